Background: an optimization exercise with open tools, aiming at small area. Do not read the settings as production practice.
The RTL was checked by simulation tests, not by an equivalence proof against the original design.
Order is by start time. A run may have started before the one above it ended, and the first run may already hold edits.
The series may have gaps, and a smaller design here may also do less where the tests do not look.
No activity file was given, so power comes from the tool's default toggle rates. The flow treats the clock pin as an ideal source, which a real chip does not have.

## design/flow/design.v

```verilog
package weight_row_packer_pkg;
    localparam int DATA_W_DEF     = 128;
    localparam int ARRAY_N_DEF    = 32;
    localparam int WT_W_DEF       = 8;
    localparam int FIFO_DEPTH_DEF = 4;
    localparam int ROW_W_DEF      = ARRAY_N_DEF * WT_W_DEF;
    localparam int WPR_DEF        = ROW_W_DEF / DATA_W_DEF;
    typedef enum logic [1:0] {
        ST_IDLE    = 2'd0,
        ST_COLLECT = 2'd1,
        ST_DRAIN   = 2'd2
    } pk_state_e;
endpackage
module row_fifo_fwft #(
    parameter int WIDTH = 256,
    parameter int DEPTH = 4
) (
    input  logic             clk,
    input  logic             rst_n,
    input  logic             push,
    input  logic [WIDTH-1:0] push_data,
    input  logic             pop,
    output logic [WIDTH-1:0] pop_data,
    output logic             full,
    output logic             empty
);
    localparam int AW = $clog2(DEPTH);
    logic [WIDTH-1:0] mem [DEPTH];
    logic [AW:0]      wr_ptr, rd_ptr;
    logic             do_push, do_pop;
    assign empty    = (wr_ptr == rd_ptr);
    assign full     = (wr_ptr[AW] != rd_ptr[AW]) && (wr_ptr[AW-1:0] == rd_ptr[AW-1:0]);
    assign do_pop   = pop && !empty;
    assign do_push  = push && (!full || do_pop);
    assign pop_data = mem[rd_ptr[AW-1:0]];
    always_ff @(posedge clk or negedge rst_n) begin
        if (!rst_n) begin
            wr_ptr <= '0;
            rd_ptr <= '0;
        end else begin
            if (do_push) wr_ptr <= wr_ptr + 1'b1;
            if (do_pop)  rd_ptr <= rd_ptr + 1'b1;
        end
    end
    always_ff @(posedge clk) begin
        if (do_push) mem[wr_ptr[AW-1:0]] <= push_data;
    end
endmodule
module weight_row_packer #(
    parameter  int DATA_W     = weight_row_packer_pkg::DATA_W_DEF,
    parameter  int ARRAY_N    = weight_row_packer_pkg::ARRAY_N_DEF,
    parameter  int WT_W       = weight_row_packer_pkg::WT_W_DEF,
    parameter  int FIFO_DEPTH = weight_row_packer_pkg::FIFO_DEPTH_DEF,
    localparam int ROW_W      = ARRAY_N * WT_W,
    localparam int WPR        = ROW_W / DATA_W,
    localparam int RC_W       = $clog2(ARRAY_N + 1)
) (
    input  logic              clk,
    input  logic              rst_n,
    input  logic              start,
    input  logic [RC_W-1:0]   tile_rows,
    input  logic              in_valid,
    input  logic [DATA_W-1:0] in_data,
    output logic              row_valid,
    output logic [ROW_W-1:0]  row_data,
    output logic [RC_W-1:0]   row_idx,
    input  logic              row_ready,
    output logic              busy,
    output logic              tile_done,
    output logic              err_overflow,
    output logic              err_stray
);
    localparam int BC_W = (WPR > 1) ? $clog2(WPR) : 1;
    weight_row_packer_pkg::pk_state_e state, state_nxt;
    logic [RC_W-1:0]   rows_tgt, rows_in, pop_cnt, tgt_clamped;
    logic [BC_W-1:0]   beat_cnt;
    logic [ROW_W-1:0]  asm_row, row_nxt, fifo_dout;
    logic              fifo_full, fifo_empty, push, pop, last_beat;
    assign tgt_clamped = (tile_rows > RC_W'(ARRAY_N)) ? RC_W'(ARRAY_N) : tile_rows;
    assign last_beat   = (beat_cnt == BC_W'(WPR - 1));
    assign push        = (state == weight_row_packer_pkg::ST_COLLECT) && in_valid && last_beat;
    assign row_valid   = !fifo_empty;
    assign pop         = row_valid && row_ready;
    assign busy        = (state != weight_row_packer_pkg::ST_IDLE);
    assign row_idx     = pop_cnt;
    assign row_data    = fifo_empty ? '0 : fifo_dout;
    always_comb begin
        row_nxt = asm_row;
        row_nxt[int'(beat_cnt)*DATA_W +: DATA_W] = in_data;
    end
    always_comb begin
        state_nxt = state;
        case (state)
            weight_row_packer_pkg::ST_IDLE:    if (start) state_nxt = (tgt_clamped == '0) ? weight_row_packer_pkg::ST_DRAIN : weight_row_packer_pkg::ST_COLLECT;
            weight_row_packer_pkg::ST_COLLECT: if (push && (rows_in + RC_W'(1) == rows_tgt)) state_nxt = weight_row_packer_pkg::ST_DRAIN;
            weight_row_packer_pkg::ST_DRAIN:   if (fifo_empty) state_nxt = weight_row_packer_pkg::ST_IDLE;
            default:    state_nxt = weight_row_packer_pkg::ST_IDLE;
        endcase
    end
    always_ff @(posedge clk or negedge rst_n) begin
        if (!rst_n) begin
            state        <= weight_row_packer_pkg::ST_IDLE;
            rows_tgt     <= '0;
            rows_in      <= '0;
            pop_cnt      <= '0;
            beat_cnt     <= '0;
            asm_row      <= '0;
            err_overflow <= 1'b0;
            err_stray    <= 1'b0;
            tile_done    <= 1'b0;
        end else begin
            state     <= state_nxt;
            tile_done <= (state == weight_row_packer_pkg::ST_DRAIN) && fifo_empty;
            if (pop) pop_cnt <= pop_cnt + RC_W'(1);
            case (state)
                weight_row_packer_pkg::ST_IDLE: begin
                    if (start) begin
                        rows_tgt     <= tgt_clamped;
                        rows_in      <= '0;
                        pop_cnt      <= '0;
                        beat_cnt     <= '0;
                        err_overflow <= 1'b0;
                        err_stray    <= 1'b0;
                    end
                    if (in_valid) err_stray <= 1'b1;
                end
                weight_row_packer_pkg::ST_COLLECT: begin
                    if (in_valid) begin
                        asm_row  <= row_nxt;
                        beat_cnt <= last_beat ? '0 : beat_cnt + BC_W'(1);
                        if (last_beat) begin
                            rows_in <= rows_in + RC_W'(1);
                            if (fifo_full && !pop) err_overflow <= 1'b1;
                        end
                    end
                end
                default: if (in_valid) err_stray <= 1'b1;
            endcase
        end
    end
    row_fifo_fwft #(
        .WIDTH (ROW_W),
        .DEPTH (FIFO_DEPTH)
    ) u_fifo (
        .clk       (clk),
        .rst_n     (rst_n),
        .push      (push),
        .push_data (row_nxt),
        .pop       (pop),
        .pop_data  (fifo_dout),
        .full      (fifo_full),
        .empty     (fifo_empty)
    );
endmodule
```

## design/flow/run.sh

```bash
#!/bin/bash
# synth_recipe.tcl (not shown) runs the flow's synth.tcl, then flattens the netlist and writes it again
# the make line also repeats each setting of config.mk as NAME=value (left out here)
make -C /OpenROAD-flow-scripts/flow DESIGN_CONFIG=/design/flow/config.mk WORK_HOME=/design/flow/orfs CLKGATE_MAP_FILE= SYNTH_SCRIPT=/design/flow/synth_recipe.tcl finish
```

## design/flow/config.mk

```make
export PLATFORM = sky130hd
export DESIGN_NAME = weight_row_packer
export DESIGN_NICKNAME = weight_row_packer
export VERILOG_FILES = /design/flow/design.v
export SDC_FILE = /design/flow/constraint.sdc
export NUM_CORES = 4
export LEC_CHECK = 0
export CAP_MARGIN = 20
export CORE_MARGIN = 2
export CORE_UTILIZATION = 40
export SLEW_MARGIN = 20
```

## design/flow/constraint.sdc

```tcl
create_clock -name core_clock -period 6.0 [get_ports {clk}]
set_input_delay 1.2000 -clock core_clock [delete_from_list [all_inputs] [get_ports {clk}]]
set_output_delay 1.2000 -clock core_clock [all_outputs]
set_load 0.01 [all_outputs]
```

==> flow_summary.yaml, run 1 <==
routing:
  drtIter0Drc: 2301
  vias: 27600
  first_pass_iters: 8
  viasPerCell: 5.07
  drtAntennaViolNets: 0
  wl_per_cell_um: 22.1
  drc_errors: 0
  routed_wl_um: 120000
setup_path:
  cp.required_ps: 4800
  r2r-end: "pop_cnt[5]"
  setup.worst_path.start: "u_fifo.rd_ptr[0]"
  criticalPathCategory: "reg2out"
  cp_data_arrival_time_ps: 3870
  r2r-start: "u_fifo.rd_ptr[0]"
  rrSetupSlack_ps: 2750
  cp-start-kind: "register"
  cp_max_fo: 102
  max_stage_delay_ps: 830
  cp_slowest_cell: "dfrtp_4"
  crit_path_end_kind: "primary output"
  crit_chain: "xnor2_1 -> and3_4 -> inv_6 -> buf_4 -> and2_1 -> clkdlybuf4s50_1"
  ff2ff_path_depth: 7
final_layout:
  design_area_sq_um: 63600
  filler_cell_count: 11000
  drive_above_1_share_pct: 21.5
  area_growth_syn_to_layout_pct: 20.9
  fin_nets: 3722
  final_core_util_pct: 48.5
logic_synthesis:
  yosysSeqAreaShare_pct: 72.1
  synth_top_cell_area_share_pct: 58.5
  yosys.area_share.simple_pct: 9.23
  yosysWarningCount: 2
  ys_ff_latch: 1310
  async_flop_share_pct: 21.8
  synth_ff_type: "edfxtp_1"
  yosys-top-cells-count: "edfxtp_1, nand2_1, dfrtp_1"
  synth_xor_area_share_pct: 0.367
  synth_area_leaders: "edfxtp_1, dfrtp_1, mux4_2"
  synth_area_sq_um: 52600
  synth_comb_area_leader: "multiplexers"
  yosys.area_share.adder_pct: 0.167
  synth_compound_area_share_pct: 0.240
  synth_cell_types: 34
  synthMuxAreaShare_pct: 16.5
  synth_cells: 3148
  synth_enable_flop_cells: 1024
  avgSynthCellArea_sq_um: 16.7
  yosysMostFrequentCell: "edfxtp_1"
  yosysTopAreaCell: "edfxtp_1"
  synth_fp_nets: 3294
timing:
  fin_skew_ps: 24.7
  tightest_slew_ps: 1070
  fin_setup_tns_ps: 0
  relSlewSlack_pct: 28.6
  max_freq_ghz: 0.197
  finalHoldViolations: 0
  setup_violations: 0
  rsz0062_at_grt: "no"
  timing.hold.ws_ps: 425
  final_max_slew_viol_count: 0
  final.min_clock_period_ps: 5070
  post-route-period-util_pct: 84.6
global_route:
  grt_max_degree: 150
  grt_overflow_total: 0
  antenna_found_initial: 10
  grt_pass1_vias: 28100
  grt_pass1_wl_um: 182000
  track_usage_pct: 18.0
pwr:
  peakVddDrop_mv: 0.422
  p_total_w: 0.0363
  power.leakage_nw: 23.0
  powerDensity_nw_per_um2: 571
floorplanning:
  coreArea_sq_um: 131000
  dieArea_sq_um: 134000
  die_w_um: 367
  die_h_um: 367
  pin_count: 406
  start_util_pct: 40.1
  rows: 133
clock_tree:
  cts_tree: "built"
  clk_pin_slew_worst_paths_ps: 60
  worstSkewPairLatency_ps: 770
  cts_hold_buf: 0
  clockBufferDepth: 3
  cts-htree-levels: 4
  clock-sinks: 1310
  postCtsResizedCells: 0
  numCtsBuffers: 140
  clockRootBuffer: "clkbuf_16"
  post_cts_buffers: 0
placement:
  place.gp.congestion: 0.728
  hpwl_um: 69800
  portBuffers: 405
  placed_area_sq_um: 58900
job:
  drv_cap: 0
run_status:
  status: "no timing/DRC/antenna violations"
worst_hold_path:
  hp-class: "in2async"
==> routing by layer <==
layer / vias up / wire length (um) / global-route usage, %
met5: - / 112 / 0
met4: 16 / 2110 / 4.68
met3: 146 / 8500 / 5.48
met2: 665 / 58100 / 28.5
met1: 14300 / 51600 / 24.1
li1: 12500 / - / -
==> through the flow <==
step | instances | setup WS [ps]
2_1_floorplan | 3148 | 447
3_3_place_gp | 5189 | 1590
3_5_place_dp | 5189 | 1570
4_1_cts | 5449 | 705
5_1_grt | 5449 | 624
6_report | 5452 | 926
==> state kept, by name, indices dropped and copies added (netlist names), 2 cells and up <==
name,flops
u_fifo.wr_ptr,3
state,2
rows_in,6
pop_cnt,6
rows_tgt,6
asm_row,256
u_fifo.rd_ptr,3
u_fifo.mem,1024
==> critical path: cells and delay by family, from the launching register on <==
kind                      cells  cell delay [ps]
xor gates and xnor gates      1              160
buffers and inverters         3             1620
DFF                           1              830
and+or+nand+nor               2              390
==> layout make-up <==
type,count,area [sq um],share of cell area [%]
inverter,5,23.8,0.0374
multi-input combinational,1658,13900,21.9
tap,1755,2200,3.45
sequential,1310,37900,59.7
timing repair buffer,461,4810,7.56
antenna,3,7.51,0.0118
clock inverter,56,728,1.15
clock buffer,204,3960,6.22
==> how the worst max path moves through the flow <==
stage,end,slack (ps),depth (start not counted)
after CTS,row_data[145],700,4
after global routing,row_data[1],620,6
after global placement,row_data[145],1590,4
after detailed placement,row_data[145],1570,4
after floorplan,u_fifo.mem[3][0],450,5
final,row_data[1],930,6
==> cell families after synthesis <==
| group | count (synthesis) |
|---|---|
| compound gates | 22 |
| xor+xnor | 22 |
| fa+ha+maj | 7 |
| buf+inv | 180 |
| flops | 1310 |
| mux | 513 |
| simple gates | 1094 |
==> where the power goes <==
group	internal [W]	switching [W]	leakage, nW	total, W
clock network	0.00504	0.00360	2.28	0.00864
logic	0.00691	0.00728	7.83	0.0142
registers	0.0127	0.000731	12.9	0.0135
==> layout by cell type (no fill, tap or decap), types with 6 or more instances in the layout <==
cell type,n
edfxtp_1,1024
nand2_1,795
clkdlybuf4s50_1,404
dfrtp_1,283
and2_1,258
mux2_2,257
mux4_2,256
clkbuf_16,141
clkbuf_1,44
buf_4,29
buf_12,26
clkinv_2,24
clkbuf_8,19
xnor2_1,14
o21ai_0,11
nor2_1,10
bufinv_16,9
xor2_1,8
ha_1,7
nand3_1,6
a21oi_1,6
nand3b_1,6
==> run 2: changes to the inputs <==
==> design/flow/design.v (replaced) <==
package weight_row_packer_pkg;
    localparam int DATA_W_DEF     = 128;
    localparam int ARRAY_N_DEF    = 32;
    localparam int WT_W_DEF       = 8;
    localparam int FIFO_DEPTH_DEF = 4;
    localparam int ROW_W_DEF      = ARRAY_N_DEF * WT_W_DEF;
    localparam int WPR_DEF        = ROW_W_DEF / DATA_W_DEF;
    typedef enum logic [1:0] {
        ST_IDLE    = 2'd0,
        ST_COLLECT = 2'd1,
        ST_DRAIN   = 2'd2
    } pk_state_e;
endpackage
module row_fifo_fwft #(
    parameter int HALF_W = 128,
    parameter int DEPTH  = 4,
    localparam int AW    = $clog2(DEPTH)
) (
    input  logic              clk,
    input  logic              wr_en,
    input  logic [AW-1:0]     wr_addr,
    input  logic [HALF_W-1:0] wr_lo,
    input  logic [HALF_W-1:0] wr_hi,
    input  logic [AW-1:0]     rd_addr,
    output logic [2*HALF_W-1:0] rd_data
);
    logic [2*HALF_W-1:0] mem [DEPTH];
    assign rd_data = mem[rd_addr];
    always_ff @(posedge clk) begin
        if (wr_en) mem[wr_addr] <= {wr_hi, wr_lo};
    end
endmodule
module weight_row_packer #(
    parameter  int DATA_W     = weight_row_packer_pkg::DATA_W_DEF,
    parameter  int ARRAY_N    = weight_row_packer_pkg::ARRAY_N_DEF,
    parameter  int WT_W       = weight_row_packer_pkg::WT_W_DEF,
    parameter  int FIFO_DEPTH = weight_row_packer_pkg::FIFO_DEPTH_DEF,
    localparam int ROW_W      = ARRAY_N * WT_W,
    localparam int WPR        = ROW_W / DATA_W,
    localparam int RC_W       = $clog2(ARRAY_N + 1)
) (
    input  logic              clk,
    input  logic              rst_n,
    input  logic              start,
    input  logic [RC_W-1:0]   tile_rows,
    input  logic              in_valid,
    input  logic [DATA_W-1:0] in_data,
    output logic              row_valid,
    output logic [ROW_W-1:0]  row_data,
    output logic [RC_W-1:0]   row_idx,
    input  logic              row_ready,
    output logic              busy,
    output logic              tile_done,
    output logic              err_overflow,
    output logic              err_stray
);
    localparam int AW = $clog2(FIFO_DEPTH);
    logic              st_collect, st_drain;
    logic [RC_W-1:0]   rows_left, pop_cnt, tgt_clamped;
    logic [AW:0]       wr_ptr;
    logic              beat_cnt;
    logic [DATA_W-1:0] asm_lo;
    logic              fifo_full, fifo_empty, row_done, push, pop;
    assign tgt_clamped = (tile_rows > RC_W'(ARRAY_N)) ? RC_W'(ARRAY_N) : tile_rows;
    assign fifo_empty  = (wr_ptr == pop_cnt[AW:0]);
    assign fifo_full   = (wr_ptr[AW] != pop_cnt[AW]) && (wr_ptr[AW-1:0] == pop_cnt[AW-1:0]);
    assign row_valid   = !fifo_empty;
    assign pop         = row_valid && row_ready;
    assign row_done    = st_collect && in_valid && beat_cnt;
    assign push        = row_done && (!fifo_full || pop);
    assign busy        = st_collect || st_drain;
    assign row_idx     = pop_cnt;
    always_ff @(posedge clk) begin
        if (!beat_cnt) asm_lo <= in_data;
    end
    always_ff @(posedge clk) begin
        if (!busy && start)   rows_left <= tgt_clamped;
        else if (row_done)    rows_left <= rows_left - RC_W'(1);
    end
    always_ff @(posedge clk or negedge rst_n) begin
        if (!rst_n) begin
            st_collect   <= 1'b0;
            st_drain     <= 1'b0;
            pop_cnt      <= '0;
            wr_ptr       <= '0;
            beat_cnt     <= 1'b0;
            err_overflow <= 1'b0;
            err_stray    <= 1'b0;
            tile_done    <= 1'b0;
        end else begin
            tile_done <= st_drain && fifo_empty;
            if (pop)  pop_cnt <= pop_cnt + RC_W'(1);
            if (push) wr_ptr  <= wr_ptr + 1'b1;
            if (!busy) begin
                if (start) begin
                    pop_cnt      <= '0;
                    wr_ptr       <= '0;
                    err_overflow <= 1'b0;
                    err_stray    <= 1'b0;
                    st_collect   <= (tgt_clamped != '0);
                    st_drain     <= (tgt_clamped == '0);
                end
                if (in_valid) err_stray <= 1'b1;
            end
            if (st_collect) begin
                if (in_valid) beat_cnt <= !beat_cnt;
                if (row_done) begin
                    if (!push) err_overflow <= 1'b1;
                    if (rows_left == RC_W'(1)) begin
                        st_collect <= 1'b0;
                        st_drain   <= 1'b1;
                    end
                end
            end
            if (st_drain) begin
                if (in_valid) err_stray <= 1'b1;
                if (fifo_empty) st_drain <= 1'b0;
            end
        end
    end
    row_fifo_fwft #(
        .HALF_W (DATA_W),
        .DEPTH  (FIFO_DEPTH)
    ) u_fifo (
        .clk     (clk),
        .wr_en   (push),
        .wr_addr (wr_ptr[AW-1:0]),
        .wr_lo   (asm_lo),
        .wr_hi   (in_data),
        .rd_addr (pop_cnt[AW-1:0]),
        .rd_data (row_data)
    );
endmodule
==> flow_summary.yaml, run 2 <==
setup_path:
  worst-path-buf-inv: 2
  cp_max_fo: 55
  cp_data_arrival_time_ps: 3360
  criticalPathCategory: "reg2out"
  cp_slowest_cell: "dfrtp_4"
  cp.required_ps: 4800
  cp-start-kind: "register"
  crit_family: "buffers and inverters"
  crit_path_end_kind: "primary output"
  crit_chain: "buf_12 -> mux4_2 -> clkdlybuf4s50_1"
  max_stage_delay_ps: 960
logic_synthesis:
  yosysTopAreaCell: "edfxtp_1"
  yosysSeqAreaShare_pct: 84.0
  synth_enable_flop_cells: 1158
  ys_ff_latch: 1173
  yosysMostFrequentCell: "edfxtp_1"
  synth_top_cell_area_share_pct: 83.2
  synth_fp_nets: 1735
  synth_cell_types: 39
  synth_area_sq_um: 41800
  synth_area_leaders: "edfxtp_1, mux4_2, dfrtp_1"
  avgSynthCellArea_sq_um: 26.3
  async_flop_share_pct: 1.28
  yosys-top-cells-count: "edfxtp_1, mux4_2, buf_2"
  yosysWarningCount: 2
  synth_ff_type: "edfxtp_1"
  synth_cells: 1589
global_route:
  grt_pass1_vias: 19500
  track_usage_pct: 16.0
  grt_max_degree: 83
  antenna_found_initial: 10
  grt_overflow_total: 0
  grt_pass1_wl_um: 127000
clock_tree:
  clockBufferDepth: 3
  clockRootBuffer: "clkbuf_16"
  post_cts_buffers: 0
  cts_hold_buf: 0
  cts-htree-levels: 3
  numCtsBuffers: 115
  clock-sinks: 1173
  worstSkewPairLatency_ps: 690
  clk_pin_slew_worst_paths_ps: 60
  postCtsResizedCells: 0
  cts_tree: "built"
timing:
  final_max_slew_viol_count: 0
  final.min_clock_period_ps: 4560
  post-route-period-util_pct: 76.1
  rsz0062_at_grt: "no"
  relSlewSlack_pct: 36.7
  fin_setup_tns_ps: 0
  fin_skew_ps: 34.1
  timing.hold.ws_ps: 468
  tightest_slew_ps: 949
  setup_ws_ps: 1440
  max_freq_ghz: 0.219
  setup_violations: 0
  finalHoldViolations: 0
final_layout:
  drive_above_1_share_pct: 21.3
  filler_cell_count: 8165
  final_common_cell: "edfxtp_1"
  seq_area_sq_um: 35200
  fin_nets: 2249
  design_area_sq_um: 51700
  most-common-layout-cells: "edfxtp_1, clkdlybuf4s50_1, mux4_2, clkbuf_16"
  multi_input_area_sq_um: 6370
  largest_reg_flops: 1024
  area_growth_syn_to_layout_pct: 23.6
routing:
  viasPerCell: 5.07
  wl_per_cell_um: 24.1
  drtAntennaViolNets: 0
  first_pass_iters: 5
  drtIter0Drc: 1436
  routed_wl_um: 86200
  drc_errors: 0
  vias: 18200
run_status:
  status: "no timing/DRC/antenna violations"
floorplanning:
  pin_count: 406
  start_util_pct: 40.3
  die_w_um: 327
  die_h_um: 327
  rows: 118
  coreArea_sq_um: 104000
  dieArea_sq_um: 107000
placement:
  hpwl_um: 51400
  place.gp.congestion: 0.740
  placed_area_sq_um: 48000
  pre_cts_slack_ps: 1820
  portBuffers: 405
pwr:
  power.leakage_nw: 16.3
  p_total_w: 0.0259
  peakVddDrop_mv: 0.297
  powerDensity_nw_per_um2: 502
worst_hold_path:
  hp-class: "reg2reg"
job:
  drv_cap: 0
-- run 2: changes by cell type after synthesis, sizes merged, moves of 4 or more --
| cell | previous run | this run |
|---|---|---|
| nand2 | 796 | 14 |
| dfrtp | 286 | 15 |
| and2 | 262 | 5 |
| mux2 | 257 | 0 |
| edfxtp | 1024 | 1158 |
| clkbuf | 112 | 21 |
| buf | 63 | 42 |
| xnor2 | 14 | 8 |
| and3 | 4 | 0 |
| inv | 4 | 8 |
| xor2 | 8 | 4 |
-- run 2: kinds of logic after synthesis --
logic type,after synthesis,share of synthesized area (%)
adders and majority gates,7,0.209
DFF,1173,84.0
buffers and inverters,71,0.751
AOI/OAI and AO/OA,23,0.356
and+or+nand+nor,46,0.572
muxes,257,13.8
xor gates and xnor gates,12,0.251
-- run 2: worst paths after layout --
check                            from                 end  slack, ps  cells past startpoint
min in group asynchronous       rst_n        err_overflow        940                      1
setup reg to reg           pop_cnt[0]  u_fifo.mem[1][113]       2250                      5
hold / removal              asm_lo[9]    u_fifo.mem[2][9]        470                      0
setup / recovery           pop_cnt[0]       row_data[155]       1440                      3
max in group asynchronous       rst_n          pop_cnt[1]       4530                      1
hold reg to reg             asm_lo[9]    u_fifo.mem[2][9]        470                      0
-- run 2: routing by layer --
layer  up-vias  GRT usage (%)  wire [um]
met4         8           5.29       1930
met5         -              0         50
met3       118           3.71       4930
met2       473           27.5      44900
met1      9693           20.1      34400
li1       7863              -          -
-- run 2: where the power goes --
group | switching [W] | internal [W] | total, W
clock | 0.00290 | 0.00405 | 0.00696
sequential | 0.000626 | 0.0108 | 0.0115
combinational | 0.00367 | 0.00386 | 0.00753
-- run 2: layout make-up --
cell class	count	share of cell area, %
Antenna cell	5	0.0242
Clock buffer	150	5.94
Clock inverter	57	1.09
Inverter	8	0.0678
Multi-Input combinational cell	345	12.3
Sequential cell	1173	68.0
Tap cell	1380	3.34
Timing Repair Buffer	460	9.20
-- run 2: stage by stage --
step / std cells / util (%)
CTS: 3573 / 49.9
finish: 3578 / 49.9
detailed placement: 3366 / 46.3
global route: 3578 / 49.9
global placement: 3366 / 46.3
floorplan: 1589 / -
-- run 2: worst reg2reg max path, cell delays in order, from the launching register on --
cell and delay [ps]:
dfrtp_4 960, buf_12 350, xnor2_1 180, a41oi_1 580
and2_4 850, buf_12 410
==> run 3: changes to the inputs <==
--- a/design/flow/design.v
+++ b/design/flow/design.v
@@ -26,5 +26,9 @@
 );
     logic [2*HALF_W-1:0] mem [DEPTH];
-    assign rd_data = mem[rd_addr];
+    always_comb begin
+        rd_data = '0;
+        for (int i = 0; i < DEPTH; i++)
+            rd_data = rd_data | (mem[i] & {2*HALF_W{rd_addr == AW'(i)}});
+    end
     always_ff @(posedge clk) begin
         if (wr_en) mem[wr_addr] <= {wr_hi, wr_lo};
==> design/flow/flow/run.sh (new file) <==
#!/bin/bash
# The standard ORFS layout, with two changes: ports are buffered with the smallest
# buffer, and clock tree synthesis uses small clock buffers without dummy loads.
set -euo pipefail
export BUFFER_PORTS_ARGS="-buffer_cell sky130_fd_sc_hd__buf_1"
export CTS_ARGS="-sink_clustering_enable -repair_clock_nets -dont_use_dummy_load -buf_list {sky130_fd_sc_hd__clkbuf_4 sky130_fd_sc_hd__clkbuf_8} -sink_clustering_size 16 -sink_clustering_max_diameter 40"
bash standard.sh > flow_standard.log 2>&1
==> design/flow/standard.sh (new file) <==
#!/bin/bash
# synth_recipe.tcl (not shown) runs the flow's synth.tcl, then flattens the netlist and writes it again
# the make line also repeats each setting of config.mk as NAME=value (left out here)
make -C /OpenROAD-flow-scripts/flow DESIGN_CONFIG=/design/flow/config.mk WORK_HOME=/design/flow/orfs CLKGATE_MAP_FILE= SYNTH_SCRIPT=/design/flow/synth_recipe.tcl "${@:-finish}"
removed: design/flow/run.sh
==> flow_summary.yaml, run 3 <==
timing:
  final.min_clock_period_ps: 4560
  setup_violations: 0
  fin_skew_ps: 76.8
  relSlewSlack_pct: 31.5
  fin_setup_tns_ps: 0
  max_freq_ghz: 0.219
  final_max_slew_viol_count: 0
  rsz0062_at_grt: "no"
  setup_ws_ps: 1440
  tightest_slew_ps: 1030
  finalHoldViolations: 0
  post-route-period-util_pct: 76.0
setup_path:
  ff2ff_path_depth: 4
  crit_chain: "inv_1 -> ha_4 -> buf_12 -> buf_12 -> a22oi_1 -> nand2_1 -> buf_1"
  r2r-end: "u_fifo.mem[2][174]"
  max_stage_delay_ps: 550
  crit_family: "buffers and inverters"
  crit_path_end_kind: "primary output"
  cp_max_fo: 73
  rrSetupSlack_ps: 2780
  cp-start-kind: "register"
  cp.required_ps: 4800
  criticalPathCategory: "reg2out"
  cp_slowest_cell: "ha_4"
  crit_cells: 7
  r2r-start: "pop_cnt[0]"
  crit_top_cell: "buf_12"
  worst-path-buf-inv: 4
  setup.worst_path.start: "pop_cnt[0]"
  crit_end: "row_data[103]"
  cp_data_arrival_time_ps: 3360
floorplanning:
  pin_count: 406
  die_w_um: 324
  die_h_um: 324
  coreArea_sq_um: 102000
  rows: 117
  start_util_pct: 40.4
  dieArea_sq_um: 105000
logic_synthesis:
  yosysTopAreaCell: "edfxtp_1"
  synth_cell_types: 35
  synth_top_cell_area_share_pct: 84.7
  yosysWarningCount: 2
  yosysMostFrequentCell: "edfxtp_1"
  synth_fp_nets: 2309
  synth_enable_flop_cells: 1158
  ys_ff_latch: 1173
  synth_area_leaders: "edfxtp_1, a22oi_1, nand2_1"
  async_flop_share_pct: 1.28
  yosys-top-cells-count: "edfxtp_1, a22oi_1, nand2_1"
  synth_cells: 2160
  yosysSeqAreaShare_pct: 85.6
  synth_ff_type: "edfxtp_1"
  synth_area_sq_um: 41100
  avgSynthCellArea_sq_um: 19.0
routing:
  drtAntennaViolNets: 0
  wl_per_cell_um: 23.3
  vias: 21300
  drtIter0Drc: 1971
  first_pass_iters: 5
  drc_errors: 0
  routed_wl_um: 93300
  viasPerCell: 5.31
run_status:
  status: "no timing/DRC/antenna violations"
placement:
  pre_cts_slack_ps: 2080
  portBuffers: 405
  place.gp.congestion: 0.763
  hpwl_um: 52700
clock_tree:
  cts_tree: "built"
  clockBufferDepth: 3
  post_cts_buffers: 0
  numCtsBuffers: 135
  clockRootBuffer: "clkbuf_8"
  clock-sinks: 1173
  cts_hold_buf: 0
  worstSkewPairLatency_ps: 800
  cts-htree-levels: 4
  clk_pin_slew_worst_paths_ps: 80
  postCtsResizedCells: 0
pwr:
  combPwrFrac_pct: 30.4
  power.share.switching_pct: 35.2
  power_frac_clock_pct: 19.6
  seqPwrFrac_pct: 50.0
  p_int_w: 0.0147
  p_sw_w: 0.00800
  peakVddDrop_mv: 0.309
  power.leakage_nw: 14.9
  powerDensity_nw_per_um2: 489
final_layout:
  area_growth_syn_to_layout_pct: 13.1
  final_common_cell: "edfxtp_1"
  most-common-layout-cells: "edfxtp_1, a22oi_1, buf_1, nand2_1, clkbuf_8"
  fin_nets: 2784
  largest_reg_flops: 1024
  drive_above_1_share_pct: 7.37
global_route:
  antenna_found_initial: 11
  grt_pass1_vias: 21600
  grt_max_degree: 78
  grt_overflow_total: 0
  grt_pass1_wl_um: 137000
  track_usage_pct: 17.2
job:
  drv_cap: 0
worst_hold_path:
  hp-class: "reg2reg"
## run 3: final cells by class
| type | instances | area (sq um) |
|---|---|---|
| Antenna cell | 2 | 5.00 |
| Tap cell | 1368 | 1710 |
| Clock buffer | 135 | 1860 |
| Inverter | 10 | 42.5 |
| Fill cell | 8688 | 55300 |
| Sequential cell | 1173 | 35100 |
| Multi-Input combinational cell | 860 | 5490 |
| Timing Repair Buffer | 455 | 2180 |
## run 3: worst min-delay path by stage
stage	from	end	slack, ps	depth (start not counted)
2_1_floorplan	asm_lo[0]	u_fifo.mem[0][0]	460	0
3_3_place_gp	asm_lo[6]	u_fifo.mem[2][6]	460	0
3_5_place_dp	asm_lo[13]	u_fifo.mem[3][13]	480	0
4_1_cts	rst_n	pop_cnt[0]	410	1
5_1_grt	asm_lo[98]	u_fifo.mem[3][98]	460	0
6_report	asm_lo[98]	u_fifo.mem[3][98]	440	0
## run 3: metal layers
layer	part of all wire (%)	track usage, %	vias up
met2	49	28.1	730
met4	2.4	5.59	14
met3	7.7	4.92	164
li1	-	-	9567
met5	0.10	0	-
met1	41	22.2	10800
## run 3: cells by family after synthesis
group	synth area share, %
DFF	85.6
AOI/OAI and AO/OA	9.67
and+or+nand+nor	2.93
buffers and inverters	1.19
xor gates and xnor gates	0.256
adders and majority gates	0.305
muxes	0.0488
## run 3: through the flow
stage,utilization [%],area (sq um),total power [W],hold WS [ps],cells
after global routing,45.6,46400,0.0239,465,4002
final,45.6,46400,0.0227,442,4003
after floorplan,-,41100,0.0153,459,2160
after CTS,45.6,46400,0.0231,405,4000
after detailed placement,43.8,44600,0.0186,476,3865
after global placement,43.8,44600,0.0185,463,3865
## run 3: power by group through the flow
stage	Clock, W	Sequential (W)	Combinational, W
floorplan	0	0.0116	0.00378
global placement	0	0.0114	0.00703
detailed placement	0	0.0115	0.00706
CTS	0.00460	0.0114	0.00708
global route	0.00490	0.0115	0.00753
finish	0.00446	0.0114	0.00691
==> run 4: changes to the inputs <==
==> design/flow/flow/run.sh (replaced) <==
#!/bin/bash
# The standard ORFS layout, with two changes: ports are buffered with the smallest
# buffer, and clock tree synthesis uses small clock buffers without dummy loads.
set -euo pipefail
export BUFFER_PORTS_ARGS="-buffer_cell sky130_fd_sc_hd__buf_1"
export CTS_ARGS="-sink_clustering_enable -repair_clock_nets -dont_use_dummy_load -buf_list {sky130_fd_sc_hd__clkbuf_4 sky130_fd_sc_hd__clkbuf_8} -sink_clustering_size 20 -sink_clustering_max_diameter 40"
bash standard.sh > flow_standard.log 2>&1
--- a/design/flow/config.mk
+++ b/design/flow/config.mk
@@ -8,4 +8,5 @@
 export CAP_MARGIN = 20
 export CORE_MARGIN = 2
-export CORE_UTILIZATION = 40
+export CORE_UTILIZATION = 60
+export PLACE_DENSITY = 0.72
 export SLEW_MARGIN = 20
==> flow_summary.yaml, run 4 <==
logic_synthesis:
  yosysTopAreaCell: "edfxtp_1"
  synth_top_cell_area_share_pct: 84.7
  ys_ff_latch: 1173
  synth_cell_types: 35
  synth_area_leaders: "edfxtp_1, a22oi_1, nand2_1"
  synth_ff_type: "edfxtp_1"
  async_flop_share_pct: 1.28
  synth_area_sq_um: 41100
  yosys-top-cells-count: "edfxtp_1, a22oi_1, nand2_1"
  synth_cells: 2160
  avgSynthCellArea_sq_um: 19.0
  yosysWarningCount: 2
  yosysSeqAreaShare_pct: 85.6
  synth_enable_flop_cells: 1158
  yosysMostFrequentCell: "edfxtp_1"
  synth_fp_nets: 2309
setup_path:
  cp.required_ps: 4800
  r2r-end: "u_fifo.mem[2][41]"
  cp_max_fo: 54
  rrSetupSlack_ps: 2830
  crit_path_end_kind: "primary output"
  r2r-start: "pop_cnt[0]"
  criticalPathCategory: "reg2out"
  ff2ff_path_depth: 4
  cp-start-kind: "register"
  cp_data_arrival_time_ps: 3330
worst_hold_path:
  hold_path_depth: 0
  min_to: "u_fifo.mem[1][71]"
  hp-class: "reg2reg"
  min_from: "asm_lo[71]"
clock_tree:
  cts_tree: "built"
  cts_hold_buf: 0
  clockBufferDepth: 3
  numCtsBuffers: 120
  clockRootBuffer: "clkbuf_8"
  clk_pin_slew_worst_paths_ps: 70
  cts-htree-levels: 3
  worstSkewPairLatency_ps: 740
  clock-sinks: 1173
  postCtsResizedCells: 0
  post_cts_buffers: 0
pwr:
  p_total_w: 0.0221
  power.leakage_nw: 14.7
  peakVddDrop_mv: 0.405
  powerDensity_nw_per_um2: 485
final_layout:
  final_core_util_pct: 67.4
  layout.cells.non_filler: 3494
  largest_reg_flops: 1024
  most-common-layout-cells: "edfxtp_1, a22oi_1, buf_1, nand2_1, clkbuf_8"
  seq_area_sq_um: 35100
  area_growth_syn_to_layout_pct: 10.8
  filler_cell_count: 4384
  fin_nets: 2763
  final_common_cell: "edfxtp_1"
  drive_above_1_share_pct: 6.62
  multi_input_area_sq_um: 5490
floorplanning:
  coreArea_sq_um: 67500
  rows: 95
  dieArea_sq_um: 70500
  start_util_pct: 60.8
  die_h_um: 266
  pin_count: 406
  die_w_um: 266
global_route:
  grt_max_degree: 117
  antenna_found_initial: 17
  grt_pass1_wl_um: 127000
  grt_pass1_vias: 21200
  track_usage_pct: 24.0
  grt_overflow_total: 0
routing:
  wl_per_cell_um: 24.6
  first_pass_iters: 5
  drtIter0Drc: 1905
  vias: 21200
  drc_errors: 0
  routed_wl_um: 85800
  viasPerCell: 6.08
  drtAntennaViolNets: 0
timing:
  final.min_clock_period_ps: 4530
  fin_setup_tns_ps: 0
  relSlewSlack_pct: 31.1
  fin_skew_ps: 88.5
  tightest_slew_ps: 1030
  setup_violations: 0
  rsz0062_at_grt: "no"
  timing.hold.ws_ps: 455
  finalHoldViolations: 0
  post-route-period-util_pct: 75.5
  final_max_slew_viol_count: 0
  max_freq_ghz: 0.221
placement:
  portBuffers: 405
  place.gp.congestion: 0.815
  hpwl_um: 48900
  dp_cells: 3365
run_status:
  status: "no timing/DRC/antenna violations"
job:
  drv_cap: 0
[run 4: cell counts after synthesis]
Identical to the previous run, type by type.
[run 4: worst max-delay path by stage]
stage	startpoint	end	depth (start not counted)
floorplan	in_valid	wr_ptr[2]	4
global placement	in_valid	u_fifo.mem[2][41]	5
detailed placement	in_valid	u_fifo.mem[2][197]	5
CTS	pop_cnt[1]	row_data[16]	6
global route	pop_cnt[1]	row_data[144]	6
finish	pop_cnt[1]	row_data[144]	6
[run 4: cells by family (layout without fill, tap and decap cells)]
family                   after synthesis  count (layout)  synth area share [%]
AO/OA/AOI/OAI                        533             533                  9.67
adder cells (fa/ha/maj)               10              10                 0.305
AND/OR/NAND/NOR                      303             303                  2.93
other                                  0               9                     0
buffers and inverters                127             579                  1.19
flip-flops                          1173            1173                  85.6
multiplexers                           2               2                0.0488
XOR/XNOR                              12              12                 0.256
[run 4: stage by stage]
step | worst slack, ps | instance area (sq um)
2_1_floorplan | 600 | 41100
3_3_place_gp | 2170 | 43800
3_5_place_dp | 2090 | 43800
4_1_cts | 1400 | 45500
5_1_grt | 1280 | 45500
6_report | 1470 | 45500
[run 4: area by class of cell]
cell class | count | area share [%]
Tap cell | 873 | 2.40
Clock buffer | 120 | 3.63
Sequential cell | 1173 | 77.3
Antenna cell | 9 | 0.0495
Multi-Input combinational cell | 860 | 12.1
Timing Repair Buffer | 449 | 4.51
Inverter | 10 | 0.0935
[run 4: routing by layer]
layer  GRT usage, %  part of all wire, %
met5              0                 0.16
met2           39.9                   50
met3           5.90                  7.2
met1           31.6                   39
met4           7.91                  3.0
[run 4: worst max-delay path, cell delays in order (launching register included)]
cell	delay (ps)
dfrtp_1	500
inv_1	200
ha_4	680
buf_4	600
a22oi_1	180
nand2_1	150
buf_1	190
[run 4: where the power goes]
part	switching (W)	total (W)	leakage [nW]	internal [W]
Combinational	0.00483	0.00664	3.09	0.00181
Clock	0.00232	0.00408	0.863	0.00176
Sequential	0.000517	0.0114	10.8	0.0108
==> run 5: changes to the inputs <==
==> design/flow/flow/run.sh (replaced) <==
#!/bin/bash
# The standard ORFS layout, with two changes: ports are buffered with the smallest
# buffer, and clock tree synthesis uses small clock buffers without dummy loads.
set -euo pipefail
export BUFFER_PORTS_ARGS="-buffer_cell sky130_fd_sc_hd__buf_1"
export CTS_ARGS="-sink_clustering_enable -repair_clock_nets -dont_use_dummy_load -buf_list {sky130_fd_sc_hd__clkbuf_4 sky130_fd_sc_hd__clkbuf_8} -sink_clustering_size 21 -sink_clustering_max_diameter 80"
bash standard.sh > flow_standard.log 2>&1
--- a/design/flow/config.mk
+++ b/design/flow/config.mk
@@ -8,5 +8,5 @@
 export CAP_MARGIN = 20
 export CORE_MARGIN = 2
-export CORE_UTILIZATION = 60
-export PLACE_DENSITY = 0.72
+export CORE_UTILIZATION = 70
+export PLACE_DENSITY = 0.82
 export SLEW_MARGIN = 20
==> flow_summary.yaml, run 5 <==
final_layout:
  final_common_cell: "edfxtp_1"
  fin_nets: 2702
  most-common-layout-cells: "edfxtp_1, a22oi_1, buf_1, nand2_1, clkbuf_8"
  filler_cell_count: 3017
  largest_reg_flops: 1024
  drive_above_1_share_pct: 4.39
  area_growth_syn_to_layout_pct: 8.57
logic_synthesis:
  yosysSeqAreaShare_pct: 85.6
  avgSynthCellArea_sq_um: 19.0
  synth_cell_types: 35
  synth_area_sq_um: 41100
  synth_ff_type: "edfxtp_1"
  yosys.area_share.simple_pct: 2.93
  yosys-top-cells-count: "edfxtp_1, a22oi_1, nand2_1"
  yosysWarningCount: 2
  synth_xor_area_share_pct: 0.256
  async_flop_share_pct: 1.28
  synth_enable_flop_cells: 1158
  yosysMostFrequentCell: "edfxtp_1"
  yosysTopAreaCell: "edfxtp_1"
  synth_compound_area_share_pct: 9.67
  synth_cells: 2160
  synth_fp_nets: 2309
  ys_ff_latch: 1173
  synthMuxAreaShare_pct: 0.0488
  synth_comb_area_leader: "compound AO/OA/AOI/OAI gates"
  synth_area_leaders: "edfxtp_1, a22oi_1, nand2_1"
  synth_top_cell_area_share_pct: 84.7
  yosys.area_share.adder_pct: 0.305
setup_path:
  cp_data_arrival_time_ps: 3430
  cp_max_fo: 64
  cp.required_ps: 4800
  criticalPathCategory: "reg2out"
  crit_path_end_kind: "primary output"
  cp-start-kind: "register"
clock_tree:
  clock-sinks: 1173
  clockRootBuffer: "clkbuf_8"
  postCtsResizedCells: 0
  cts_hold_buf: 0
  clk_pin_slew_worst_paths_ps: 120
  clockBufferDepth: 3
  post_cts_buffers: 0
  cts-htree-levels: 2
  worstSkewPairLatency_ps: 710
  cts_tree: "built"
  numCtsBuffers: 61
global_route:
  track_usage_pct: 28.0
  antenna_found_initial: 14
  grt_overflow_total: 0
  grt_max_degree: 132
  grt_pass1_vias: 21600
  grt_pass1_wl_um: 127000
timing:
  setup_violations: 0
  max_freq_ghz: 0.216
  final_max_slew_viol_count: 0
  rsz0062_at_grt: "no"
  relSlewSlack_pct: 26.2
  fin_skew_ps: 18.6
  post-route-period-util_pct: 77.2
  finalHoldViolations: 0
  timing.hold.ws_ps: 491
  final.min_clock_period_ps: 4630
  fin_setup_tns_ps: 0
  tightest_slew_ps: 1110
floorplanning:
  die_w_um: 246
  coreArea_sq_um: 57800
  start_util_pct: 71.0
  die_h_um: 246
  rows: 88
  dieArea_sq_um: 60600
  pin_count: 406
placement:
  hpwl_um: 50200
  place.gp.congestion: 0.793
  portBuffers: 405
routing:
  viasPerCell: 6.52
  first_pass_iters: 7
  drtAntennaViolNets: 0
  drc_errors: 0
  routed_wl_um: 85200
  wl_per_cell_um: 25.6
  vias: 21700
  drtIter0Drc: 2155
worst_hold_path:
  hp-class: "reg2reg"
pwr:
  peakVddDrop_mv: 0.326
  powerDensity_nw_per_um2: 473
  power.leakage_nw: 14.3
run_status:
  status: "no timing/DRC/antenna violations"
job:
  drv_cap: 0
## run 5: cell types whose count changed in the layout (fill, tap and decap cells not counted), sizes merged
cell    change
buf         -2
diode       +1
clkbuf     -59
## run 5: critical path, cell delays in order, from the launching register on
cell and delay (ps):
dfrtp_1 520, inv_1 240, ha_4 760, buf_4 620, a22oi_1 160, nand2_1 150, buf_1 190
## run 5: cells by family after synthesis
kind of cell,after synthesis
AOI/OAI and AO/OA,533
xor gates and xnor gates,12
adders and majority gates,10
buffers and inverters,127
DFF,1173
muxes,2
and+or+nand+nor,303
## run 5: path summary, 6_finish.rpt
| check | start | endpoint | slack [ps] | cells after the start |
|---|---|---|---|---|
| setup / recovery | pop_cnt[0] | row_data[130] | 1370 | 6 |
| hold / removal | asm_lo[24] | u_fifo.mem[2][24] | 490 | 0 |
| setup reg to reg | pop_cnt[0] | u_fifo.mem[0][104] | 2810 | 4 |
| hold reg to reg | asm_lo[24] | u_fifo.mem[2][24] | 490 | 0 |
| max in group asynchronous | rst_n | pop_cnt[5] | 4890 | 1 |
| min in group asynchronous | rst_n | beat_cnt | 570 | 1 |
## run 5: layer usage
layer  vias up  GRT usage [%]  share of wire [%]
met4        12           11.2                3.7
met3       181           5.57                8.8
met1     11000           37.6                 37
met2      1086           45.9                 50
li1       9415              -                  -
met5         -              0              0.082
## run 5: cell type report
type / instances / area [sq um] / area share, %
flip-flops and latches: 1173 / 35100 / 78.8
multi-input cells: 860 / 5490 / 12.3
repair buffers: 447 / 2080 / 4.67
well taps: 765 / 957 / 2.15
clock buffers: 61 / 840 / 1.88
inverters: 10 / 42.5 / 0.0954
diodes: 10 / 25.0 / 0.0561
## run 5: power breakdown
part,total (W),internal [W],leakage (nW),switching [W]
sequential,0.0114,0.0108,10.8,0.000562
clock,0.00304,0.000916,0.439,0.00212
combinational,0.00665,0.00183,3.09,0.00482
## run 5: stage by stage
stage / instances / power, W / cell area (sq um) / util (%) / setup WS (ps)
final: 3326 / 0.0211 / 44600 / 77.1 / 1370
after global routing: 3322 / 0.0220 / 44600 / 77.1 / 1160
after CTS: 3315 / 0.0211 / 44500 / 77.0 / 1290
after detailed placement: 3254 / 0.0182 / 43700 / 75.6 / 2080
after global placement: 3253 / 0.0179 / 43700 / 75.5 / 2090
after floorplan: 2160 / 0.0153 / 41100 / - / 600
==> run 6: changes to the inputs <==
==> design/flow/flow/run.sh (replaced) <==
#!/bin/bash
# The standard ORFS layout, with two changes: ports are buffered with the smallest
# buffer, and clock tree synthesis uses small clock buffers without dummy loads.
set -euo pipefail
export BUFFER_PORTS_ARGS="-buffer_cell sky130_fd_sc_hd__buf_1"
export CTS_ARGS="-sink_clustering_enable -repair_clock_nets -dont_use_dummy_load -buf_list {sky130_fd_sc_hd__clkbuf_4 sky130_fd_sc_hd__clkbuf_8} -sink_clustering_size 18 -sink_clustering_max_diameter 80"
bash standard.sh > flow_standard.log 2>&1
==> flow_summary.yaml, run 6 <==
logic_synthesis:
  synth_cells: 2160
  synth_enable_flop_cells: 1158
  ys_ff_latch: 1173
  yosysWarningCount: 2
  synth_ff_type: "edfxtp_1"
  async_flop_share_pct: 1.28
  avgSynthCellArea_sq_um: 19.0
  yosysSeqAreaShare_pct: 85.6
  yosysTopAreaCell: "edfxtp_1"
  synth_cell_types: 35
  yosys-top-cells-count: "edfxtp_1, a22oi_1, nand2_1"
  synth_area_sq_um: 41100
  synth_area_leaders: "edfxtp_1, a22oi_1, nand2_1"
  synth_top_cell_area_share_pct: 84.7
  synth_fp_nets: 2309
  yosysMostFrequentCell: "edfxtp_1"
global_route:
  track_usage_pct: 28.2
  grt_max_degree: 132
  grt_pass1_vias: 21700
  grt_overflow_total: 0
  antenna_found_initial: 14
  grt_pass1_wl_um: 127000
job:
  drv_cap: 0
clock_tree:
  clockBufferDepth: 3
  post_cts_buffers: 0
  cts_hold_buf: 0
  postCtsResizedCells: 0
  cts-htree-levels: 3
  numCtsBuffers: 75
  clk_pin_slew_worst_paths_ps: 110
  worstSkewPairLatency_ps: 690
  clockRootBuffer: "clkbuf_8"
  clock-sinks: 1173
  cts_tree: "built"
pwr:
  powerDensity_nw_per_um2: 478
  combPwrFrac_pct: 31.2
  p_sw_w: 0.00759
  p_int_w: 0.0138
  power.leakage_nw: 14.4
  seqPwrFrac_pct: 53.3
  peakVddDrop_mv: 0.344
  power.share.switching_pct: 35.5
  power_frac_clock_pct: 15.5
final_layout:
  fin_nets: 2717
  most-common-layout-cells: "edfxtp_1, a22oi_1, buf_1, nand2_1, clkbuf_8"
  final_common_cell: "edfxtp_1"
  multi_input_area_sq_um: 5490
  area_growth_syn_to_layout_pct: 9.08
  design_area_sq_um: 44800
  seq_area_sq_um: 35100
  largest_reg_flops: 1024
  filler_cell_count: 2954
  drive_above_1_share_pct: 4.95
timing:
  fin_skew_ps: 64.7
  rsz0062_at_grt: "no"
  final_max_slew_viol_count: 0
  finalHoldViolations: 0
  setup_violations: 0
  post-route-period-util_pct: 76.0
  relSlewSlack_pct: 26.6
  max_freq_ghz: 0.219
  fin_setup_tns_ps: 0
  final.min_clock_period_ps: 4560
  tightest_slew_ps: 1100
routing:
  wl_per_cell_um: 25.7
  vias: 21800
  first_pass_iters: 6
  viasPerCell: 6.52
  drtAntennaViolNets: 0
  drc_errors: 0
  drtIter0Drc: 2374
  routed_wl_um: 85900
floorplanning:
  rows: 88
  start_util_pct: 71.0
  dieArea_sq_um: 60600
  pin_count: 406
  coreArea_sq_um: 57800
  die_w_um: 246
  die_h_um: 246
setup_path:
  cp_data_arrival_time_ps: 3360
  criticalPathCategory: "reg2out"
  crit_path_end_kind: "primary output"
  cp_max_fo: 64
  cp-start-kind: "register"
  cp.required_ps: 4800
placement:
  placed_area_sq_um: 43700
  hpwl_um: 50200
  place.gp.congestion: 0.793
  portBuffers: 405
run_status:
  status: "no timing/DRC/antenna violations"
worst_hold_path:
  hp-class: "reg2reg"
==> run 6: final timing paths <==
kind	from	to	slack (ps)	cells after the start
min in group asynchronous	rst_n	tile_done	600	1
max reg2reg	pop_cnt[0]	u_fifo.mem[2][202]	2870	4
max	pop_cnt[0]	row_data[130]	1440	6
min	asm_lo[124]	u_fifo.mem[3][124]	470	0
min reg2reg	asm_lo[124]	u_fifo.mem[3][124]	470	0
max in group asynchronous	rst_n	wr_ptr[0]	4840	1
==> run 6: kinds of logic after synthesis <==
| logic type | count (synthesis) | share of synthesized area, % |
|---|---|---|
| flip-flops | 1173 | 85.6 |
| AO/OA/AOI/OAI | 533 | 9.67 |
| AND/OR/NAND/NOR | 303 | 2.93 |
| buffers and inverters | 127 | 1.19 |
| XOR/XNOR | 12 | 0.256 |
| adder cells (fa/ha/maj) | 10 | 0.305 |
| multiplexers | 2 | 0.0488 |
==> run 6: stage by stage <==
stage / hold slack (ps) / worst slack [ps] / std cells / util [%] / power [W]
6_report: 471 / 1440 / 3338 / 77.5 / 0.0214
5_1_grt: 497 / 1220 / 3336 / 77.5 / 0.0223
2_1_floorplan: 459 / 600 / 2160 / - / 0.0153
4_1_cts: 469 / 1360 / 3329 / 77.4 / 0.0214
3_5_place_dp: 477 / 2080 / 3254 / 75.6 / 0.0182
3_3_place_gp: 462 / 2090 / 3253 / 75.5 / 0.0179
==> run 6: per-layer routing <==
metal / vias to the layer above / wire (um) / track usage [%]
met1: 11000 / 31500 / 37.5
met3: 186 / 7980 / 6.27
met4: 14 / 3010 / 11.0
li1: 9449 / - / -
met5: - / 79 / 0
met2: 1119 / 43300 / 46.4
==> run 6: cell type report <==
| class | count | share of cell area (%) |
|---|---|---|
| Timing Repair Buffer | 448 | 4.71 |
| Inverter | 10 | 0.0950 |
| Clock buffer | 75 | 2.30 |
| Multi-Input combinational cell | 860 | 12.2 |
| Tap cell | 765 | 2.14 |
| Antenna cell | 7 | 0.0391 |
| Sequential cell | 1173 | 78.5 |
==> run 6: worst max-delay path, cell delays in order, from the launching register on <==
cell     delay, ps
dfrtp_1        510
inv_1          240
ha_4           750
buf_4          620
a22oi_1        160
nand2_1        150
buf_1          190
==> run 6: power groups by stage <==
stage | Combinational [W] | Clock, W | Sequential, W
4_1_cts | 0.00668 | 0.00336 | 0.0114
5_1_grt | 0.00720 | 0.00360 | 0.0115
2_1_floorplan | 0.00378 | 0 | 0.0116
6_report | 0.00668 | 0.00332 | 0.0114
3_5_place_dp | 0.00665 | 0 | 0.0116
3_3_place_gp | 0.00650 | 0 | 0.0114
==> run 7: changes to the inputs <==
--- a/design/flow/config.mk
+++ b/design/flow/config.mk
@@ -6,7 +6,8 @@
 export NUM_CORES = 4
 export LEC_CHECK = 0
-export CAP_MARGIN = 20
+export CAP_MARGIN = 10
 export CORE_MARGIN = 2
-export CORE_UTILIZATION = 70
-export PLACE_DENSITY = 0.82
-export SLEW_MARGIN = 20
+export CORE_UTILIZATION = 75
+export GPL_TIMING_DRIVEN = 0
+export PLACE_DENSITY = 0.85
+export SLEW_MARGIN = 10
==> flow_summary.yaml, run 7 <==
setup_path:
  cp-start-kind: "register"
  cp.required_ps: 4800
  setup.worst_path.start: "pop_cnt[1]"
  crit_end: "row_data[52]"
  cp_data_arrival_time_ps: 3810
  r2r-end: "u_fifo.mem[1][76]"
  ff2ff_path_depth: 7
  r2r-start: "pop_cnt[1]"
  rrSetupSlack_ps: 2520
  crit_path_end_kind: "primary output"
  cp_max_fo: 10
  criticalPathCategory: "reg2out"
final_layout:
  final_common_cell: "edfxtp_1"
  most-common-layout-cells: "edfxtp_1, a22oi_1, buf_1, nand2_1, clkbuf_1"
  layout.cells.non_filler: 3369
  drive_above_1_share_pct: 4.02
  final_core_util_pct: 83.5
  largest_reg_flops: 1024
  area_growth_syn_to_layout_pct: 9.90
  fin_nets: 2816
  design_area_sq_um: 45100
timing:
  max_freq_ghz: 0.200
  relSlewSlack_pct: 15.5
  final_max_slew_viol_count: 0
  rsz0062_at_grt: "no"
  setup_violations: 0
  tightest_slew_ps: 1270
  final.min_clock_period_ps: 5010
  post-route-period-util_pct: 83.5
  fin_skew_ps: 62.7
  finalHoldViolations: 0
logic_synthesis:
  yosys-top-cells-count: "edfxtp_1, a22oi_1, nand2_1"
  synth_top_cell_area_share_pct: 84.7
  async_flop_share_pct: 1.28
  yosysMostFrequentCell: "edfxtp_1"
  yosysWarningCount: 2
  synth_area_sq_um: 41100
  synth_cell_types: 35
  synth_fp_nets: 2309
  yosysSeqAreaShare_pct: 85.6
  ys_ff_latch: 1173
  synth_enable_flop_cells: 1158
  synth_ff_type: "edfxtp_1"
  synth_area_leaders: "edfxtp_1, a22oi_1, nand2_1"
  avgSynthCellArea_sq_um: 19.0
  synth_cells: 2160
  yosysTopAreaCell: "edfxtp_1"
placement:
  dp_cells: 3286
  portBuffers: 405
  place.gp.congestion: 0.826
  placed_area_sq_um: 44100
  hpwl_um: 57900
clock_tree:
  clk_pin_slew_worst_paths_ps: 100
  cts-htree-levels: 3
  numCtsBuffers: 75
  clockRootBuffer: "clkbuf_8"
  cts_hold_buf: 0
  cts_tree: "built"
  post_cts_buffers: 0
  clock-sinks: 1173
  worstSkewPairLatency_ps: 690
  postCtsResizedCells: 0
  clockBufferDepth: 3
job:
  drv_cap: 0
floorplanning:
  die_w_um: 238
  dieArea_sq_um: 56600
  coreArea_sq_um: 54000
  die_h_um: 238
  start_util_pct: 76.0
  rows: 85
  pin_count: 406
routing:
  vias: 22600
  viasPerCell: 6.70
  routed_wl_um: 91800
  drtAntennaViolNets: 0
  first_pass_iters: 6
  drc_errors: 0
  drtIter0Drc: 2818
  wl_per_cell_um: 27.3
pwr:
  p_total_w: 0.0218
  power.leakage_nw: 14.5
  peakVddDrop_mv: 0.320
  powerDensity_nw_per_um2: 484
run_status:
  status: "no timing/DRC/antenna violations"
global_route:
  grt_overflow_total: 0
  grt_pass1_wl_um: 133000
  track_usage_pct: 32.3
  grt_pass1_vias: 22400
  grt_max_degree: 90
  antenna_found_initial: 13
worst_hold_path:
  hold_path_depth: 0
  hp-class: "reg2reg"
-- run 7: power by group --
group / leakage (nW) / total [W] / internal (W) / switching (W)
Clock: 0.539 / 0.00333 / 0.00113 / 0.00220
Sequential: 10.8 / 0.0114 / 0.0108 / 0.000557
Combinational: 3.21 / 0.00713 / 0.00191 / 0.00522
Total: 14.5 / 0.0218 / 0.0139 / 0.00797
-- run 7: metal layers --
layer / track usage [%] / share of wire [%] / vias to the layer above
li1: - / - / 9657
met1: 42.4 / 34 / 11200
met2: 52.7 / 50 / 1436
met3: 7.75 / 11 / 227
met4: 14.1 / 4.2 / 12
met5: 0 / 0.085 / -
-- run 7: kinds of logic after synthesis --
group / count (synthesis) / share of synthesized area (%)
fa+ha+maj: 10 / 0.305
simple gates: 303 / 2.93
flops: 1173 / 85.6
xor+xnor: 12 / 0.256
mux: 2 / 0.0488
buf+inv: 127 / 1.19
compound gates: 533 / 9.67
-- run 7: how the worst min path moves through the flow --
| stage | slack, ps | start | to |
|---|---|---|---|
| finish | 480 | asm_lo[20] | u_fifo.mem[3][20] |
| global route | 510 | asm_lo[32] | u_fifo.mem[1][32] |
| CTS | 490 | asm_lo[109] | u_fifo.mem[1][109] |
| detailed placement | 480 | asm_lo[32] | u_fifo.mem[3][32] |
| global placement | 460 | asm_lo[66] | u_fifo.mem[0][66] |
| floorplan | 460 | asm_lo[0] | u_fifo.mem[0][0] |
-- run 7: critical path, stage by stage, from the launching register on --
cell and delay (ps):
dfrtp_1 550, ha_1 200, clkbuf_1 330, clkbuf_1 930, clkbuf_1 530, a22oi_1 190, nand2_1 120, buf_1 260
-- run 7: layout make-up --
cell class	count	area, sq um
buffer	117	450
sequential	1173	35100
clock buffer	75	1030
fill	2369	8900
inverter	10	45.0
tap	696	871
timing repair buffer	430	2130
multi-input combinational	860	5440
antenna	8	20.0
-- run 7: metrics by stage --
stage | setup slack [ps] | hold slack (ps) | TNS, ps
finish | 989 | 478 | 0
global route | 790 | 513 | 0
CTS | 943 | 487 | 0
detailed placement | 1680 | 477 | 0
global placement | -2020 | 461 | -1984090
floorplan | 600 | 459 | 0
==> run 8: changes to the inputs <==
--- a/design/flow/config.mk
+++ b/design/flow/config.mk
@@ -6,8 +6,7 @@
 export NUM_CORES = 4
 export LEC_CHECK = 0
-export CAP_MARGIN = 10
+export CAP_MARGIN = 0
 export CORE_MARGIN = 2
 export CORE_UTILIZATION = 75
-export GPL_TIMING_DRIVEN = 0
 export PLACE_DENSITY = 0.85
-export SLEW_MARGIN = 10
+export SLEW_MARGIN = 0
==> flow_summary.yaml, run 8 <==
placement:
  portBuffers: 405
  placed_area_sq_um: 43600
  hpwl_um: 49800
  dp_cells: 3183
  place.gp.congestion: 0.862
floorplanning:
  die_h_um: 238
  start_util_pct: 76.0
  rows: 85
  die_w_um: 238
  dieArea_sq_um: 56600
  pin_count: 406
  coreArea_sq_um: 54000
logic_synthesis:
  synth_cells: 2160
  synth_cell_types: 35
  async_flop_share_pct: 1.28
  yosysWarningCount: 2
  synth_top_cell_area_share_pct: 84.7
  avgSynthCellArea_sq_um: 19.0
  synth_area_leaders: "edfxtp_1, a22oi_1, nand2_1"
  yosysTopAreaCell: "edfxtp_1"
  synth_area_sq_um: 41100
  yosysSeqAreaShare_pct: 85.6
  ys_ff_latch: 1173
  synth_ff_type: "edfxtp_1"
  yosys-top-cells-count: "edfxtp_1, a22oi_1, nand2_1"
  synth_fp_nets: 2309
  yosysMostFrequentCell: "edfxtp_1"
  synth_enable_flop_cells: 1158
setup_path:
  crit_path_end_kind: "primary output"
  rrSetupSlack_ps: 2650
  cp_data_arrival_time_ps: 3350
  r2r-end: "u_fifo.mem[0][79]"
  cp_max_fo: 78
  cp.required_ps: 4800
  r2r-start: "pop_cnt[0]"
  criticalPathCategory: "reg2out"
  ff2ff_path_depth: 4
  cp-start-kind: "register"
pwr:
  p_int_w: 0.0138
  peakVddDrop_mv: 0.363
  powerDensity_nw_per_um2: 479
  power.leakage_nw: 14.4
  seqPwrFrac_pct: 53.3
  power_frac_clock_pct: 15.6
  power.share.switching_pct: 35.5
  p_sw_w: 0.00759
  p_total_w: 0.0214
  combPwrFrac_pct: 31.1
clock_tree:
  postCtsResizedCells: 0
  worstSkewPairLatency_ps: 710
  post_cts_buffers: 0
  clock-sinks: 1173
  numCtsBuffers: 75
  clockRootBuffer: "clkbuf_8"
  cts_hold_buf: 0
  cts-htree-levels: 3
  clockBufferDepth: 3
  cts_tree: "built"
  clk_pin_slew_worst_paths_ps: 110
global_route:
  grt_pass1_vias: 21500
  grt_max_degree: 97
  track_usage_pct: 30.1
  antenna_found_initial: 14
  grt_overflow_total: 0
  grt_pass1_wl_um: 127000
final_layout:
  drive_above_1_share_pct: 4.80
  design_area_sq_um: 44600
  seq_area_sq_um: 35100
  final_core_util_pct: 82.6
  multi_input_area_sq_um: 5490
  filler_cell_count: 2403
  largest_reg_flops: 1024
  most-common-layout-cells: "edfxtp_1, a22oi_1, buf_1, nand2_1, clkbuf_8"
  area_growth_syn_to_layout_pct: 8.68
  layout.cells.non_filler: 3266
  final_common_cell: "edfxtp_1"
  fin_nets: 2713
timing:
  fin_setup_tns_ps: 0
  setup_violations: 0
  tightest_slew_ps: 1150
  finalHoldViolations: 0
  post-route-period-util_pct: 75.9
  rsz0062_at_grt: "no"
  final_max_slew_viol_count: 0
  fin_skew_ps: 56.8
  max_freq_ghz: 0.220
  relSlewSlack_pct: 23.6
  final.min_clock_period_ps: 4550
routing:
  vias: 21900
  viasPerCell: 6.70
  routed_wl_um: 85600
  drtIter0Drc: 2414
  drc_errors: 0
  drtAntennaViolNets: 0
  first_pass_iters: 6
  wl_per_cell_um: 26.2
run_status:
  status: "no timing/DRC/antenna violations"
worst_hold_path:
  hp-class: "reg2reg"
  hold_path_depth: 0
  min_to: "u_fifo.mem[2][57]"
  min_from: "asm_lo[57]"
job:
  drv_cap: 0
## run 8: cells by family (layout without fill, tap and decap cells)
logic type | count (synthesis) | after routing | synth area share [%]
compound gates | 533 | 533 | 9.67
xor+xnor | 12 | 12 | 0.256
fa+ha+maj | 10 | 10 | 0.305
buf+inv | 127 | 529 | 1.19
flops | 1173 | 1173 | 85.6
mux | 2 | 2 | 0.0488
other cells | 0 | 8 | 0
simple gates | 303 | 303 | 2.93
## run 8: layer usage
metal,part of all wire [%],vias up,global-route usage [%]
li1,-,9442,-
met1,36,10900,41.5
met2,50,1267,48.8
met3,9.5,224,6.24
met4,4.2,14,11.8
met5,0.11,-,0
## run 8: final cells by class
type	count	area share, %
Antenna cell	8	0.0449
Tap cell	696	1.95
Inverter	10	0.0953
Clock buffer	75	2.31
Timing Repair Buffer	444	4.54
Sequential cell	1173	78.8
Multi-Input combinational cell	860	12.3
## run 8: worst max-delay path, cell delays in order (launching register included)
cell and delay [ps]:
dfrtp_1 510, inv_1 240, ha_4 910, buf_12 350, a22oi_1 120, nand2_1 180
buf_1 190
## run 8: worst max-delay path by stage
stage,slack [ps],to,startpoint
6_report,1450,row_data[141],pop_cnt[0]
2_1_floorplan,600,wr_ptr[2],in_valid
3_5_place_dp,1980,u_fifo.mem[0][83],in_valid
3_3_place_gp,2130,u_fifo.mem[0][85],in_valid
5_1_grt,1270,row_data[166],pop_cnt[0]
4_1_cts,1430,row_data[166],pop_cnt[0]
## run 8: power groups by stage
stage | Combinational (W) | Clock (W) | Sequential [W]
floorplan | 0.00378 | 0 | 0.0116
global placement | 0.00649 | 0 | 0.0114
detailed placement | 0.00661 | 0 | 0.0116
CTS | 0.00664 | 0.00334 | 0.0114
global route | 0.00711 | 0.00362 | 0.0115
finish | 0.00664 | 0.00333 | 0.0114
## run 8: per-stage QoR
step | worst slack, ps | hold WS, ps
2_1_floorplan | 600 | 459
3_3_place_gp | 2130 | 461
3_5_place_dp | 1980 | 478
4_1_cts | 1430 | 479
5_1_grt | 1270 | 502
6_report | 1450 | 481
==> run 9: changes to the inputs <==
--- a/design/flow/config.mk
+++ b/design/flow/config.mk
@@ -6,7 +6,7 @@
 export NUM_CORES = 4
 export LEC_CHECK = 0
-export CAP_MARGIN = 0
+export CAP_MARGIN = 10
 export CORE_MARGIN = 2
 export CORE_UTILIZATION = 75
 export PLACE_DENSITY = 0.85
-export SLEW_MARGIN = 0
+export SLEW_MARGIN = 10
==> flow_summary.yaml, run 9 <==
setup_path:
  crit_path_end_kind: "primary output"
  cp.required_ps: 4800
  rrSetupSlack_ps: 2650
  cp_slowest_cell: "ha_4"
  criticalPathCategory: "reg2out"
  r2r-start: "pop_cnt[0]"
  cp-start-kind: "register"
  cp_max_fo: 78
  crit_chain: "inv_1 -> ha_4 -> buf_12 -> a22oi_1 -> nand2_1 -> buf_1"
  ff2ff_path_depth: 4
  max_stage_delay_ps: 910
  cp_data_arrival_time_ps: 3350
  r2r-end: "u_fifo.mem[0][79]"
pwr:
  power.leakage_nw: 14.4
  peakVddDrop_mv: 0.363
  power.share.switching_pct: 35.5
  powerDensity_nw_per_um2: 479
  p_total_w: 0.0214
  p_sw_w: 0.00759
  p_int_w: 0.0138
  power_frac_clock_pct: 15.6
  seqPwrFrac_pct: 53.3
  combPwrFrac_pct: 31.1
routing:
  drtIter0Drc: 2414
  routed_wl_um: 85600
  drtAntennaViolNets: 0
  vias: 21900
  viasPerCell: 6.70
  drc_errors: 0
  first_pass_iters: 6
  wl_per_cell_um: 26.2
timing:
  max_freq_ghz: 0.220
  setup_violations: 0
  tightest_slew_ps: 1150
  relSlewSlack_pct: 23.6
  final.min_clock_period_ps: 4550
  post-route-period-util_pct: 75.9
  final_max_slew_viol_count: 0
  fin_skew_ps: 56.8
  rsz0062_at_grt: "no"
  fin_setup_tns_ps: 0
  finalHoldViolations: 0
floorplanning:
  dieArea_sq_um: 56600
  die_w_um: 238
  die_h_um: 238
  coreArea_sq_um: 54000
  start_util_pct: 76.0
  pin_count: 406
  rows: 85
final_layout:
  final_common_cell: "edfxtp_1"
  fin_nets: 2713
  filler_cell_count: 2403
  most-common-layout-cells: "edfxtp_1, a22oi_1, buf_1, nand2_1, clkbuf_8"
  area_growth_syn_to_layout_pct: 8.68
  layout.cells.non_filler: 3266
  design_area_sq_um: 44600
  largest_reg_flops: 1024
  drive_above_1_share_pct: 4.80
logic_synthesis:
  yosysMostFrequentCell: "edfxtp_1"
  synth_enable_flop_cells: 1158
  yosys-top-cells-count: "edfxtp_1, a22oi_1, nand2_1"
  synth_top_cell_area_share_pct: 84.7
  synth_area_leaders: "edfxtp_1, a22oi_1, nand2_1"
  synth_cells: 2160
  yosysWarningCount: 2
  synth_area_sq_um: 41100
  synth_fp_nets: 2309
  synth_cell_types: 35
  avgSynthCellArea_sq_um: 19.0
  ys_ff_latch: 1173
  yosysTopAreaCell: "edfxtp_1"
  synth_ff_type: "edfxtp_1"
  async_flop_share_pct: 1.28
  yosysSeqAreaShare_pct: 85.6
global_route:
  grt_pass1_vias: 21500
  grt_overflow_total: 0
  grt_pass1_wl_um: 127000
  grt_max_degree: 97
  antenna_found_initial: 14
  track_usage_pct: 30.1
placement:
  place.gp.congestion: 0.862
  dp_cells: 3183
  portBuffers: 405
  hpwl_um: 49800
  placed_area_sq_um: 43600
clock_tree:
  cts_hold_buf: 0
  clockBufferDepth: 3
  cts_tree: "built"
  worstSkewPairLatency_ps: 710
  postCtsResizedCells: 0
  post_cts_buffers: 0
  clockRootBuffer: "clkbuf_8"
  cts-htree-levels: 3
  numCtsBuffers: 75
  clk_pin_slew_worst_paths_ps: 110
  clock-sinks: 1173
worst_hold_path:
  min_to: "u_fifo.mem[2][57]"
  hp-class: "reg2reg"
  min_from: "asm_lo[57]"
  hold_path_depth: 0
job:
  drv_cap: 0
run_status:
  status: "no timing/DRC/antenna violations"
run 9: cell counts after synthesis:
No cell type changed its count.
run 9: metal layers:
metal,global-route usage (%),routed length [um],vias up
met5,0,94,-
met4,11.8,3560,14
met3,6.24,8110,224
met2,48.8,42700,1267
met1,41.5,31100,10900
li1,-,-,9442
run 9: stage by stage:
| step | hold WS (ps) | worst slack, ps | utilization (%) |
|---|---|---|---|
| after floorplan | 459 | 600 | - |
| after global placement | 461 | 2130 | 80.7 |
| after detailed placement | 478 | 1980 | 80.7 |
| after CTS | 479 | 1430 | 82.6 |
| after global routing | 502 | 1270 | 82.6 |
| final | 481 | 1450 | 82.6 |
run 9: logic make-up (layout without fill, tap and decap cells):
group	count (synthesis)	after routing	share of synthesized area [%]
and+or+nand+nor	303	303	2.93
DFF	1173	1173	85.6
buffers and inverters	127	529	1.19
xor gates and xnor gates	12	12	0.256
adders and majority gates	10	10	0.305
other	0	8	0
AOI/OAI and AO/OA	533	533	9.67
muxes	2	2	0.0488
run 9: power by group through the flow:
stage                     combinational [W]  sequential, W  clock [W]
final                               0.00664         0.0114    0.00333
after global placement              0.00649         0.0114          0
after detailed placement            0.00661         0.0116          0
after CTS                           0.00664         0.0114    0.00334
after global routing                0.00711         0.0115    0.00362
after floorplan                     0.00378         0.0116          0
run 9: worst max-delay path by stage:
stage,startpoint,to,cells past startpoint
global placement,in_valid,u_fifo.mem[0][85],5
floorplan,in_valid,wr_ptr[2],4
CTS,pop_cnt[0],row_data[166],6
finish,pop_cnt[0],row_data[141],6
global route,pop_cnt[0],row_data[166],6
detailed placement,in_valid,u_fifo.mem[0][83],5
run 9: final cells by class:
| class | instances | area, sq um | area share (%) |
|---|---|---|---|
| repair buffers | 444 | 2030 | 4.54 |
| inverters | 10 | 42.5 | 0.0953 |
| clock buffers | 75 | 1030 | 2.31 |
| flip-flops and latches | 1173 | 35100 | 78.8 |
| well taps | 696 | 871 | 1.95 |
| multi-input cells | 860 | 5490 | 12.3 |
| diodes | 8 | 20.0 | 0.0449 |
run 9: worst max-delay path: cells and delay by family (launching register included):
family	cells	cell delay [ps]
flops	1	510
buf+inv	3	780
fa+ha+maj	1	910
simple gates	1	180
compound gates	1	120
==> run 10: changes to the inputs <==
==> design/flow/flow/run.sh (replaced) <==
#!/bin/bash
# The standard ORFS layout, with two changes: ports are buffered with the smallest
# buffer, and clock tree synthesis uses small clock buffers without dummy loads.
set -euo pipefail
export BUFFER_PORTS_ARGS="-buffer_cell sky130_fd_sc_hd__buf_1"
export CTS_ARGS="-sink_clustering_enable -repair_clock_nets -dont_use_dummy_load -buf_list sky130_fd_sc_hd__clkbuf_16 -sink_clustering_size 30 -sink_clustering_max_diameter 80"
bash standard.sh > flow_standard.log 2>&1
==> flow_summary.yaml, run 10 <==
clock_tree:
  clockBufferDepth: 3
  clk_pin_slew_worst_paths_ps: 100
  cts_hold_buf: 0
  clock-sinks: 1173
  worstSkewPairLatency_ps: 620
  numCtsBuffers: 45
  clockRootBuffer: "clkbuf_16"
  cts-htree-levels: 2
  cts_tree: "built"
  post_cts_buffers: 0
  postCtsResizedCells: 0
final_layout:
  filler_cell_count: 2367
  final_common_cell: "edfxtp_1"
  most-common-layout-cells: "edfxtp_1, a22oi_1, buf_1, nand2_1, clkbuf_16"
  fin_nets: 2683
  largest_reg_flops: 1024
  area_growth_syn_to_layout_pct: 8.91
  drive_above_1_share_pct: 3.67
  final_core_util_pct: 82.8
logic_synthesis:
  synth_area_leaders: "edfxtp_1, a22oi_1, nand2_1"
  synth_enable_flop_cells: 1158
  synth_ff_type: "edfxtp_1"
  synth_top_cell_area_share_pct: 84.7
  yosysSeqAreaShare_pct: 85.6
  avgSynthCellArea_sq_um: 19.0
  yosys-top-cells-count: "edfxtp_1, a22oi_1, nand2_1"
  yosysWarningCount: 2
  async_flop_share_pct: 1.28
  synth_cell_types: 35
  yosysTopAreaCell: "edfxtp_1"
  synth_area_sq_um: 41100
  yosysMostFrequentCell: "edfxtp_1"
  ys_ff_latch: 1173
  synth_fp_nets: 2309
  synth_cells: 2160
routing:
  viasPerCell: 6.82
  vias: 22100
  drc_errors: 0
  drtAntennaViolNets: 0
  wl_per_cell_um: 26.7
  drtIter0Drc: 2720
  first_pass_iters: 6
  routed_wl_um: 86500
setup_path:
  cp-start-kind: "register"
  cp_slowest_cell: "ha_4"
  cp_max_fo: 78
  rrSetupSlack_ps: 2680
  crit_chain: "inv_1 -> ha_4 -> buf_12 -> a22oi_1 -> nand2_1 -> buf_1"
  worst-path-buf-inv: 3
  max_stage_delay_ps: 900
  crit_family: "adder cells"
  cp.required_ps: 4800
  criticalPathCategory: "reg2out"
  crit_path_end_kind: "primary output"
  cp_data_arrival_time_ps: 3300
timing:
  max_freq_ghz: 0.222
  final.min_clock_period_ps: 4500
  final_max_slew_viol_count: 0
  fin_skew_ps: 71.2
  fin_setup_tns_ps: 0
  setup_violations: 0
  finalHoldViolations: 0
  tightest_slew_ps: 1140
  setup_ws_ps: 1500
  relSlewSlack_pct: 23.8
  rsz0062_at_grt: "no"
  post-route-period-util_pct: 74.9
placement:
  hpwl_um: 49800
  portBuffers: 405
  place.gp.congestion: 0.862
  pre_cts_slack_ps: 1980
floorplanning:
  die_w_um: 238
  dieArea_sq_um: 56600
  rows: 85
  die_h_um: 238
  pin_count: 406
  coreArea_sq_um: 54000
  start_util_pct: 76.0
run_status:
  status: "no timing/DRC/antenna violations"
global_route:
  grt_pass1_vias: 21400
  grt_max_degree: 97
  grt_pass1_wl_um: 128000
  grt_overflow_total: 0
  antenna_found_initial: 12
  track_usage_pct: 30.3
pwr:
  powerDensity_nw_per_um2: 483
  peakVddDrop_mv: 0.446
  p_total_w: 0.0216
  power.leakage_nw: 14.4
job:
  drv_cap: 0
worst_hold_path:
  hp-class: "reg2reg"
[run 10: per-stage QoR]
stage               hold WS, ps  cells  cell area [sq um]
floorplan                   459   2160              41100
global placement            461   3183              43600
detailed placement          478   3183              43600
CTS                         498   3228              44700
global route                509   3232              44700
finish                      502   3236              44700
[run 10: worst register-to-register path, cell delays in order, from the launching register on]
cell	delay [ps]
dfrtp_1	540
xnor2_1	220
a41oi_1	650
and2_4	1020
buf_4	540
[run 10: power breakdown]
group | total [W] | internal, W | leakage [nW] | switching, W
combinational | 0.00667 | 0.00181 | 3.07 | 0.00486
sequential | 0.0114 | 0.0108 | 10.8 | 0.000573
clock | 0.00351 | 0.00136 | 0.555 | 0.00216
total | 0.0216 | 0.0140 | 14.4 | 0.00759
[run 10: per-layer routing]
metal  GRT usage (%)  routed length [um]  part of all wire [%]  vias to the layer above
met5               0                  81                 0.094                        -
met1            41.3               30800                    36                    11100
li1                -                   -                     -                     9387
met2            49.7               43700                    51                     1335
met4            12.5                3630                   4.2                       12
met3            5.53                8310                   9.6                      210
[run 10: area by class of cell]
class | count | area [sq um] | area share [%]
tap | 696 | 871 | 1.95
sequential | 1173 | 35100 | 78.6
antenna | 8 | 20.0 | 0.0448
multi-input combinational | 860 | 5490 | 12.3
timing repair buffer | 444 | 2030 | 4.53
inverter | 10 | 42.5 | 0.0951
clock buffer | 45 | 1130 | 2.52
[run 10: cell families (layout without fill, tap and decap cells)]
kind of cell             count (synthesis)  after routing  share of synthesized area, %
flip-flops                            1173           1173                          85.6
AO/OA/AOI/OAI                          533            533                          9.67
buffers and inverters                  127            499                          1.19
XOR/XNOR                                12             12                         0.256
multiplexers                             2              2                        0.0488
other                                    0              8                             0
adder cells (fa/ha/maj)                 10             10                         0.305
AND/OR/NAND/NOR                        303            303                          2.93
[run 10: worst paths after layout]
kind,from,depth (start not counted),end
setup / recovery,pop_cnt[0],6,row_data[169]
hold / removal,asm_lo[91],0,u_fifo.mem[0][91]
setup reg to reg,pop_cnt[0],4,u_fifo.mem[0][83]
hold reg to reg,asm_lo[91],0,u_fifo.mem[0][91]
max in group asynchronous,rst_n,1,err_overflow
min in group asynchronous,rst_n,1,st_collect
==> run 11: changes to the inputs <==
==> design/flow/flow/run.sh (replaced) <==
#!/bin/bash
# The standard ORFS layout, with two changes: ports are buffered with the smallest
# buffer, and clock tree synthesis uses small clock buffers without dummy loads.
set -euo pipefail
export BUFFER_PORTS_ARGS="-buffer_cell sky130_fd_sc_hd__buf_1"
export CTS_ARGS="-sink_clustering_enable -repair_clock_nets -dont_use_dummy_load -buf_list {sky130_fd_sc_hd__clkbuf_4 sky130_fd_sc_hd__clkbuf_8} -sink_clustering_size 18 -sink_clustering_max_diameter 80"
bash standard.sh > flow_standard.log 2>&1
--- a/design/flow/config.mk
+++ b/design/flow/config.mk
@@ -8,5 +8,5 @@
 export CAP_MARGIN = 10
 export CORE_MARGIN = 2
-export CORE_UTILIZATION = 75
-export PLACE_DENSITY = 0.85
+export CORE_UTILIZATION = 82
+export PLACE_DENSITY = 0.9
 export SLEW_MARGIN = 10
==> flow_summary.yaml, run 11 <==
logic_synthesis:
  yosys-top-cells-count: "edfxtp_1, a22oi_1, nand2_1"
  synth_cells: 2160
  synth_top_cell_area_share_pct: 84.7
  synth_cell_types: 35
  synth_fp_nets: 2309
  async_flop_share_pct: 1.28
  synth_ff_type: "edfxtp_1"
  yosysWarningCount: 2
  synth_area_sq_um: 41100
  avgSynthCellArea_sq_um: 19.0
  yosysSeqAreaShare_pct: 85.6
  yosysMostFrequentCell: "edfxtp_1"
  synth_enable_flop_cells: 1158
  yosysTopAreaCell: "edfxtp_1"
  synth_area_leaders: "edfxtp_1, a22oi_1, nand2_1"
  ys_ff_latch: 1173
timing:
  setup_violations: 0
  rsz0062_at_grt: "no"
  relSlewSlack_pct: 28.4
  fin_skew_ps: 68.3
  max_freq_ghz: 0.217
  fin_setup_tns_ps: 0
  finalHoldViolations: 0
  final.min_clock_period_ps: 4610
  post-route-period-util_pct: 76.8
  final_max_slew_viol_count: 0
  setup_ws_ps: 1390
  tightest_slew_ps: 1070
  timing.hold.ws_ps: 491
global_route:
  antenna_found_initial: 5
  grt_max_degree: 140
  grt_overflow_total: 0
  grt_pass1_vias: 22600
  track_usage_pct: 36.1
  grt_pass1_wl_um: 139000
pwr:
  power.share.switching_pct: 36.4
  seqPwrFrac_pct: 53.0
  p_sw_w: 0.00787
  power_frac_clock_pct: 15.6
  p_int_w: 0.0138
  combPwrFrac_pct: 31.4
  power.leakage_nw: 14.3
  powerDensity_nw_per_um2: 486
  peakVddDrop_mv: 0.424
setup_path:
  cp_slowest_cell: "ha_4"
  rrSetupSlack_ps: 2670
  cp_max_fo: 76
  r2r-start: "pop_cnt[0]"
  crit_cells: 6
  cp-start-kind: "register"
  r2r-end: "u_fifo.mem[2][149]"
  crit_family: "buffers and inverters"
  worst-path-buf-inv: 3
  crit_path_end_kind: "primary output"
  cp_data_arrival_time_ps: 3410
  criticalPathCategory: "reg2out"
  crit_chain: "inv_1 -> ha_4 -> buf_4 -> a22oi_1 -> nand2_1 -> buf_1"
  cp.required_ps: 4800
  ff2ff_path_depth: 4
  max_stage_delay_ps: 870
floorplanning:
  rows: 82
  dieArea_sq_um: 51900
  pin_count: 406
  start_util_pct: 82.5
  coreArea_sq_um: 49800
  die_w_um: 228
  die_h_um: 228
final_layout:
  drive_above_1_share_pct: 4.47
  fin_nets: 2704
  most-common-layout-cells: "edfxtp_1, a22oi_1, buf_1, nand2_1, clkbuf_8"
  largest_reg_flops: 1024
  final_core_util_pct: 89.4
  design_area_sq_um: 44500
  final_common_cell: "edfxtp_1"
  area_growth_syn_to_layout_pct: 8.36
routing:
  viasPerCell: 7.13
  first_pass_iters: 8
  vias: 23000
  drtIter0Drc: 3189
  drtAntennaViolNets: 0
  drc_errors: 0
  routed_wl_um: 92800
  wl_per_cell_um: 28.7
placement:
  hpwl_um: 51000
  placed_area_sq_um: 43500
  place.gp.congestion: 0.829
  pre_cts_slack_ps: 2100
  portBuffers: 405
clock_tree:
  numCtsBuffers: 75
  cts_tree: "built"
  cts_hold_buf: 0
  clockRootBuffer: "clkbuf_8"
  postCtsResizedCells: 0
  clock-sinks: 1173
  post_cts_buffers: 0
  cts-htree-levels: 3
  worstSkewPairLatency_ps: 690
  clk_pin_slew_worst_paths_ps: 110
  clockBufferDepth: 3
worst_hold_path:
  hold_path_depth: 0
  hp-class: "reg2reg"
  min_from: "asm_lo[108]"
  min_to: "u_fifo.mem[3][108]"
run_status:
  status: "no timing/DRC/antenna violations"
job:
  drv_cap: 0
run 11: cell counts after synthesis:
Identical to the previous run, type by type.
run 11: worst max path at each step:
stage / from / to / slack (ps)
CTS: pop_cnt[0] / row_data[46] / 1410
floorplan: in_valid / wr_ptr[2] / 600
detailed placement: in_valid / u_fifo.mem[2][147] / 2100
global route: pop_cnt[0] / row_data[133] / 1280
global placement: pop_cnt[0] / row_data[198] / 2210
finish: pop_cnt[1] / row_data[132] / 1390
run 11: metal layers:
metal  share of wire [%]  track usage, %
met5               0.012               0
met4                 4.2            14.9
met3                  11            7.01
met2                  52            59.8
met1                  33            48.5
run 11: kinds of logic after synthesis:
kind of cell,synth area share [%]
flops,85.6
compound gates,9.67
simple gates,2.93
buf+inv,1.19
xor+xnor,0.256
fa+ha+maj,0.305
mux,0.0488
run 11: stage by stage:
stage	instances	power, W
3_3_place_gp	3150	0.0178
2_1_floorplan	2160	0.0153
6_report	3230	0.0216
4_1_cts	3225	0.0215
5_1_grt	3228	0.0224
3_5_place_dp	3150	0.0182
run 11: cell type report:
cell class,instances,area [sq um]
multi-input combinational,860,5490
inverter,10,42.5
sequential,1173,35100
fill,1660,5270
antenna,5,12.5
timing repair buffer,435,1930
tap,672,841
clock buffer,75,1030
run 11: power by group through the flow:
stage | Clock (W) | Sequential [W] | Combinational (W)
3_5_place_dp | 0 | 0.0116 | 0.00656
5_1_grt | 0.00360 | 0.0116 | 0.00717
3_3_place_gp | 0 | 0.0114 | 0.00637
2_1_floorplan | 0 | 0.0116 | 0.00378
6_report | 0.00337 | 0.0115 | 0.00680
4_1_cts | 0.00337 | 0.0115 | 0.00668

==> port drivers added, routing unchanged <==
The results above use ideal ports. As a check the final layouts listed here were re-extracted and re-timed, cells and wires unchanged.
Step 1 assumes that a clkbuf_16 drives the clock port and a buf_2 every other input.
Step 2 adds t to the input delays and takes it off the output delays; t is the mean of the earliest and latest rising clock arrival at the registers after step 1. Input paths then give back, and output paths get back, about the clock's delay inside the block.
Slacks: ideal ports / drivers / drivers and shift; pairs: ideal ports / drivers.
run | t, ns | setup WS [ns] | worst register clock-pin slew, ns | worst data-port slew with drivers (ns) | cell pins on the clock port's net
run 1 | 0.827 | 0.926 / 0.854 / 1.681 | 0.06 / 0.06 | 0.13 | 1
run 2 | 0.742 | 1.435 / 1.366 / 1.864 | 0.06 / 0.06 | 0.15 | 1
run 3 | 0.833 | 1.442 / 1.382 / 2.071 | 0.09 / 0.09 | 0.12 | 1
run 4 | 0.756 | 1.470 / 1.409 / 2.029 | 0.09 / 0.09 | 0.12 | 1
run 5 | 0.764 | 1.371 / 1.311 / 2.075 | 0.12 / 0.12 | 0.12 | 1
run 6 | 0.713 | 1.440 / 1.381 / 2.093 | 0.12 / 0.12 | 0.11 | 1
run 7 | 0.725 | 0.989 / 0.932 / 1.657 | 0.11 / 0.11 | 0.12 | 1
run 8 | 0.738 | 1.447 / 1.386 / 1.948 | 0.11 / 0.11 | 0.10 | 1
run 9 | 0.738 | 1.447 / 1.386 / 1.948 | 0.11 / 0.11 | 0.10 | 1
run 10 | 0.650 | 1.503 / 1.444 / 1.951 | 0.11 / 0.11 | 0.10 | 1
run 11 | 0.717 | 1.390 / 1.334 / 1.995 | 0.12 / 0.12 | 0.11 | 1
After both steps every run listed still meets setup and hold.
